Background: an optimization exercise with open tools, aiming at small area, a short achievable clock period and few clock cycles per item. Do not read the settings as production practice. In this exercise RTL edits were held to simulation tests only and were not proved equivalent to the original. Order is by start time. A run may have started before the one above it ended, and the first run may already hold edits. The series may have gaps, and a smaller design here may also do less where the tests do not look.

## flow/constraint.sdc

```tcl
create_clock -name core_clock -period 6.0 [get_ports {clk}]
set_input_delay 1.2000 -clock core_clock [delete_from_list [all_inputs] [get_ports {clk}]]
set_output_delay 1.2000 -clock core_clock [all_outputs]
set_load 0.01 [all_outputs]
```

## flow/config.mk

```make
export PLATFORM = sky130hd
export DESIGN_NAME = mc_alu
export DESIGN_NICKNAME = mc_alu
export VERILOG_FILES = /design/flow/design.v
export SDC_FILE = /design/flow/constraint.sdc
export NUM_CORES = 4
export LEC_CHECK = 0
export CAP_MARGIN = 20
export CORE_MARGIN = 2
export CORE_UTILIZATION = 40
export SLEW_MARGIN = 20
```

## flow/design.v

```verilog
module mc_alu #(
    parameter int unsigned WIDTH = 64,
    parameter int unsigned CNT_W = $clog2(WIDTH + 1)
) (
    input  logic             clk,
    input  logic             rst,
    input  logic             in_valid,
    output logic             in_ready,
    input  logic [3:0]       ctl,
    input  logic [WIDTH-1:0] a,
    input  logic [WIDTH-1:0] b,
    output logic             out_valid,
    input  logic             out_ready,
    output logic [WIDTH-1:0] out,
    output logic             zero,
    output logic             carry,
    output logic             dz
);
    localparam int DW = 70;    
    function automatic logic [6:0] lzc64(input logic [63:0] v);
        logic [63:0] c1;    
        logic [47:0] c2;    
        logic [31:0] c3;    
        logic [19:0] c4;    
        logic [11:0] c5;    
        logic [31:0] z1;
        logic [15:0] z2;
        logic [7:0]  z3;
        logic [3:0]  z4;
        logic [1:0]  z5;
        for (int i = 0; i < 32; i++) begin
            z1[i] = ~(v[2*i+1] | v[2*i]);
            c1[2*i +: 2] = v[2*i+1] ? 2'd0 : (v[2*i] ? 2'd1 : 2'd2);
        end
        for (int i = 0; i < 16; i++) begin
            z2[i] = z1[2*i+1] & z1[2*i];
            c2[3*i +: 3] = z1[2*i+1] ? {1'b0, c1[2*(2*i) +: 2]} + 3'd2 : {1'b0, c1[2*(2*i+1) +: 2]};
        end
        for (int i = 0; i < 8; i++) begin
            z3[i] = z2[2*i+1] & z2[2*i];
            c3[4*i +: 4] = z2[2*i+1] ? {1'b0, c2[3*(2*i) +: 3]} + 4'd4 : {1'b0, c2[3*(2*i+1) +: 3]};
        end
        for (int i = 0; i < 4; i++) begin
            z4[i] = z3[2*i+1] & z3[2*i];
            c4[5*i +: 5] = z3[2*i+1] ? {1'b0, c3[4*(2*i) +: 4]} + 5'd8 : {1'b0, c3[4*(2*i+1) +: 4]};
        end
        for (int i = 0; i < 2; i++) begin
            z5[i] = z4[2*i+1] & z4[2*i];
            c5[6*i +: 6] = z4[2*i+1] ? {1'b0, c4[5*(2*i) +: 5]} + 6'd16 : {1'b0, c4[5*(2*i+1) +: 5]};
        end
        lzc64 = z5[1] ? {1'b0, c5[5:0]} + 7'd32 : {1'b0, c5[11:6]};
    endfunction
    logic             s2_valid;    
    logic             ov_q;        
    logic             first;       
    logic [6:0]       cnt;
    logic             o_add, o_sub, o_mul, o_div, o_rem, o_log, o_shl, o_shr, o_dz;
    logic [3:0]       tt;          
    logic [63:0]      X, Y, L, H;
    logic             carry_q, dz_q;
    logic [3:0]  op;
    logic        b_zero, b_big;
    logic [2:0]  nch_a, nch_b;
    logic        mswap;
    logic [63:0] mplier, malign;
    logic [6:0]  lza, lzb, s_div;
    always_comb begin
        op = ctl;
        if (ctl == 4'd0 || ctl > 4'd11) op = 4'd1;
    end
    function automatic logic [2:0] nchunks(input logic [63:0] v);
        if (|v[63:48])      nchunks = 3'd4;
        else if (|v[47:32]) nchunks = 3'd3;
        else if (|v[31:16]) nchunks = 3'd2;
        else                nchunks = 3'd1;
    endfunction
    always_comb begin
        b_zero = (b == '0);
        b_big  = |b[63:6];
        nch_a  = nchunks(a);
        nch_b  = nchunks(b);
        mswap  = (nch_b < nch_a);             
        mplier = mswap ? b : a;
        case (mswap ? nch_b : nch_a)
            3'd1:    malign = {mplier[15:0], 48'd0};
            3'd2:    malign = {mplier[31:0], 32'd0};
            3'd3:    malign = {mplier[47:0], 16'd0};
            default: malign = mplier;
        endcase
        lza   = lzc64(a);
        lzb   = lzc64(b);
        s_div = (lzb >= lza) ? (lzb - lza + 7'd1) : 7'd0;
    end
    logic        L_free, step, last, done, accept;
    logic        one1, two1, neg1, one0, two0, neg0;
    logic        m_one1, m_two1, m_neg1, m_one0, m_two0, m_neg0;
    logic [DW-1:0] xe, pph, ppl, in1, cs_s, cs_c, T;
    logic [63:0] msrc;
    logic [64:0] rsh;
    logic        ge, ovf;
    logic [63:0] H_next;
    always_comb begin
        m_one1 = Y[62] ^ Y[61];
        m_two1 = (Y[63] & ~Y[62] & ~Y[61]) | (~Y[63] & Y[62] & Y[61]);
        m_neg1 = Y[63] & ~(Y[62] & Y[61]);
        m_one0 = Y[60] ^ Y[59];
        m_two0 = (Y[61] & ~Y[60] & ~Y[59]) | (~Y[61] & Y[60] & Y[59]);
        m_neg0 = Y[61] & ~(Y[60] & Y[59]);
        if (o_mul) begin
            one1 = m_one1; two1 = m_two1; neg1 = m_neg1;
            one0 = m_one0; two0 = m_two0; neg0 = m_neg0;
        end else begin
            one1 = 1'b0; two1 = 1'b0; neg1 = 1'b0;
            one0 = 1'b1; two0 = 1'b0; neg0 = o_sub | o_div;
        end
        xe  = {{(DW-64){1'b0}}, X};
        pph = (({DW{one1}} & xe) | ({DW{two1}} & {xe[DW-2:0], 1'b0})) ^ {DW{neg1}};
        pph = {pph[DW-3:0], 2'b00};
        ppl = (({DW{one0}} & xe) | ({DW{two0}} & {xe[DW-2:0], 1'b0})) ^ {DW{neg0}};
        msrc = first ? (X & {64{Y[63]}}) : L;
        rsh  = {H, L[63]};
        if (o_mul)      in1 = {2'b00, msrc, 1'b0, neg1, 2'b00};
        else if (o_div) in1 = {5'd0, rsh};
        else            in1 = {6'd0, Y};
        cs_s = in1 ^ pph ^ ppl;
        cs_c = {((in1 & pph) | (in1 & ppl) | (pph & ppl)), neg0};
        cs_c = cs_c[DW-1:0];
        T    = cs_s + cs_c;
        ge     = ~T[DW-1];
        ovf    = |T[DW-1:64];
        H_next = ge ? T[63:0] : rsh[63:0];
    end
    logic [6:0]  m_amt, t_amt;
    logic [5:0]  r_amt;
    logic [63:0] rot, msk, rot_lo, rot_hi, lres, res1;
    always_comb begin
        m_amt = o_div ? cnt : {1'b0, X[5:0]};
        r_amt = o_shl ? (6'd0 - X[5:0]) : m_amt[5:0];
        t_amt = o_shl ? {1'b0, X[5:0]} : (7'd64 - m_amt);
        rot   = (Y >> r_amt) | (Y << (7'd64 - {1'b0, r_amt}));
        for (int i = 0; i < 64; i++) msk[i] = (7'(i) < t_amt);
        rot_lo = rot & msk;
        rot_hi = rot & ~msk;
        for (int i = 0; i < 64; i++) lres[i] = tt[{X[i], Y[i]}];
        if (o_add)      res1 = T[63:0];
        else if (o_shl) res1 = rot_hi;
        else if (o_shr) res1 = rot_lo;
        else            res1 = lres;
    end
    always_comb begin
        if (o_mul)      last = (cnt == 7'd1);
        else if (o_div) last = first ? (cnt == 7'd0) : (cnt == 7'd1);
        else            last = 1'b1;
        L_free   = ~ov_q | out_ready;
        step     = s2_valid & L_free;
        done     = step & last;
        in_ready = ~s2_valid | done;
        accept   = in_valid & in_ready;
    end
    always_ff @(posedge clk or posedge rst) begin
        if (rst) begin
            s2_valid <= 1'b0;
            ov_q     <= 1'b0;
        end else begin
            s2_valid <= accept | (s2_valid & ~done);
            ov_q     <= done | (ov_q & ~out_ready);
        end
    end
    always_ff @(posedge clk) begin
        if (accept) begin
            o_add <= (op == 4'd1) || (op == 4'd2);
            o_sub <= (op == 4'd2);
            o_mul <= (op == 4'd3);
            o_div <= (op == 4'd6 || op == 4'd11) && !b_zero;
            o_rem <= (op == 4'd11);
            o_shl <= (op == 4'd4) && !b_big;
            o_shr <= (op == 4'd5) && !b_big;
            o_dz  <= (op == 4'd6 || op == 4'd11) && b_zero;
            case (op)
                4'd6:    tt <= 4'b1111;    
                4'd7:    tt <= 4'b0101;    
                4'd8:    tt <= 4'b1000;    
                4'd9:    tt <= 4'b1110;    
                4'd10:   tt <= 4'b0110;    
                4'd11:   tt <= 4'b1010;    
                default: tt <= 4'b0000;    
            endcase
            first <= 1'b1;
            if (op == 4'd3) begin
                X   <= mswap ? a : b;
                Y   <= malign;
                cnt <= {2'b00, (mswap ? nch_b : nch_a), 2'b00};
            end else begin
                X   <= b;
                Y   <= a;
                cnt <= s_div;
            end
        end else if (step) begin
            first <= 1'b0;
            if (o_mul) begin
                Y   <= {Y[59:0], 4'd0};
                cnt <= cnt - 7'd1;
            end else if (o_div && !first) begin
                cnt <= cnt - 7'd1;
            end
        end
    end
    always_ff @(posedge clk) begin
        if (step) begin
            if (o_mul) begin
                L       <= T[63:0];
                carry_q <= (carry_q & ~first) | ovf;
                dz_q    <= 1'b0;
            end else if (o_div) begin
                carry_q <= 1'b0;
                dz_q    <= 1'b0;
                if (first) begin
                    H <= rot_lo;
                    L <= (o_rem && cnt == 7'd0) ? rot_lo : rot_hi;
                end else begin
                    H <= H_next;
                    L <= (o_rem && cnt == 7'd1) ? H_next : {L[62:0], ge};
                end
            end else begin
                L       <= res1;
                carry_q <= o_add & T[64];
                dz_q    <= o_dz;
            end
        end
    end
    assign out_valid = ov_q;
    assign out       = L;
    assign zero      = (L == '0);
    assign carry     = carry_q;
    assign dz        = dz_q;
endmodule
```

## flow/run.sh

```bash
#!/bin/bash
# synth_recipe.tcl (not shown) runs the flow's synth.tcl, then flattens the netlist and writes it again
# the make line also repeats each setting of config.mk as NAME=value (left out here)
make -C /OpenROAD-flow-scripts/flow DESIGN_CONFIG=/design/flow/config.mk WORK_HOME=/design/flow/orfs CLKGATE_MAP_FILE= SYNTH_SCRIPT=/design/flow/synth_recipe.tcl finish
```

==> results of run 1 <==
[layout make-up]
class                           count  area (sq um)  area share [%]
Timing Repair Buffer              771          6680            13.8
Clock buffer                       41           898            1.86
Inverter                          196           747            1.55
Antenna cell                        7          17.5          0.0362
Multi-Input combinational cell   3944         29700            61.4
Clock inverter                     22           239           0.495
Tap cell                         1357          1700            3.51
Sequential cell                   280          8390            17.4
[flip-flops by register name (all words and copies together) (netlist names), 4 cells and up]
signal,flops
H,64
cnt,7
Y,64
L,64
tt,4
X,64
[what timing repair did]
action / 4_1_cts / 5_1_grt
setup buffers: 0 / 2
endpoints found under the hold margin: 0 / 0
resized for setup: 0 / 20
endpoints found under the setup margin: 0 / 107
[routing by layer]
layer / vias up / part of all wire (%) / routed length, um
met3: 733 / 15 / 36800
met5: - / 0.057 / 141
li1: 19231 / - / -
met2: 3621 / 41 / 101000
met4: 4 / 6.6 / 16300
met1: 22366 / 38 / 93300
[path summary, 6_finish.rpt]
kind	endpoint	slack (ns)
max	H[50]	0.20
min	ov_q	0.53
max reg2reg	H[50]	0.20
min reg2reg	ov_q	0.53
max in group asynchronous	ov_q	5.12
min in group asynchronous	s2_valid	0.77
[worst register-to-register path, delay by kind of cell (launching register included)]
kind                       cells  cell delay, ns
AOI/OAI and AO/OA              6            1.77
adders and majority gates      1            0.24
buffers and inverters          4            1.19
DFF                            1            0.64
muxes                          1            0.39
and+or+nand+nor                4            1.32
[through the flow]
stage | setup TNS, ns | hold WS [ns] | instances
after floorplan | 0 | 0.533 | 4874
after global placement | 0 | 0.509 | 6544
after detailed placement | 0 | 0.506 | 6545
after CTS | 0 | 0.530 | 6608
after global routing | -0.00234 | 0.557 | 6611
final | 0 | 0.528 | 6618
[cells in the final DEF, fill, tap and decap left out, types with 44 or more instances in the layout]
cell type / instances
mux2_2: 110
ha_1: 97
nor2_1: 369
clkdlybuf4s50_1: 204
a21o_1: 102
inv_1: 187
a22oi_1: 157
nand3_1: 103
mux2i_1: 395
a21oi_1: 357
nor3_1: 91
fa_1: 71
edfxtp_1: 277
mux4_2: 122
o21ai_0: 213
xnor2_1: 165
xor2_1: 47
o22ai_1: 64
o21ai_1: 89
nand2_1: 510
a221oi_1: 78
a211oi_1: 48
o211ai_1: 55
and3_1: 45
a222oi_1: 44
buf_4: 535
a31oi_1: 55
[logic make-up after synthesis]
family | Yosys count | synth area share (%)
flops | 280 | 20.7
fa+ha+maj | 171 | 6.59
simple gates | 1331 | 14.7
mux | 631 | 19.7
xor+xnor | 219 | 4.87
buf+inv | 650 | 6.79
compound gates | 1592 | 26.7
==> impl_metrics.yaml, run 1 <==
grt:
  grt_start_max_net_pins: 81
  gr-usage-met1_pct: 58.1
  busiest_layer: "met2"
  grtUsageMet2_pct: 66.5
  grt_pass1_wl_mm: 338
  grt_pass1_vias: 42987
  antenna_found_initial: 17
  grt_usage_pct: 46.1
  gr-total-overflow: 0
  use_met3_pct: 20.1
synth:
  synthTopCellsByArea: "edfxtp_1 21%, mux2i_1 9.8%, mux4_2 6.8%"
  ys.flop_type: "edfxtp_1"
  async_flop_share_pct: 0.714
  synth_area_sq_um: 40500
  syn_avg_cell_area_sq_um: 8.32
  synth_edf_count: 277
  synth_common_cells: "512 x nand2_1, 396 x mux2i_1, 375 x nor2_1"
  synth_top_area_share_pct: 20.5
  ys_seq_area_share_pct: 20.7
  yosysTopAreaCell: "edfxtp_1"
  synthMostInstantiatedCell: "nand2_1"
  syn_inst: 4874
  syn-num-nets: 5181
  ys_ff_latch: 280
  ys_types: 112
  synth_warnings: 1
route:
  vias: 45955
  detail_route.first_pass.iterations: 7
  drc_errors: 0
  drt-total-wl_mm: 247
  drt_iter0_markers: 7702
  vias_per_cell: 6.94
  routedWlPerCell_um: 37.4
  detail-route-antenna-nets: 0
sta:
  maxSlewHeadroom_pct: 17.7
  drv_slew: 0
  min_period_over_period_pct: 96.7
  fin_skew_ns: 0.0404
  setup_ws_ns: 0.197
  max_freq_mhz: 172
  period_minus_slack_ns: 5.80
  setup_viol_count_final: 0
  worst_pin_slew_ns: 1.22
  hold_viol: 0
finish:
  post-route-util_pct: 48.2
  finalNetCount: 5535
  fin_area_sq_um: 48300
  filler_cell_count: 9887
  syn_to_final_growth_pct: 19.2
  layout-drive-gt1-share_pct: 18.1
floorplanning:
  io_pins: 205
  coreArea_sq_um: 100000
  die_w_um: 322
  start_util_pct: 40.4
  die_h_um: 322
  die_area_sq_um: 104000
  rows: 116
clock_network:
  cts_tree: "done"
  numCtsBuffers: 35
  htree_levels: 2
  cts_sinks: 280
  clock_latency_ns: 0.60
  cts_hold_buf: 0
  clk_path_buf_depth: 3
  cts-root-buf: "clkbuf_16"
  path_clk_slew_ns: 0.06
placement:
  place_congestion: 1.09
  placement.cell_area_sq_um: 47100
  dp_slack_ns: 0.0218
  io_buffers: 204
  dpl.hpwl_mm: 198
worst_setup_path:
  worst-path-stages: 16
  crit_family: "compound AO/OA/AOI/OAI gates"
  worst_setup_path_end_kind: "register"
  path_cells: "clkbuf_16, nand2b_1, a21o_4, inv_4, ha_1, nor3_2, nor2_4, buf_4, mux4_2, a211oi_1, a21oi_1, nand2_1, o21ai_0, a221oi_1, buf_4, o22ai_1"
  reg2reg_depth: 16
  cp_slowest_stage_delay_ns: 0.67
  cp_num_buf_inv: 4
  slowest_stage: "nor2_4"
  worstPathRequired_ns: 6.32
  crit_type: "reg -> reg"
  crit_fanout: 40
  critical_path_arrival_ns: 6.12
  critPathLaunch: "o_div"
  worstReg2RegStart: "o_div"
  crit_path_start_kind: "register"
  cpMostUsedCell: "buf_4"
outcome:
  status: "no timing/DRC/antenna violations"
run:
  drv_cap: 0
min_path:
  whs_path_depth: 2
  hold_path_class: "reg -> reg"
  hold_start: "ov_q"
Testbench counts, summed over its fixed seeds: cycles 17,447, items 3,200.
Power of run 1 is not shown: default switching activity piles up to over one toggle a cycle in this logic, so the estimate is an artifact.
==> inputs of run 2 (changes only) <==
--- a/flow/design.v
+++ b/flow/design.v
@@ -16,7 +16,7 @@
     output logic             carry,
     output logic             dz
 );
-    localparam int DW = 70;    
+    localparam int DW = 74;    
     function automatic logic [6:0] lzc64(input logic [63:0] v);
         logic [63:0] c1;    
         logic [47:0] c2;    
@@ -55,7 +55,7 @@
     logic             first;       
     logic [6:0]       cnt;
     logic             o_add, o_sub, o_mul, o_div, o_rem, o_log, o_shl, o_shr, o_dz;
-    logic [3:0]       tt;          
+    logic             lx, ln, ls, lc;  
     logic [63:0]      X, Y, L, H;
     logic             carry_q, dz_q;
     logic [3:0]  op;
@@ -92,39 +92,37 @@
         s_div = (lzb >= lza) ? (lzb - lza + 7'd1) : 7'd0;
     end
     logic        L_free, step, last, done, accept;
-    logic        one1, two1, neg1, one0, two0, neg0;
-    logic        m_one1, m_two1, m_neg1, m_one0, m_two0, m_neg0;
-    logic [DW-1:0] xe, pph, ppl, in1, cs_s, cs_c, T;
-    logic [63:0] msrc;
-    logic [64:0] rsh;
-    logic        ge, ovf;
-    logic [63:0] H_next;
-    always_comb begin
-        m_one1 = Y[62] ^ Y[61];
-        m_two1 = (Y[63] & ~Y[62] & ~Y[61]) | (~Y[63] & Y[62] & Y[61]);
-        m_neg1 = Y[63] & ~(Y[62] & Y[61]);
-        m_one0 = Y[60] ^ Y[59];
-        m_two0 = (Y[61] & ~Y[60] & ~Y[59]) | (~Y[61] & Y[60] & Y[59]);
-        m_neg0 = Y[61] & ~(Y[60] & Y[59]);
-        if (o_mul) begin
-            one1 = m_one1; two1 = m_two1; neg1 = m_neg1;
-            one0 = m_one0; two0 = m_two0; neg0 = m_neg0;
-        end else begin
-            one1 = 1'b0; two1 = 1'b0; neg1 = 1'b0;
-            one0 = 1'b1; two0 = 1'b0; neg0 = o_sub | o_div;
-        end
+    logic [3:0]    b_one, b_two, b_neg;       
+    logic [3:0]    bn_one, bn_two, bn_neg;    
+    logic [DW-1:0] xe, pp0, pp1, pp2, pp3, in1, s1, c1, s2, c2, cs_s, cs_c, T;
+    logic [63:0]   msrc, Y_d;
+    logic [64:0]   rsh;
+    logic          ge, ovf;
+    logic [63:0]   H_next;
+    function automatic logic [DW-1:0] booth_pp(input logic one, input logic two, input logic neg,
+                                               input logic [DW-1:0] x);
+        booth_pp = (({DW{one}} & x) | ({DW{two}} & {x[DW-2:0], 1'b0})) ^ {DW{neg}};
+    endfunction
+    always_comb begin
         xe  = {{(DW-64){1'b0}}, X};
-        pph = (({DW{one1}} & xe) | ({DW{two1}} & {xe[DW-2:0], 1'b0})) ^ {DW{neg1}};
-        pph = {pph[DW-3:0], 2'b00};
-        ppl = (({DW{one0}} & xe) | ({DW{two0}} & {xe[DW-2:0], 1'b0})) ^ {DW{neg0}};
+        pp0 = booth_pp(b_one[0], b_two[0], b_neg[0], xe);
+        pp1 = booth_pp(b_one[1], b_two[1], b_neg[1], xe);
+        pp2 = booth_pp(b_one[2], b_two[2], b_neg[2], xe);
+        pp3 = booth_pp(b_one[3], b_two[3], b_neg[3], xe);
+        pp1 = {pp1[DW-3:0], 2'b00};
+        pp2 = {pp2[DW-5:0], 4'b0000};
+        pp3 = {pp3[DW-7:0], 6'b000000};
         msrc = first ? (X & {64{Y[63]}}) : L;
         rsh  = {H, L[63]};
-        if (o_mul)      in1 = {2'b00, msrc, 1'b0, neg1, 2'b00};
-        else if (o_div) in1 = {5'd0, rsh};
-        else            in1 = {6'd0, Y};
-        cs_s = in1 ^ pph ^ ppl;
-        cs_c = {((in1 & pph) | (in1 & ppl) | (pph & ppl)), neg0};
-        cs_c = cs_c[DW-1:0];
+        if (o_mul)      in1 = {2'b00, msrc, 1'b0, b_neg[3], 1'b0, b_neg[2], 1'b0, b_neg[1], 2'b00};
+        else if (o_div) in1 = {9'd0, rsh};
+        else            in1 = {10'd0, Y};
+        s1   = pp3 ^ pp2 ^ pp1;
+        c1   = {((pp3 & pp2) | (pp3 & pp1) | (pp2 & pp1)), 1'b0};
+        s2   = s1 ^ c1 ^ pp0;
+        c2   = {((s1 & c1) | (s1 & pp0) | (c1 & pp0)), 1'b0};
+        cs_s = s2 ^ c2 ^ in1;
+        cs_c = {((s2 & c2) | (s2 & in1) | (c2 & in1)), b_neg[0]};
         T    = cs_s + cs_c;
         ge     = ~T[DW-1];
         ovf    = |T[DW-1:64];
@@ -132,16 +130,19 @@
     end
     logic [6:0]  m_amt, t_amt;
     logic [5:0]  r_amt;
-    logic [63:0] rot, msk, rot_lo, rot_hi, lres, res1;
+    logic [63:0] rot, msk, rot_lo, rot_hi, lres, res1, lmaj;
     always_comb begin
         m_amt = o_div ? cnt : {1'b0, X[5:0]};
         r_amt = o_shl ? (6'd0 - X[5:0]) : m_amt[5:0];
         t_amt = o_shl ? {1'b0, X[5:0]} : (7'd64 - m_amt);
-        rot   = (Y >> r_amt) | (Y << (7'd64 - {1'b0, r_amt}));
+        rot   = Y;
+        for (int k = 0; k < 6; k++)
+            if (r_amt[k]) rot = (rot >> (1 << k)) | (rot << (64 - (1 << k)));
         for (int i = 0; i < 64; i++) msk[i] = (7'(i) < t_amt);
         rot_lo = rot & msk;
         rot_hi = rot & ~msk;
-        for (int i = 0; i < 64; i++) lres[i] = tt[{X[i], Y[i]}];
+        lmaj = in1[63:0] & pp0[63:0];
+        lres = ({64{ls}} & cs_s[63:0]) | ({64{lc}} & lmaj);
         if (o_add)      res1 = T[63:0];
         else if (o_shl) res1 = rot_hi;
         else if (o_shr) res1 = rot_lo;
@@ -176,34 +177,63 @@
             o_shl <= (op == 4'd4) && !b_big;
             o_shr <= (op == 4'd5) && !b_big;
             o_dz  <= (op == 4'd6 || op == 4'd11) && b_zero;
+            o_log <= !((op == 4'd1) || (op == 4'd2) || (op == 4'd3) || ((op == 4'd6 || op == 4'd11) && !b_zero) ||
+                       ((op == 4'd4 || op == 4'd5) && !b_big));
             case (op)
-                4'd6:    tt <= 4'b1111;    
-                4'd7:    tt <= 4'b0101;    
-                4'd8:    tt <= 4'b1000;    
-                4'd9:    tt <= 4'b1110;    
-                4'd10:   tt <= 4'b0110;    
-                4'd11:   tt <= 4'b1010;    
-                default: tt <= 4'b0000;    
+                4'd6:    {lx, ln, ls, lc} <= 4'b0111;    
+                4'd7:    {lx, ln, ls, lc} <= 4'b0110;    
+                4'd8:    {lx, ln, ls, lc} <= 4'b1001;    
+                4'd9:    {lx, ln, ls, lc} <= 4'b1011;    
+                4'd10:   {lx, ln, ls, lc} <= 4'b1010;    
+                4'd11:   {lx, ln, ls, lc} <= 4'b0010;    
+                default: {lx, ln, ls, lc} <= 4'b0000;    
             endcase
             first <= 1'b1;
             if (op == 4'd3) begin
                 X   <= mswap ? a : b;
-                Y   <= malign;
-                cnt <= {2'b00, (mswap ? nch_b : nch_a), 2'b00};
+                cnt <= {3'b000, (mswap ? nch_b : nch_a), 1'b0};
             end else begin
                 X   <= b;
-                Y   <= a;
                 cnt <= s_div;
             end
         end else if (step) begin
             first <= 1'b0;
             if (o_mul) begin
-                Y   <= {Y[59:0], 4'd0};
                 cnt <= cnt - 7'd1;
             end else if (o_div && !first) begin
                 cnt <= cnt - 7'd1;
             end
         end
+    end
+    logic n_mul, n_sub;
+    always_comb begin
+        if (accept)                Y_d = (op == 4'd3) ? malign : a;
+        else if (step && o_mul)    Y_d = {Y[55:0], 8'd0};
+        else                       Y_d = Y;
+        n_mul = accept ? (op == 4'd3) : o_mul;
+        for (int j = 0; j < 4; j++) begin
+            bn_one[j] = Y_d[56+2*j] ^ Y_d[55+2*j];
+            bn_two[j] = (Y_d[57+2*j] & ~Y_d[56+2*j] & ~Y_d[55+2*j]) |
+                        (~Y_d[57+2*j] & Y_d[56+2*j] & Y_d[55+2*j]);
+            bn_neg[j] = Y_d[57+2*j] & ~(Y_d[56+2*j] & Y_d[55+2*j]);
+        end
+        if (!n_mul) begin
+            bn_one = '0; bn_two = '0; bn_neg = '0;
+            if (accept) begin
+                bn_one[0] = (op == 4'd1) || (op == 4'd2) || (op == 4'd6 && !b_zero) ||
+                            (op == 4'd11 && !b_zero) || (op == 4'd8) || (op == 4'd9) || (op == 4'd10);
+                bn_neg[0] = (op == 4'd2) || (op == 4'd6) || (op == 4'd11 && !b_zero) || (op == 4'd7);
+            end else begin
+                bn_one[0] = b_one[0];
+                bn_neg[0] = b_neg[0];
+            end
+        end
+    end
+    always_ff @(posedge clk) begin
+        Y     <= Y_d;
+        b_one <= bn_one;
+        b_two <= bn_two;
+        b_neg <= bn_neg;
     end
     always_ff @(posedge clk) begin
         if (step) begin
@@ -215,10 +245,8 @@
                 carry_q <= 1'b0;
                 dz_q    <= 1'b0;
                 if (first) begin
-                    H <= rot_lo;
                     L <= (o_rem && cnt == 7'd0) ? rot_lo : rot_hi;
                 end else begin
-                    H <= H_next;
                     L <= (o_rem && cnt == 7'd1) ? H_next : {L[62:0], ge};
                 end
             end else begin
@@ -228,6 +256,7 @@
             end
         end
     end
+    always_ff @(posedge clk) H <= (o_div & first) ? rot_lo : H_next;
     assign out_valid = ov_q;
     assign out       = L;
     assign zero      = (L == '0);
==> run 2 against run 1 <==
  * Critical path type unchanged
  * Largest cell class unchanged
  * The layout now fails its checks (negative setup slack)
  * Critical path depth up 8
  * Sequential share of layout area down 4.2 points
  * Die area is 6.1% higher
  * Global-route usage up 2.9 points
==> impl_metrics.yaml, run 2 <==
synth:
  synth_common_cells: "512 x mux2i_1, 383 x a21oi_1, 377 x nor2_1"
  ys_ff_latch: 289
  synth_warnings: 1
  synthMostInstantiatedCell: "mux2i_1"
  async_flop_share_pct: 0.692
  synthTopCellsByArea: "edfxtp_1 14%, mux2i_1 12%, fa_1 9.6%"
  syn-num-nets: 5723
  synth_area_sq_um: 43100
  ys_types: 104
  ys.flop_type: "edfxtp_1"
  syn_avg_cell_area_sq_um: 8.17
  syn_inst: 5269
  synth_top_area_share_pct: 14.1
  yosysTopAreaCell: "edfxtp_1"
  ys_seq_area_share_pct: 18.2
  synth_edf_count: 202
route:
  detail-route-antenna-nets: 0
  detail_route.first_pass.iterations: 7
  drt_iter0_markers: 7735
  routedWlPerCell_um: 36.8
  drc_errors: 0
  vias_per_cell: 6.74
  drt-total-wl_mm: 285
  vias: 52240
sta:
  period_minus_slack_ns: 6.21
  drv_slew: 0
  maxSlewHeadroom_pct: 10.8
  rsz0062_at_grt: "true"
  setup_ws_ns: -0.215
  fin_skew_ns: 0.0293
  setup_viol_count_final: 59
  hold_viol: 0
  worst_pin_slew_ns: 1.33
  hold_slack_ns: 0.519
  max_freq_mhz: 161
  min_period_over_period_pct: 104
  tns_ns: -5.52
worst_setup_path:
  crit_family: "adder cells"
  crit_type: "reg -> reg"
  slowest_stage: "fa_1"
  path_cells: "buf_12, buf_12, clkbuf_16, a22oi_1, xnor2_1, fa_1, inv_2, fa_1, fa_1, inv_1, ha_4, buf_6, nand2_1, o21ai_0, buf_4, a221oi_2, o31a_1, nand2_2, o311a_4, nand2_8, buf_12, mux2_4, a2111oi_4, a211oi_1"
  reg2reg_depth: 24
  cp_slowest_stage_delay_ns: 0.59
  crit_fanout: 13
  cp_num_buf_inv: 8
  critical_path_arrival_ns: 6.56
  crit_path_start_kind: "register"
  worstReg2RegStart: "b_one[1]"
  worst-path-stages: 24
  r2r-end: "L[35]"
  worst_setup_path_end_kind: "register"
  worstPathRequired_ns: 6.35
  rrSetupSlack_ns: -0.21
clock_network:
  cts-root-buf: "clkbuf_16"
  cts_hold_buf: 0
  cts_sinks: 289
  htree_levels: 2
  numCtsBuffers: 40
  clock_latency_ns: 0.64
  cts_tree: "done"
  path_clk_slew_ns: 0.06
  clk_path_buf_depth: 3
grt:
  antenna_found_initial: 46
  grt_usage_pct: 49.1
  grt_pass1_vias: 48610
  grt_pass1_wl_mm: 385
  gr-total-overflow: 0
  grt_start_max_net_pins: 77
placement:
  dpl.hpwl_mm: 223
  place_congestion: 1.09
  io_buffers: 204
run:
  drv_cap: 0
min_path:
  min_to: "ov_q"
  whs_path_depth: 2
  hold_path_class: "reg -> reg"
  hold_start: "ov_q"
floorplanning:
  die_h_um: 332
  rows: 120
  coreArea_sq_um: 107000
  die_area_sq_um: 110000
  die_w_um: 332
  start_util_pct: 40.3
  io_pins: 205
finish:
  layout-drive-gt1-share_pct: 28.5
  post-route-util_pct: 55.7
  finalNetCount: 6740
  mostFrequentLayoutCells: "1,095 x buf_4, 484 x mux2i_1, 362 x nor2_1"
  syn_to_final_growth_pct: 38.2
  mostFrequentLayoutCell: "buf_4"
outcome:
  violations: "negative setup slack"
  status: "failed layout checks"
run 2: cell types whose count changed in the layout (fill, tap and decap cells not counted), sizes merged, moves of 43 or more:
cell	delta
nand2	-138
a222oi	-43
a221oi	-47
dfxtp	+84
mux2i	+117
a21o	-46
a22oi	+160
xnor2	+192
buf	+633
edfxtp	-75
fa	+136
mux4	-121
inv	+154
run 2: repair_timing:
item                                   CTS  global route
gates cloned                            12            16
endpoints found under the hold margin    0             0
setup buffers                           45            72
setup endpoints to repair              121           109
gates resized for setup                201           265
pin swaps                               47            98
run 2: metrics by stage:
step / std cells / area, sq um / setup WS [ns]
after detailed placement: 7505 / 54200 / -0.844
final: 7750 / 59500 / -0.215
after CTS: 7633 / 57100 / -0.00929
after floorplan: 5269 / 43200 / 0.00913
after global routing: 7728 / 59400 / -0.291
after global placement: 7504 / 54200 / -0.910
run 2: area by class of cell:
class / instances / area [sq um]
Fill cell: 9990 / 47400
Inverter: 350 / 1320
Clock inverter: 17 / 183
Antenna cell: 32 / 80.1
Multi-Input combinational cell: 4181 / 34400
Timing Repair Buffer: 1424 / 12800
Sequential cell: 289 / 7850
Clock buffer: 54 / 1100
Tap cell: 1403 / 1760
run 2: tightest hold or removal path, cell delays in order, from the launching register on:
cell      delay, ns
dfrtp_1        0.34
nand2b_1       0.08
nand2_1        0.06
run 2: metal layers:
metal | vias to the layer above | track usage, % | wire length (um)
li1 | 21479 | - | -
met1 | 25252 | 61.1 | 104000
met2 | 4297 | 68.9 | 113000
met3 | 1178 | 17.5 | 39600
met4 | 34 | 37.5 | 28700
met5 | - | 0 | 218
run 2: logic make-up (layout without fill, tap and decap cells):
logic type	Yosys count	in the layout	synth area share [%]
other	0	32	0
multiplexers	622	622	14.8
XOR/XNOR	401	401	8.16
buffers and inverters	801	1845	7.26
AO/OA/AOI/OAI	1655	1655	26.1
flip-flops	289	289	18.2
AND/OR/NAND/NOR	1183	1185	12.7
adder cells (fa/ha/maj)	318	318	12.9
run 2: how the worst max path moves through the flow:
| stage | from | endpoint |
|---|---|---|
| 6_report | b_one[1] | L[35] |
| 3_5_place_dp | b[38] | b_neg[3] |
| 3_3_place_gp | b[38] | b_neg[3] |
| 5_1_grt | b_one[2] | L[35] |
| 2_1_floorplan | X[5] | L[36] |
| 4_1_cts | b_one[3] | L[6] |
Testbench counts for the RTL of run 2, summed over its fixed seeds: cycles 13,465, items 3,200.
Power of run 2 is left out for the same reason.
==> inputs of run 3 (changes only) <==
==> flow/design.v (replaced) <==
module mc_alu #(
    parameter int unsigned WIDTH = 64,
    parameter int unsigned CNT_W = $clog2(WIDTH + 1)
) (
    input  logic             clk,
    input  logic             rst,
    input  logic             in_valid,
    output logic             in_ready,
    input  logic [3:0]       ctl,
    input  logic [WIDTH-1:0] a,
    input  logic [WIDTH-1:0] b,
    output logic             out_valid,
    input  logic             out_ready,
    output logic [WIDTH-1:0] out,
    output logic             zero,
    output logic             carry,
    output logic             dz
);
    localparam int LW = 65;    
    function automatic logic [6:0] lzc64(input logic [63:0] v);
        logic [63:0] c1;    
        logic [47:0] c2;    
        logic [31:0] c3;    
        logic [19:0] c4;    
        logic [11:0] c5;    
        logic [31:0] z1;
        logic [15:0] z2;
        logic [7:0]  z3;
        logic [3:0]  z4;
        logic [1:0]  z5;
        for (int i = 0; i < 32; i++) begin
            z1[i] = ~(v[2*i+1] | v[2*i]);
            c1[2*i +: 2] = v[2*i+1] ? 2'd0 : (v[2*i] ? 2'd1 : 2'd2);
        end
        for (int i = 0; i < 16; i++) begin
            z2[i] = z1[2*i+1] & z1[2*i];
            c2[3*i +: 3] = z1[2*i+1] ? {1'b0, c1[2*(2*i) +: 2]} + 3'd2 : {1'b0, c1[2*(2*i+1) +: 2]};
        end
        for (int i = 0; i < 8; i++) begin
            z3[i] = z2[2*i+1] & z2[2*i];
            c3[4*i +: 4] = z2[2*i+1] ? {1'b0, c2[3*(2*i) +: 3]} + 4'd4 : {1'b0, c2[3*(2*i+1) +: 3]};
        end
        for (int i = 0; i < 4; i++) begin
            z4[i] = z3[2*i+1] & z3[2*i];
            c4[5*i +: 5] = z3[2*i+1] ? {1'b0, c3[4*(2*i) +: 4]} + 5'd8 : {1'b0, c3[4*(2*i+1) +: 4]};
        end
        for (int i = 0; i < 2; i++) begin
            z5[i] = z4[2*i+1] & z4[2*i];
            c5[6*i +: 6] = z4[2*i+1] ? {1'b0, c4[5*(2*i) +: 5]} + 6'd16 : {1'b0, c4[5*(2*i+1) +: 5]};
        end
        lzc64 = z5[1] ? {1'b0, c5[5:0]} + 7'd32 : {1'b0, c5[11:6]};
    endfunction
    function automatic logic [11:0] booth4(input logic [8:0] v);
        logic [3:0] one, two, neg;
        for (int j = 0; j < 4; j++) begin
            one[j] = v[2*j+1] ^ v[2*j];
            two[j] = (v[2*j+2] & ~v[2*j+1] & ~v[2*j]) | (~v[2*j+2] & v[2*j+1] & v[2*j]);
            neg[j] = v[2*j+2] & ~(v[2*j+1] & v[2*j]);
        end
        booth4 = {one, two, neg};
    endfunction
    function automatic logic [LW-1:0] booth_pp(input logic one, input logic two, input logic neg,
                                               input logic [63:0] x);
        booth_pp = (({LW{one}} & {1'b0, x}) | ({LW{two}} & {x, 1'b0})) ^ {LW{neg}};
    endfunction
    logic          s2_valid;    
    logic          bres;        
    logic          ov_q;        
    logic          first;       
    logic [6:0]    cnt;
    logic          o_add, o_sub, o_mul, o_div, o_rem, o_shl, o_shr, o_dz, c_def, c_amb;
    logic [3:0]    tt;          
    logic [5:0]    r_q;         
    logic [6:0]    t_q;         
    logic [63:0]   X, Y, H;
    logic [LW-1:0] Ls, Lc;      
    logic          cin_q, cf_use, cf_const, dz_b, rem_b;
    logic [3:0]    b_one, b_two, b_neg;
    logic [63:0]   out_q;
    logic          zero_q, carry_q, dz_q;
    logic [3:0]  op;
    logic        b_zero, b_big, is_mul;
    logic [3:1]  za, zb;
    logic [2:0]  nch_a, nch_b, nch_m;
    logic        mswap;
    logic [63:0] mplier, malign;
    logic [11:0] bc_a [1:4];
    logic [11:0] bc_b [1:4];
    logic [11:0] bc_m;
    logic [6:0]  lza, lzb, s_div;
    logic [7:0]  s_dif, lzsum;
    logic [5:0]  r_n;
    logic [6:0]  t_n;
    always_comb begin
        op = ctl;
        if (ctl == 4'd0 || ctl > 4'd11) op = 4'd1;
        is_mul = (op == 4'd3);
    end
    always_comb begin
        b_zero = (b == '0);
        b_big  = |b[63:6];
        za     = {|a[63:48], |a[47:32], |a[31:16]};
        zb     = {|b[63:48], |b[47:32], |b[31:16]};
        nch_a  = za[3] ? 3'd4 : za[2] ? 3'd3 : za[1] ? 3'd2 : 3'd1;
        nch_b  = zb[3] ? 3'd4 : zb[2] ? 3'd3 : zb[1] ? 3'd2 : 3'd1;
        mswap  = (nch_b < nch_a);             
        nch_m  = mswap ? nch_b : nch_a;
        mplier = mswap ? b : a;
        case (nch_m)
            3'd1:    malign = {mplier[15:0], 48'd0};
            3'd2:    malign = {mplier[31:0], 32'd0};
            3'd3:    malign = {mplier[47:0], 16'd0};
            default: malign = mplier;
        endcase
        bc_a[1] = booth4({a[15:8], a[7]});   bc_b[1] = booth4({b[15:8], b[7]});
        bc_a[2] = booth4({a[31:24], a[23]}); bc_b[2] = booth4({b[31:24], b[23]});
        bc_a[3] = booth4({a[47:40], a[39]}); bc_b[3] = booth4({b[47:40], b[39]});
        bc_a[4] = booth4({a[63:56], a[55]}); bc_b[4] = booth4({b[63:56], b[55]});
        case (nch_m)
            3'd1:    bc_m = mswap ? bc_b[1] : bc_a[1];
            3'd2:    bc_m = mswap ? bc_b[2] : bc_a[2];
            3'd3:    bc_m = mswap ? bc_b[3] : bc_a[3];
            default: bc_m = mswap ? bc_b[4] : bc_a[4];
        endcase
        lza   = lzc64(a);
        lzb   = lzc64(b);
        s_dif = {1'b0, lzb} - {1'b0, lza} + 8'd2;             
        s_div = s_dif[7] ? 7'd0 : {1'b0, s_dif[6:1]};         
        lzsum = {1'b0, lza} + {1'b0, lzb};
        if (op == 4'd4) begin
            r_n = 6'd0 - b[5:0];
            t_n = {1'b0, b[5:0]};
        end else if (op == 4'd5) begin
            r_n = b[5:0];
            t_n = 7'd64 - {1'b0, b[5:0]};
        end else begin
            r_n = {s_div[4:0], 1'b0};
            t_n = 7'd64 - {s_div[5:0], 1'b0};
        end
    end
    logic        c_free, b_move, b_free, step, last, done, accept;
    logic [LW-1:0] pp0, pp1, pp2, pp3, m1, m2, sa, ca, sb, cb, sc, cc, sd, cd;
    logic [63:0]   ms, mc;
    always_comb begin
        pp0 = booth_pp(b_one[0], b_two[0], b_neg[0], X);
        pp1 = booth_pp(b_one[1], b_two[1], b_neg[1], X) << 2;
        pp2 = booth_pp(b_one[2], b_two[2], b_neg[2], X) << 4;
        pp3 = booth_pp(b_one[3], b_two[3], b_neg[3], X) << 6;
        ms  = first ? (X & {64{Y[63]}}) : Ls[63:0];
        mc  = first ? 64'd0 : Lc[63:0];
        m1  = {ms[56:0], 1'b0, b_neg[3], 1'b0, b_neg[2], 1'b0, b_neg[1], 1'b0, b_neg[0]};
        m2  = {mc[56:0], 8'd0};
        sa  = pp3 ^ pp2 ^ pp1;
        ca  = {((pp3 & pp2) | (pp3 & pp1) | (pp2 & pp1)), 1'b0};
        sb  = m1 ^ m2 ^ pp0;
        cb  = {((m1 & m2) | (m1 & pp0) | (m2 & pp0)), 1'b0};
        sc  = sa ^ ca ^ sb;
        cc  = {((sa & ca) | (sa & sb) | (ca & sb)), 1'b0};
        sd  = sc ^ cc ^ cb;
        cd  = {((sc & cc) | (sc & cb) | (cc & cb)), 1'b0};
    end
    logic [65:0] rs;
    logic [67:0] d1, d2, d3, t1, t2, t3s, t3c;
    logic [68:0] d3f;
    logic        ge1, ge2, ge3;
    logic [1:0]  qd;
    logic [63:0] H_next;
    always_comb begin
        rs     = {H, Ls[63:62]};
        d1     = {2'b00, rs} - {4'b0000, X};
        d2     = {2'b00, rs} - {3'b000, X, 1'b0};
        t1     = {2'b00, rs};
        t2     = ~{4'b0000, X};
        t3s    = t1 ^ t2 ^ ~{3'b000, X, 1'b0};
        t3c    = {((t1 & t2) | (t1 & ~{3'b000, X, 1'b0}) | (t2 & ~{3'b000, X, 1'b0})), 1'b1};
        t3c    = t3c;
        d3f    = {t3s, 1'b1} + {t3c[67:0], 1'b1};
        d3     = d3f[68:1];
        ge1    = ~d1[67];
        ge2    = ~d2[67];
        ge3    = ~d3[67];
        qd     = {ge2, ge3 | (ge1 & ~ge2)};
        H_next = ge3 ? d3[63:0] : ge2 ? d2[63:0] : ge1 ? d1[63:0] : rs[63:0];
    end
    logic [63:0] rot, msk, rot_lo, rot_hi, lres;
    always_comb begin
        rot = Y;
        for (int k = 0; k < 6; k++)
            if (r_q[k]) rot = (rot >> (1 << k)) | (rot << (64 - (1 << k)));
        for (int i = 0; i < 64; i++) msk[i] = (7'(i) < t_q);
        rot_lo = rot & msk;
        rot_hi = rot & ~msk;
        for (int i = 0; i < 64; i++) lres[i] = tt[{X[i], Y[i]}];
    end
    always_comb begin
        if (o_mul)      last = (cnt == 7'd1);
        else if (o_div) last = first ? (cnt == 7'd0) : (cnt == 7'd1);
        else            last = 1'b1;
        c_free   = ~ov_q | out_ready;
        b_move   = bres & c_free;
        b_free   = ~bres | c_free;
        step     = s2_valid & b_free;
        done     = step & last;
        in_ready = ~s2_valid | done;
        accept   = in_valid & in_ready;
    end
    always_ff @(posedge clk or posedge rst) begin
        if (rst) begin
            s2_valid <= 1'b0;
            bres     <= 1'b0;
            ov_q     <= 1'b0;
        end else begin
            s2_valid <= accept | (s2_valid & ~done);
            bres     <= done | (bres & ~b_move);
            ov_q     <= b_move | (ov_q & ~out_ready);
        end
    end
    always_ff @(posedge clk) begin
        if (accept) begin
            o_add <= (op == 4'd1) || (op == 4'd2);
            o_sub <= (op == 4'd2);
            o_mul <= is_mul;
            o_div <= (op == 4'd6 || op == 4'd11) && !b_zero;
            o_rem <= (op == 4'd11);
            o_shl <= (op == 4'd4) && !b_big;
            o_shr <= (op == 4'd5) && !b_big;
            o_dz  <= (op == 4'd6 || op == 4'd11) && b_zero;
            c_def <= (lzsum <= 8'd62);
            c_amb <= (lzsum == 8'd63);
            r_q   <= r_n;
            t_q   <= t_n;
            case (op)
                4'd6:    tt <= 4'b1111;    
                4'd7:    tt <= 4'b0101;    
                4'd8:    tt <= 4'b1000;    
                4'd9:    tt <= 4'b1110;    
                4'd10:   tt <= 4'b0110;    
                4'd11:   tt <= 4'b1010;    
                default: tt <= 4'b0000;    
            endcase
            first <= 1'b1;
            if (is_mul) begin
                X   <= mswap ? a : b;
                cnt <= {3'b000, nch_m, 1'b0};
            end else begin
                X   <= b;
                cnt <= s_div;
            end
        end else if (step) begin
            first <= 1'b0;
            if (o_mul || (o_div && !first)) cnt <= cnt - 7'd1;
        end
    end
    always_ff @(posedge clk) begin
        if (accept) begin
            Y <= is_mul ? malign : a;
            {b_one, b_two, b_neg} <= is_mul ? bc_m : 12'd0;
        end else if (step && o_mul) begin
            Y <= {Y[55:0], 8'd0};
            {b_one, b_two, b_neg} <= booth4(Y[55:47]);
        end
    end
    always_ff @(posedge clk) begin
        if (step) begin
            dz_b  <= o_dz;
            rem_b <= o_div & o_rem;
            if (o_mul) begin
                Ls       <= sd;
                Lc       <= cd;
                cin_q    <= 1'b0;
                cf_use   <= c_amb;
                cf_const <= c_def;
            end else if (o_div) begin
                cin_q    <= 1'b0;
                cf_use   <= 1'b0;
                cf_const <= 1'b0;
                Lc       <= '0;
                if (first) begin
                    Ls <= {1'b0, rot_hi};
                    H  <= rot_lo;
                end else begin
                    Ls <= {1'b0, Ls[61:0], qd};
                    H  <= H_next;
                end
            end else begin
                cin_q    <= o_sub;
                cf_use   <= o_add;
                cf_const <= 1'b0;
                if (o_add)      Ls <= {1'b0, Y};
                else if (o_shl) Ls <= {1'b0, rot_hi};
                else if (o_shr) Ls <= {1'b0, rot_lo};
                else            Ls <= {1'b0, lres};
                Lc <= o_add ? ({1'b0, X} ^ {LW{o_sub}}) : '0;
            end
        end
    end
    logic [LW:0]   sum1;
    logic [LW-1:0] sum;
    logic [63:0]   zp, zt;
    logic          zero_sum;
    always_comb begin
        sum1     = {Ls, cin_q} + {Lc, 1'b1};
        sum      = sum1[LW:1];
        zp       = Ls[63:0] ^ Lc[63:0];
        zt       = {Ls[62:0] | Lc[62:0], cin_q};
        zero_sum = (zp == zt);
    end
    always_ff @(posedge clk) begin
        if (b_move) begin
            out_q   <= rem_b ? H : sum[63:0];
            zero_q  <= rem_b ? (H == '0) : zero_sum;
            carry_q <= cf_const | (cf_use & sum[64]);
            dz_q    <= dz_b;
        end
    end
    assign out_valid = ov_q;
    assign out       = out_q;
    assign zero      = zero_q;
    assign carry     = carry_q;
    assign dz        = dz_q;
endmodule
==> run 3 against run 2 <==
  * The run now finishes clean
  * Sequential share of layout area grew 4.1 points
  * Sequential cell count rose by 154
  * Wire length is 34% higher
==> impl_metrics.yaml, run 3 <==
route:
  vias_per_cell: 6.66
  detail-route-antenna-nets: 0
  drt-total-wl_mm: 382
  drc_errors: 0
  detail_route.first_pass.iterations: 28
  vias: 70306
  drt_iter0_markers: 10709
  routedWlPerCell_um: 36.2
clock_network:
  clock_latency_ns: 0.78
  clk_path_buf_depth: 3
  cts-root-buf: "clkbuf_16"
  ctsResizeCount: 0
  cts_hold_buf: 0
  cts_sinks: 443
  numCtsBuffers: 60
  htree_levels: 2
  post_cts_buffers: 0
  path_clk_slew_ns: 0.06
  cts_tree: "done"
worst_setup_path:
  reg2reg_depth: 19
  cp_slowest_stage_delay_ns: 0.50
  critical_path_arrival_ns: 6.14
  worstPathRequired_ns: 6.44
  slowest_stage: "or4_1"
  worst_setup_path_end_kind: "register"
  crit_fanout: 4
  cp_num_buf_inv: 4
  crit_path_start_kind: "input port"
  worst-path-stages: 25
  cpMostUsedCell: "a21oi_1"
  crit_type: "in -> reg"
  crit_family: "simple AND/OR/NAND/NOR gates"
synth:
  synth_warnings: 3
  async_flop_share_pct: 0.677
  syn_avg_cell_area_sq_um: 8.33
  ys_types: 100
  yosysTopAreaCell: "edfxtp_1"
  synth_common_cells: "898 x nand2_1, 635 x a21oi_1, 626 x inv_1"
  ys.flop_type: "edfxtp_1"
  synth_area_sq_um: 66400
  synthTopCellsByArea: "edfxtp_1 20%, fa_1 9.0%, ha_1 7.6%"
  syn-num-nets: 8817
  synth_top_area_share_pct: 19.8
  synth_edf_count: 439
  synthMostInstantiatedCell: "nand2_1"
  ys_ff_latch: 443
  ys_seq_area_share_pct: 20.0
  syn_inst: 7980
grt:
  grt_pass1_wl_mm: 526
  grt_pass1_vias: 66646
  grt_start_max_net_pins: 104
  gr-total-overflow: 0
  antenna_found_initial: 31
  grt_usage_pct: 44.0
finish:
  syn_to_final_growth_pct: 15.7
  mostFrequentLayoutCells: "894 x nand2_1, 666 x buf_4, 635 x a21oi_1"
  layout-drive-gt1-share_pct: 14.1
  post-route-util_pct: 46.6
  finalNetCount: 9150
  largest_registers: "Lc: 65 flops, Ls: 65 flops"
  mostFrequentLayoutCell: "nand2_1"
sta:
  maxSlewHeadroom_pct: 16.6
  period_minus_slack_ns: 5.69
  hold_viol: 0
  max_freq_mhz: 176
  setup_viol_count_final: 0
  drv_slew: 0
  fin_skew_ns: 0.0819
  min_period_over_period_pct: 94.9
  worst_pin_slew_ns: 1.25
  rsz0062_at_grt: "false"
floorplanning:
  die_w_um: 412
  io_pins: 205
  rows: 149
  die_area_sq_um: 169000
  coreArea_sq_um: 165000
  start_util_pct: 40.3
  die_h_um: 412
placement:
  dpl.hpwl_mm: 308
  io_buffers: 204
  place_congestion: 1.09
run:
  drv_cap: 0
min_path:
  whs_path_depth: 0
  hold_path_class: "reg -> reg"
outcome:
  status: "no timing/DRC/antenna violations"
## run 3: cell types whose count changed in the layout (fill, tap and decap cells not counted), sizes merged, moves of 191 or more
cell    previous run  this run
nand2            374       900
buf             1199       724
mux2i            513       180
ha               111       401
inv              348       633
o21ai            296       567
a21oi            388       640
edfxtp           202       439
mux4               1       192
## run 3: per-layer routing
layer  up-vias  wire length (um)  global-route usage (%)
li1      29495                 -                       -
met1     34184            134000                    50.7
met2      5156            161000                    65.7
met3      1439             45400                    15.0
met4        32             41300                    37.1
met5         -               293                       0
## run 3: stage by stage
| stage | worst slack (ns) | instances | setup TNS (ns) | instance area [sq um] | hold slack, ns |
|---|---|---|---|---|---|
| floorplan | 0.414 | 7980 | 0 | 66400 | 0.400 |
| CTS | 0.0908 | 10548 | 0 | 76800 | 0.419 |
| global placement | -0.563 | 10438 | -3.76 | 74700 | 0.403 |
| finish | 0.308 | 10562 | 0 | 76900 | 0.417 |
| detailed placement | -0.574 | 10439 | -4.18 | 74700 | 0.406 |
| global route | 0.00797 | 10551 | 0 | 76900 | 0.426 |
## run 3: cell type report
cell class	count	area (sq um)
well taps	2189	2740
inverters	627	2360
repair buffers	928	8190
flip-flops and latches	443	13300
multi-input cells	6253	48200
fillers	16230	88100
diodes	13	32.5
clock buffers	62	1510
clock inverters	47	554
## run 3: kinds of logic after synthesis
group	share of synthesized area [%]
AO/OA/AOI/OAI	23.2
buffers and inverters	7.68
adder cells (fa/ha/maj)	16.6
AND/OR/NAND/NOR	14.2
multiplexers	10.5
XOR/XNOR	7.78
flip-flops	20.0
## run 3: path summary, 6_finish.rpt
path | start | to | slack [ns]
hold reg to reg | o_dz | dz_b | 0.42
min in group asynchronous | rst | ov_q | 0.66
setup / recovery | b[51] | t_q[5] | 0.31
hold / removal | o_dz | dz_b | 0.42
setup reg to reg | X[1] | H[38] | 0.31
max in group asynchronous | rst | bres | 5.21
Testbench counts for the RTL of run 3, summed over its fixed seeds: cycles 9,979, items 3,200.
Power of run 3 is left out for the same reason.
==> inputs of run 4 (changes only) <==
==> flow/design.v (replaced) <==
module mc_alu #(
    parameter int unsigned WIDTH = 64,
    parameter int unsigned CNT_W = $clog2(WIDTH + 1)
) (
    input  logic             clk,
    input  logic             rst,
    input  logic             in_valid,
    output logic             in_ready,
    input  logic [3:0]       ctl,
    input  logic [WIDTH-1:0] a,
    input  logic [WIDTH-1:0] b,
    output logic             out_valid,
    input  logic             out_ready,
    output logic [WIDTH-1:0] out,
    output logic             zero,
    output logic             carry,
    output logic             dz
);
    localparam int DW = 74;    
    function automatic logic [6:0] lzc64(input logic [63:0] v);
        logic [63:0] c1;    
        logic [47:0] c2;    
        logic [31:0] c3;    
        logic [19:0] c4;    
        logic [11:0] c5;    
        logic [31:0] z1;
        logic [15:0] z2;
        logic [7:0]  z3;
        logic [3:0]  z4;
        logic [1:0]  z5;
        for (int i = 0; i < 32; i++) begin
            z1[i] = ~(v[2*i+1] | v[2*i]);
            c1[2*i +: 2] = v[2*i+1] ? 2'd0 : (v[2*i] ? 2'd1 : 2'd2);
        end
        for (int i = 0; i < 16; i++) begin
            z2[i] = z1[2*i+1] & z1[2*i];
            c2[3*i +: 3] = z1[2*i+1] ? {1'b0, c1[2*(2*i) +: 2]} + 3'd2 : {1'b0, c1[2*(2*i+1) +: 2]};
        end
        for (int i = 0; i < 8; i++) begin
            z3[i] = z2[2*i+1] & z2[2*i];
            c3[4*i +: 4] = z2[2*i+1] ? {1'b0, c2[3*(2*i) +: 3]} + 4'd4 : {1'b0, c2[3*(2*i+1) +: 3]};
        end
        for (int i = 0; i < 4; i++) begin
            z4[i] = z3[2*i+1] & z3[2*i];
            c4[5*i +: 5] = z3[2*i+1] ? {1'b0, c3[4*(2*i) +: 4]} + 5'd8 : {1'b0, c3[4*(2*i+1) +: 4]};
        end
        for (int i = 0; i < 2; i++) begin
            z5[i] = z4[2*i+1] & z4[2*i];
            c5[6*i +: 6] = z4[2*i+1] ? {1'b0, c4[5*(2*i) +: 5]} + 6'd16 : {1'b0, c4[5*(2*i+1) +: 5]};
        end
        lzc64 = z5[1] ? {1'b0, c5[5:0]} + 7'd32 : {1'b0, c5[11:6]};
    endfunction
    function automatic logic [11:0] booth4(input logic [8:0] v);
        logic [3:0] one, two, neg;
        for (int j = 0; j < 4; j++) begin
            one[j] = v[2*j+1] ^ v[2*j];
            two[j] = (v[2*j+2] & ~v[2*j+1] & ~v[2*j]) | (~v[2*j+2] & v[2*j+1] & v[2*j]);
            neg[j] = v[2*j+2] & ~(v[2*j+1] & v[2*j]);
        end
        booth4 = {one, two, neg};
    endfunction
    logic             s2_valid;    
    logic             ov_q;        
    logic             first;       
    logic [6:0]       cnt;
    logic             o_add, o_sub, o_mul, o_div, o_rem, o_log, o_shl, o_shr, o_dz;
    logic             lx, ln, ls, lc;  
    logic [63:0]      X, Y, L, H;
    logic [1:0]       Y3h;         
    logic             carry_q, dz_q;
    logic [3:0]  op;
    logic        b_zero, b_big;
    logic [2:0]  nch_a, nch_b;
    logic        mswap;
    logic [63:0] mplier, malign;
    logic [6:0]  lza, lzb, s_div;
    logic [7:0]  lzsum;
    logic [2:0]  nch_m;
    logic [11:0] bc_a1, bc_a2, bc_a3, bc_a4, bc_b1, bc_b2, bc_b3, bc_b4, bc_m;
    logic        c_def, c_amb;
    always_comb begin
        op = ctl;
        if (ctl == 4'd0 || ctl > 4'd11) op = 4'd1;
    end
    function automatic logic [2:0] nchunks(input logic [63:0] v);
        if (|v[63:48])      nchunks = 3'd4;
        else if (|v[47:32]) nchunks = 3'd3;
        else if (|v[31:16]) nchunks = 3'd2;
        else                nchunks = 3'd1;
    endfunction
    always_comb begin
        b_zero = (b == '0);
        b_big  = |b[63:6];
        nch_a  = nchunks(a);
        nch_b  = nchunks(b);
        mswap  = (nch_b < nch_a);             
        mplier = mswap ? b : a;
        nch_m  = mswap ? nch_b : nch_a;
        bc_a1 = booth4({a[15:8], a[7]});   bc_b1 = booth4({b[15:8], b[7]});
        bc_a2 = booth4({a[31:24], a[23]}); bc_b2 = booth4({b[31:24], b[23]});
        bc_a3 = booth4({a[47:40], a[39]}); bc_b3 = booth4({b[47:40], b[39]});
        bc_a4 = booth4({a[63:56], a[55]}); bc_b4 = booth4({b[63:56], b[55]});
        case (nch_m)
            3'd1:    bc_m = mswap ? bc_b1 : bc_a1;
            3'd2:    bc_m = mswap ? bc_b2 : bc_a2;
            3'd3:    bc_m = mswap ? bc_b3 : bc_a3;
            default: bc_m = mswap ? bc_b4 : bc_a4;
        endcase
        case (nch_m)
            3'd1:    malign = {mplier[15:0], 48'd0};
            3'd2:    malign = {mplier[31:0], 32'd0};
            3'd3:    malign = {mplier[47:0], 16'd0};
            default: malign = mplier;
        endcase
        lza   = lzc64(a);
        lzb   = lzc64(b);
        s_div = (lzb >= lza) ? (lzb - lza + 7'd1) : 7'd0;
        lzsum = {1'b0, lza} + {1'b0, lzb};
    end
    logic        L_free, step, last, done, accept;
    logic [3:0]    b_one, b_two, b_neg;       
    logic [3:0]    bn_one, bn_two, bn_neg;    
    logic [DW-1:0] xe, pp0, pp1, pp2, pp3, in1, s1, c1, s2, c2, cs_s, cs_c, T;
    logic [63:0]   msrc, Y_d;
    logic [65:0]   rs;
    logic [67:0]   d2, d3;
    logic          ge1, ge2, ge3;
    logic [1:0]    qd;
    logic [63:0]   H_next;
    function automatic logic [DW-1:0] booth_pp(input logic one, input logic two, input logic neg,
                                               input logic [DW-1:0] x);
        booth_pp = (({DW{one}} & x) | ({DW{two}} & {x[DW-2:0], 1'b0})) ^ {DW{neg}};
    endfunction
    always_comb begin
        xe  = {{(DW-64){1'b0}}, X};
        pp0 = booth_pp(b_one[0], b_two[0], b_neg[0], xe);
        pp1 = booth_pp(b_one[1], b_two[1], b_neg[1], xe);
        pp2 = booth_pp(b_one[2], b_two[2], b_neg[2], xe);
        pp3 = booth_pp(b_one[3], b_two[3], b_neg[3], xe);
        pp1 = {pp1[DW-3:0], 2'b00};
        pp2 = {pp2[DW-5:0], 4'b0000};
        pp3 = {pp3[DW-7:0], 6'b000000};
        msrc = first ? (X & {64{Y[63]}}) : L;
        rs   = {H, L[63:62]};
        if (o_mul)      in1 = {2'b00, msrc, 1'b0, b_neg[3], 1'b0, b_neg[2], 1'b0, b_neg[1], 2'b00};
        else if (o_div) in1 = first ? '0 : {8'd0, rs};
        else            in1 = {10'd0, Y};
        s1   = pp3 ^ pp2 ^ pp1;
        c1   = {((pp3 & pp2) | (pp3 & pp1) | (pp2 & pp1)), 1'b0};
        s2   = s1 ^ c1 ^ pp0;
        c2   = {((s1 & c1) | (s1 & pp0) | (c1 & pp0)), 1'b0};
        cs_s = s2 ^ c2 ^ in1;
        cs_c = {((s2 & c2) | (s2 & in1) | (c2 & in1)), b_neg[0]};
        T      = cs_s + cs_c;
        ge1    = ~T[DW-1];
        ge2    = ~d2[67];
        ge3    = ~d3[67];
        qd     = {ge2, ge3 | (ge1 & ~ge2)};
        H_next = ge3 ? d3[63:0] : ge2 ? d2[63:0] : ge1 ? T[63:0] : rs[63:0];
    end
    mc_alu_add #(68) u_d2 (.x({2'b00, rs}), .y(~{3'b000, X, 1'b0}), .ci(1'b1), .s(d2));
    mc_alu_add #(68) u_d3 (.x({2'b00, rs}), .y(~{2'b00, Y3h, Y}), .ci(1'b1), .s(d3));
    logic [6:0]  m_amt, t_amt;
    logic [5:0]  r_amt;
    logic [63:0] rot, msk, rot_lo, rot_hi, lres, res1, lmaj;
    always_comb begin
        m_amt = o_div ? {cnt[5:0], 1'b0} : {1'b0, X[5:0]};
        r_amt = o_shl ? (6'd0 - X[5:0]) : m_amt[5:0];
        t_amt = o_shl ? {1'b0, X[5:0]} : (7'd64 - m_amt);
        rot   = Y;
        for (int k = 0; k < 6; k++)
            if (r_amt[k]) rot = (rot >> (1 << k)) | (rot << (64 - (1 << k)));
        for (int i = 0; i < 64; i++) msk[i] = (7'(i) < t_amt);
        rot_lo = rot & msk;
        rot_hi = rot & ~msk;
        lmaj = in1[63:0] & pp0[63:0];
        lres = ({64{ls}} & cs_s[63:0]) | ({64{lc}} & lmaj);
        if (o_add)      res1 = T[63:0];
        else if (o_shl) res1 = rot_hi;
        else if (o_shr) res1 = rot_lo;
        else            res1 = lres;
    end
    always_comb begin
        if (o_mul)      last = (cnt == 7'd1);
        else if (o_div) last = first ? (cnt == 7'd0) : (cnt == 7'd1);
        else            last = 1'b1;
        L_free   = ~ov_q | out_ready;
        step     = s2_valid & L_free;
        done     = step & last;
        in_ready = ~s2_valid | done;
        accept   = in_valid & in_ready;
    end
    always_ff @(posedge clk or posedge rst) begin
        if (rst) begin
            s2_valid <= 1'b0;
            ov_q     <= 1'b0;
        end else begin
            s2_valid <= accept | (s2_valid & ~done);
            ov_q     <= done | (ov_q & ~out_ready);
        end
    end
    always_ff @(posedge clk) begin
        if (accept) begin
            o_add <= (op == 4'd1) || (op == 4'd2);
            o_sub <= (op == 4'd2);
            o_mul <= (op == 4'd3);
            o_div <= (op == 4'd6 || op == 4'd11) && !b_zero;
            o_rem <= (op == 4'd11);
            o_shl <= (op == 4'd4) && !b_big;
            o_shr <= (op == 4'd5) && !b_big;
            o_dz  <= (op == 4'd6 || op == 4'd11) && b_zero;
            c_def <= (lzsum <= 8'd62);
            c_amb <= (lzsum == 8'd63);
            o_log <= !((op == 4'd1) || (op == 4'd2) || (op == 4'd3) || ((op == 4'd6 || op == 4'd11) && !b_zero) ||
                       ((op == 4'd4 || op == 4'd5) && !b_big));
            case (op)
                4'd6:    {lx, ln, ls, lc} <= 4'b0111;    
                4'd7:    {lx, ln, ls, lc} <= 4'b0110;    
                4'd8:    {lx, ln, ls, lc} <= 4'b1001;    
                4'd9:    {lx, ln, ls, lc} <= 4'b1011;    
                4'd10:   {lx, ln, ls, lc} <= 4'b1010;    
                4'd11:   {lx, ln, ls, lc} <= 4'b0010;    
                default: {lx, ln, ls, lc} <= 4'b0000;    
            endcase
            first <= 1'b1;
            if (op == 4'd3) begin
                X   <= mswap ? a : b;
                cnt <= {3'b000, (mswap ? nch_b : nch_a), 1'b0};
            end else begin
                X   <= b;
                cnt <= (s_div + {6'd0, s_div[0]}) >> 1;    
            end
        end else if (step) begin
            first <= 1'b0;
            if (o_mul) begin
                cnt <= cnt - 7'd1;
            end else if (o_div && !first) begin
                cnt <= cnt - 7'd1;
            end
        end
    end
    logic n_mul, n_sub;
    always_comb begin
        if (accept)                Y_d = (op == 4'd3) ? malign : a;
        else if (step && o_mul)    Y_d = {Y[55:0], 8'd0};
        else if (step && o_div && first) Y_d = T[63:0];    
        else                       Y_d = Y;
        n_mul = accept ? (op == 4'd3) : o_mul;
        if (accept)             {bn_one, bn_two, bn_neg} = bc_m;
        else if (step && o_mul) {bn_one, bn_two, bn_neg} = booth4(Y[55:47]);
        else                    {bn_one, bn_two, bn_neg} = {b_one, b_two, b_neg};
        if (!n_mul) begin
            bn_one = '0; bn_two = '0; bn_neg = '0;
            if (accept) begin
                bn_one[1] = (op == 4'd6 || op == 4'd11) && !b_zero;
                bn_one[0] = (op == 4'd1) || (op == 4'd2) || (op == 4'd6 && !b_zero) ||
                            (op == 4'd11 && !b_zero) || (op == 4'd8) || (op == 4'd9) || (op == 4'd10);
                bn_neg[0] = (op == 4'd2) || (op == 4'd6) || (op == 4'd11 && !b_zero) || (op == 4'd7);
            end else begin
                bn_one[0] = b_one[0];
                bn_neg[0] = b_neg[0];
                bn_one[1] = b_one[1] & ~step;
            end
        end
    end
    always_ff @(posedge clk) begin
        Y     <= Y_d;
        if (step && o_div && first) Y3h <= T[65:64];
        b_one <= bn_one;
        b_two <= bn_two;
        b_neg <= bn_neg;
    end
    always_ff @(posedge clk) begin
        if (step) begin
            if (o_mul) begin
                L       <= T[63:0];
                carry_q <= c_def | (c_amb & T[64]);    
                dz_q    <= 1'b0;
            end else if (o_div) begin
                carry_q <= 1'b0;
                dz_q    <= 1'b0;
                if (first) L <= rot_hi;
                else       L <= {L[61:0], qd};
            end else begin
                L       <= res1;
                carry_q <= o_add & T[64];
                dz_q    <= o_dz;
            end
        end
    end
    always_ff @(posedge clk) if (step && o_div) H <= first ? rot_lo : H_next;
    logic rem_out;    
    always_ff @(posedge clk) if (done) rem_out <= o_div & o_rem;
    assign out_valid = ov_q;
    assign out       = rem_out ? H : L;
    assign zero      = (out == '0);
    assign carry     = carry_q;
    assign dz        = dz_q;
endmodule
module mc_alu_add #(parameter int N = 64) (
    input  logic [N-1:0] x,
    input  logic [N-1:0] y,
    input  logic         ci,
    output logic [N-1:0] s
);
    logic [N-1:0] p, g, G, P;
    always_comb begin
        p = x ^ y;
        g = x & y;
        G = g;
        P = p;
        G[0] = g[0] | (p[0] & ci);
        for (int l = 0; (1 << l) < N; l++)
            for (int i = (2 << l) - 1; i < N; i += (2 << l)) begin
                G[i] = G[i] | (P[i] & G[i - (1 << l)]);
                P[i] = P[i] & P[i - (1 << l)];
            end
        for (int l = 6; l >= 0; l--)
            for (int i = 3 * (1 << l) - 1; i < N; i += (2 << l)) begin
                G[i] = G[i] | (P[i] & G[i - (1 << l)]);
                P[i] = P[i] & P[i - (1 << l)];
            end
        s = p ^ {G[N-2:0], ci};
    end
endmodule
--- a/flow/config.mk
+++ b/flow/config.mk
@@ -8,4 +8,5 @@
 export CAP_MARGIN = 20
 export CORE_MARGIN = 2
 export CORE_UTILIZATION = 40
+export SETUP_SLACK_MARGIN = 0.25
 export SLEW_MARGIN = 20
==> run 4 against run 3 <==
  * The layout now fails its checks (negative setup slack)
  * Synthesized cell count down 15%
  * Non-clock buffer count up 494
  * Sequential share of layout area down 4.6 points
  * Register-to-register slack worse by 0.60 ns
  * Critical endpoint is now H[57]
  * Critical path depth down 1
  * Maximum frequency down 9.5%
  * Core utilization up 5.8 points
  * Synthesized area down 20%
  * Worst hold slack better by 0.11 ns
  * Global-route usage up 9.2 points
==> impl_metrics.yaml, run 4 <==
placement:
  io_buffers: 204
  placement.cell_area_sq_um: 64900
  place_congestion: 1.17
  dpl.hpwl_mm: 300
worst_setup_path:
  worst_setup_path_end_kind: "register"
  crit_type: "reg -> reg"
  crit_path_start_kind: "register"
  critical_path_arrival_ns: 6.70
  rrSetupSlack_ns: -0.29
  worstPathRequired_ns: 6.41
  crit_fanout: 13
grt:
  grt_start_max_net_pins: 81
  grt_pass1_vias: 62552
  antenna_found_initial: 34
  grt_usage_pct: 53.2
  gr-total-overflow: 0
  grt_pass1_wl_mm: 508
route:
  routedWlPerCell_um: 39.6
  detail_route.first_pass.iterations: 8
  drc_errors: 0
  detail-route-antenna-nets: 0
  drt-total-wl_mm: 377
  vias: 67358
  drt_iter0_markers: 11713
  vias_per_cell: 7.08
synth:
  syn_inst: 6788
  synth_xor_area_share_pct: 6.73
  synth_edf_count: 281
  async_flop_share_pct: 0.680
  synth_compound_gate_area_share_pct: 27.9
  synthSimpleGateAreaFrac_pct: 15.9
  synthAdderAreaFrac_pct: 16.8
  synth_common_cells: "684 x nand2_1, 551 x inv_1, 524 x a21oi_1"
  syn-num-nets: 7475
  muxShareOfSynthArea_pct: 8.22
  synthTopCellsByArea: "edfxtp_1 16%, fa_1 10%, ha_1 6.6%"
  synth_warnings: 2
  synth_area_sq_um: 53300
  synth_top_area_share_pct: 15.8
  ys_seq_area_share_pct: 16.4
  synthMostInstantiatedCell: "nand2_1"
  ys_types: 103
  yosysTopAreaCell: "edfxtp_1"
  synth_comb_area_leader: "compound AO/OA/AOI/OAI gates"
  ys_ff_latch: 294
  syn_avg_cell_area_sq_um: 7.85
  ys.flop_type: "edfxtp_1"
sta:
  worst_pin_slew_ns: 1.38
  setup_viol_count_final: 72
  setup_ws_ns: -0.289
  maxSlewHeadroom_pct: 7.46
  drv_slew: 0
  fin_skew_ns: 0.0397
  period_minus_slack_ns: 6.29
  rsz0062_at_grt: "true"
  hold_viol: 0
  max_freq_mhz: 159
  min_period_over_period_pct: 105
outcome:
  status: "failed layout checks"
  violations: "negative setup slack"
clock_network:
  path_clk_slew_ns: 0.06
  clk_path_buf_depth: 3
  cts_tree: "done"
  clock_latency_ns: 0.68
  cts_hold_buf: 0
  cts_sinks: 294
  htree_levels: 2
  numCtsBuffers: 46
  cts-root-buf: "clkbuf_16"
finish:
  fin_area_sq_um: 69000
  mostFrequentLayoutCells: "1,111 x buf_4, 675 x nand2_1, 539 x inv_1"
  filler_cell_count: 12615
  finalNetCount: 8383
  layout-drive-gt1-share_pct: 24.3
  mostFrequentLayoutCell: "buf_4"
  syn_to_final_growth_pct: 29.6
floorplanning:
  die_area_sq_um: 136000
  rows: 133
  start_util_pct: 40.4
  die_w_um: 369
  coreArea_sq_um: 132000
  io_pins: 205
  die_h_um: 369
min_path:
  hold_path_class: "reg -> reg"
run:
  drv_cap: 0
run 4: stage by stage:
step / TNS, ns / utilization [%] / setup slack [ns] / hold slack [ns] / std cells
CTS: -0.427 / 51.2 / -0.0807 / 0.533 / 9452
global route: -15.28 / 52.3 / -0.344 / 0.546 / 9489
floorplan: 0 / - / 0.255 / 0.497 / 6788
finish: -9.63 / 52.4 / -0.289 / 0.529 / 9514
global placement: -15.14 / 49.2 / -0.831 / 0.477 / 9338
detailed placement: -22.41 / 49.2 / -0.996 / 0.523 / 9338
run 4: critical path, cell delays in order (launching register included):
cell	delay (ns)
dfxtp_4	0.36
buf_12	0.14
clkbuf_16	0.19
a22oi_1	0.28
xnor2_1	0.15
fa_1	0.54
inv_1	0.06
fa_1	0.45
fa_1	0.53
inv_2	0.06
ha_4	0.29
and4_4	0.24
and4_4	0.25
nand4_1	0.11
o311a_4	0.36
a2bb2oi_4	0.17
buf_12	0.19
a211o_1	0.20
nand4_1	0.13
buf_4	0.20
nand2b_4	0.30
buf_6	0.19
mux2i_1	0.19
a21oi_1	0.12
a311o_1	0.30
run 4: cell families after synthesis:
family | Yosys count
fa+ha+maj | 551
mux | 388
compound gates | 2193
flops | 294
buf+inv | 1122
simple gates | 1831
xor+xnor | 409
run 4: final timing paths:
path,startpoint,cells after the start,to
max reg2reg,b_one[2],24,H[57]
max,b_one[2],24,H[57]
min,ov_q,2,ov_q
min reg2reg,ov_q,2,ov_q
max in group asynchronous,rst,2,s2_valid
min in group asynchronous,rst,2,ov_q
run 4: layout make-up:
class                           count  area (sq um)  share of cell area, %
Multi-Input combinational cell   5372         42200                   61.1
Timing Repair Buffer             1422         12300                   17.8
Sequential cell                   294          8740                   12.7
Tap cell                         1755          2200                   3.18
Inverter                          560          2110                   3.06
Clock buffer                       53          1180                   1.71
Clock inverter                     33           288                  0.417
Antenna cell                       25          62.6                 0.0906
run 4: routing by layer:
metal,GRT usage (%),part of all wire [%],vias to the layer above
li1,-,-,26778
met2,73.8,39,6282
met4,42.8,11,22
met3,22.3,15,1756
met5,1.60,0.11,-
met1,63.8,35,32520
run 4: timing repair:
| item | CTS | global route |
|---|---|---|
| cloned | 2 | 5 |
| resized for setup | 160 | 237 |
| endpoints found under the setup margin | 130 | 142 |
| setup buffers | 26 | 32 |
| pin swaps | 32 | 48 |
Testbench counts for the RTL of run 4, summed over its fixed seeds: cycles 9,971, items 3,200.
Power of run 4 is left out for the same reason.
==> inputs of run 5 (changes only) <==
==> flow/design.v (replaced) <==
module mc_alu #(
    parameter int unsigned WIDTH = 64,
    parameter int unsigned CNT_W = $clog2(WIDTH + 1)
) (
    input  logic             clk,
    input  logic             rst,
    input  logic             in_valid,
    output logic             in_ready,
    input  logic [3:0]       ctl,
    input  logic [WIDTH-1:0] a,
    input  logic [WIDTH-1:0] b,
    output logic             out_valid,
    input  logic             out_ready,
    output logic [WIDTH-1:0] out,
    output logic             zero,
    output logic             carry,
    output logic             dz
);
    localparam int LW = 65;    
    function automatic logic [6:0] lzc64(input logic [63:0] v);
        logic [63:0] c1;    
        logic [47:0] c2;    
        logic [31:0] c3;    
        logic [19:0] c4;    
        logic [11:0] c5;    
        logic [31:0] z1;
        logic [15:0] z2;
        logic [7:0]  z3;
        logic [3:0]  z4;
        logic [1:0]  z5;
        for (int i = 0; i < 32; i++) begin
            z1[i] = ~(v[2*i+1] | v[2*i]);
            c1[2*i +: 2] = v[2*i+1] ? 2'd0 : (v[2*i] ? 2'd1 : 2'd2);
        end
        for (int i = 0; i < 16; i++) begin
            z2[i] = z1[2*i+1] & z1[2*i];
            c2[3*i +: 3] = z1[2*i+1] ? {1'b0, c1[2*(2*i) +: 2]} + 3'd2 : {1'b0, c1[2*(2*i+1) +: 2]};
        end
        for (int i = 0; i < 8; i++) begin
            z3[i] = z2[2*i+1] & z2[2*i];
            c3[4*i +: 4] = z2[2*i+1] ? {1'b0, c2[3*(2*i) +: 3]} + 4'd4 : {1'b0, c2[3*(2*i+1) +: 3]};
        end
        for (int i = 0; i < 4; i++) begin
            z4[i] = z3[2*i+1] & z3[2*i];
            c4[5*i +: 5] = z3[2*i+1] ? {1'b0, c3[4*(2*i) +: 4]} + 5'd8 : {1'b0, c3[4*(2*i+1) +: 4]};
        end
        for (int i = 0; i < 2; i++) begin
            z5[i] = z4[2*i+1] & z4[2*i];
            c5[6*i +: 6] = z4[2*i+1] ? {1'b0, c4[5*(2*i) +: 5]} + 6'd16 : {1'b0, c4[5*(2*i+1) +: 5]};
        end
        lzc64 = z5[1] ? {1'b0, c5[5:0]} + 7'd32 : {1'b0, c5[11:6]};
    endfunction
    function automatic logic [11:0] booth4(input logic [8:0] v);
        logic [3:0] one, two, neg;
        for (int j = 0; j < 4; j++) begin
            one[j] = v[2*j+1] ^ v[2*j];
            two[j] = (v[2*j+2] & ~v[2*j+1] & ~v[2*j]) | (~v[2*j+2] & v[2*j+1] & v[2*j]);
            neg[j] = v[2*j+2] & ~(v[2*j+1] & v[2*j]);
        end
        booth4 = {one, two, neg};
    endfunction
    function automatic logic [LW-1:0] booth_pp(input logic one, input logic two, input logic neg,
                                               input logic [63:0] x);
        booth_pp = (({LW{one}} & {1'b0, x}) | ({LW{two}} & {x, 1'b0})) ^ {LW{neg}};
    endfunction
    logic          s2_valid;    
    logic          div_itq;     
    logic          bres;        
    logic          ov_q;        
    logic          first;       
    logic [6:0]    cnt;
    logic          o_add, o_sub, o_mul, o_div, o_rem, o_shl, o_shr, o_dz, c_def, c_amb;
    logic [3:0]    tt;          
    logic [5:0]    r_q;         
    logic [6:0]    t_q;         
    logic [63:0]   X, Y, H;
    logic [LW-1:0] Ls, Lc;      
    logic          cin_q, cf_use, cf_const, dz_b, rem_b;
    logic [3:0]    b_one, b_two, b_neg;
    logic [63:0]   out_q;
    logic          zero_q, carry_q, dz_q;
    logic [3:0]  op;
    logic        b_zero, b_big, is_mul;
    logic [3:1]  za, zb;
    logic [2:0]  nch_a, nch_b, nch_m;
    logic        mswap;
    logic [63:0] mplier, malign;
    logic [11:0] bc_a [1:4];
    logic [11:0] bc_b [1:4];
    logic [11:0] bc_m;
    logic [6:0]  lza, lzb, s_div;
    logic [7:0]  s_dif, lzsum;
    logic [5:0]  r_n;
    logic [6:0]  t_n;
    always_comb begin
        op = ctl;
        if (ctl == 4'd0 || ctl > 4'd11) op = 4'd1;
        is_mul = (op == 4'd3);
    end
    always_comb begin
        b_zero = (b == '0);
        b_big  = |b[63:6];
        za     = {|a[63:48], |a[47:32], |a[31:16]};
        zb     = {|b[63:48], |b[47:32], |b[31:16]};
        nch_a  = za[3] ? 3'd4 : za[2] ? 3'd3 : za[1] ? 3'd2 : 3'd1;
        nch_b  = zb[3] ? 3'd4 : zb[2] ? 3'd3 : zb[1] ? 3'd2 : 3'd1;
        mswap  = (nch_b < nch_a);             
        nch_m  = mswap ? nch_b : nch_a;
        mplier = mswap ? b : a;
        case (nch_m)
            3'd1:    malign = {mplier[15:0], 48'd0};
            3'd2:    malign = {mplier[31:0], 32'd0};
            3'd3:    malign = {mplier[47:0], 16'd0};
            default: malign = mplier;
        endcase
        bc_a[1] = booth4({a[15:8], a[7]});   bc_b[1] = booth4({b[15:8], b[7]});
        bc_a[2] = booth4({a[31:24], a[23]}); bc_b[2] = booth4({b[31:24], b[23]});
        bc_a[3] = booth4({a[47:40], a[39]}); bc_b[3] = booth4({b[47:40], b[39]});
        bc_a[4] = booth4({a[63:56], a[55]}); bc_b[4] = booth4({b[63:56], b[55]});
        case (nch_m)
            3'd1:    bc_m = mswap ? bc_b[1] : bc_a[1];
            3'd2:    bc_m = mswap ? bc_b[2] : bc_a[2];
            3'd3:    bc_m = mswap ? bc_b[3] : bc_a[3];
            default: bc_m = mswap ? bc_b[4] : bc_a[4];
        endcase
        lza   = lzc64(a);
        lzb   = lzc64(b);
        s_dif = {1'b0, lzb} - {1'b0, lza} + 8'd2;             
        s_div = s_dif[7] ? 7'd0 : {1'b0, s_dif[6:1]};         
        lzsum = {1'b0, lza} + {1'b0, lzb};
        if (op == 4'd4) begin
            r_n = 6'd0 - b[5:0];
            t_n = {1'b0, b[5:0]};
        end else if (op == 4'd5) begin
            r_n = b[5:0];
            t_n = 7'd64 - {1'b0, b[5:0]};
        end else begin
            r_n = {s_div[4:0], 1'b0};
            t_n = 7'd64 - {s_div[5:0], 1'b0};
        end
    end
    logic        c_free, b_move, b_free, step, last, done, accept;
    logic [LW-1:0] pp0, pp1, pp2, pp3, m1, m2, sa, ca, sb, cb, sc, cc, sd, cd;
    logic [63:0]   ms, mc;
    always_comb begin
        pp0 = booth_pp(b_one[0], b_two[0], b_neg[0], X);
        pp1 = booth_pp(b_one[1], b_two[1], b_neg[1], X) << 2;
        pp2 = booth_pp(b_one[2], b_two[2], b_neg[2], X) << 4;
        pp3 = booth_pp(b_one[3], b_two[3], b_neg[3], X) << 6;
        ms  = first ? (X & {64{Y[63]}}) : Ls[63:0];
        mc  = first ? 64'd0 : Lc[63:0];
        m1  = {ms[56:0], 1'b0, b_neg[3], 1'b0, b_neg[2], 1'b0, b_neg[1], 1'b0, b_neg[0]};
        m2  = {mc[56:0], 8'd0};
        sa  = pp3 ^ pp2 ^ pp1;
        ca  = {((pp3 & pp2) | (pp3 & pp1) | (pp2 & pp1)), 1'b0};
        sb  = m1 ^ m2 ^ pp0;
        cb  = {((m1 & m2) | (m1 & pp0) | (m2 & pp0)), 1'b0};
        sc  = sa ^ ca ^ sb;
        cc  = {((sa & ca) | (sa & sb) | (ca & sb)), 1'b0};
        sd  = sc ^ cc ^ cb;
        cd  = {((sc & cc) | (sc & cb) | (cc & cb)), 1'b0};
    end
    logic [65:0] rs;
    logic [67:0] ca_x, cb_x, csum;
    logic [68:0] csum1;
    logic        cci, div_it;       
    always_comb begin
        div_it = div_itq;
        ca_x   = div_it ? {2'b00, H, Ls[63:62]} : {3'b000, Ls};
        cb_x   = div_it ? ~{4'b0000, X} : {3'b000, Lc};
        cci    = div_it | cin_q;
        csum1  = {ca_x, cci} + {cb_x, 1'b1};
        csum   = csum1[68:1];
    end
    logic [67:0] d2, d3, t1, t2, t3s, t3c;
    logic [68:0] d3f;
    logic        ge1, ge2, ge3;
    logic [1:0]  qd;
    logic [63:0] H_next;
    always_comb begin
        rs     = {H, Ls[63:62]};
        d2     = {2'b00, rs} - {3'b000, X, 1'b0};
        t1     = {2'b00, rs};
        t2     = ~{4'b0000, X};
        t3s    = t1 ^ t2 ^ ~{3'b000, X, 1'b0};
        t3c    = {((t1 & t2) | (t1 & ~{3'b000, X, 1'b0}) | (t2 & ~{3'b000, X, 1'b0})), 1'b1};
        t3c    = t3c;
        d3f    = {t3s, 1'b1} + {t3c[67:0], 1'b1};
        d3     = d3f[68:1];
        ge1    = ~csum[67];         
        ge2    = ~d2[67];
        ge3    = ~d3[67];
        qd     = {ge2, ge3 | (ge1 & ~ge2)};
        H_next = ge3 ? d3[63:0] : ge2 ? d2[63:0] : ge1 ? csum[63:0] : rs[63:0];
    end
    logic [63:0] rot, msk, rot_lo, rot_hi, lres;
    always_comb begin
        rot = Y;
        for (int k = 0; k < 6; k++)
            if (r_q[k]) rot = (rot >> (1 << k)) | (rot << (64 - (1 << k)));
        for (int i = 0; i < 64; i++) msk[i] = (7'(i) < t_q);
        rot_lo = rot & msk;
        rot_hi = rot & ~msk;
        for (int i = 0; i < 64; i++) lres[i] = tt[{X[i], Y[i]}];
    end
    always_comb begin
        if (o_mul)      last = (cnt == 7'd1);
        else if (o_div) last = first ? (cnt == 7'd0) : (cnt == 7'd1);
        else            last = 1'b1;
        c_free   = ~ov_q | out_ready;
        b_move   = bres & c_free;
        b_free   = ~bres | c_free;
        step     = s2_valid & b_free;
        done     = step & last;
        in_ready = ~s2_valid | done;
        accept   = in_valid & in_ready;
    end
    always_ff @(posedge clk or posedge rst) begin
        if (rst) begin
            s2_valid <= 1'b0;
            bres     <= 1'b0;
            ov_q     <= 1'b0;
            div_itq  <= 1'b0;
        end else begin
            div_itq  <= ~accept & s2_valid & ~done & o_div & ~(first & ~step) & ~(bres & ~b_move);
            s2_valid <= accept | (s2_valid & ~done);
            bres     <= done | (bres & ~b_move);
            ov_q     <= b_move | (ov_q & ~out_ready);
        end
    end
    always_ff @(posedge clk) begin
        if (accept) begin
            o_add <= (op == 4'd1) || (op == 4'd2);
            o_sub <= (op == 4'd2);
            o_mul <= is_mul;
            o_div <= (op == 4'd6 || op == 4'd11) && !b_zero;
            o_rem <= (op == 4'd11);
            o_shl <= (op == 4'd4) && !b_big;
            o_shr <= (op == 4'd5) && !b_big;
            o_dz  <= (op == 4'd6 || op == 4'd11) && b_zero;
            c_def <= (lzsum <= 8'd62);
            c_amb <= (lzsum == 8'd63);
            r_q   <= r_n;
            t_q   <= t_n;
            case (op)
                4'd6:    tt <= 4'b1111;    
                4'd7:    tt <= 4'b0101;    
                4'd8:    tt <= 4'b1000;    
                4'd9:    tt <= 4'b1110;    
                4'd10:   tt <= 4'b0110;    
                4'd11:   tt <= 4'b1010;    
                default: tt <= 4'b0000;    
            endcase
            first <= 1'b1;
            if (is_mul) begin
                X   <= mswap ? a : b;
                cnt <= {3'b000, nch_m, 1'b0};
            end else begin
                X   <= b;
                cnt <= s_div;
            end
        end else if (step) begin
            first <= 1'b0;
            if (o_mul || (o_div && !first)) cnt <= cnt - 7'd1;
        end
    end
    always_ff @(posedge clk) begin
        if (accept) begin
            Y <= is_mul ? malign : a;
            {b_one, b_two, b_neg} <= is_mul ? bc_m : 12'd0;
        end else if (step && o_mul) begin
            Y <= {Y[55:0], 8'd0};
            {b_one, b_two, b_neg} <= booth4(Y[55:47]);
        end
    end
    always_ff @(posedge clk) begin
        if (step) begin
            dz_b  <= o_dz;
            rem_b <= o_div & o_rem;
            if (o_mul) begin
                Ls       <= sd;
                Lc       <= cd;
                cin_q    <= 1'b0;
                cf_use   <= c_amb;
                cf_const <= c_def;
            end else if (o_div) begin
                cin_q    <= 1'b0;
                cf_use   <= 1'b0;
                cf_const <= 1'b0;
                Lc       <= '0;
                if (first) begin
                    Ls <= {1'b0, rot_hi};
                    H  <= rot_lo;
                end else begin
                    Ls <= {1'b0, Ls[61:0], qd};
                    H  <= H_next;
                end
            end else begin
                cin_q    <= o_sub;
                cf_use   <= o_add;
                cf_const <= 1'b0;
                if (o_add)      Ls <= {1'b0, Y};
                else if (o_shl) Ls <= {1'b0, rot_hi};
                else if (o_shr) Ls <= {1'b0, rot_lo};
                else            Ls <= {1'b0, lres};
                Lc <= o_add ? ({1'b0, X} ^ {LW{o_sub}}) : '0;
            end
        end
    end
    logic [LW-1:0] sum;
    logic [63:0]   zp, zt;
    logic          zero_sum;
    always_comb begin
        sum      = csum[LW-1:0];
        zp       = Ls[63:0] ^ Lc[63:0];
        zt       = {Ls[62:0] | Lc[62:0], cin_q};
        zero_sum = (zp == zt);
    end
    always_ff @(posedge clk) begin
        if (b_move) begin
            out_q   <= rem_b ? H : sum[63:0];
            zero_q  <= rem_b ? (H == '0) : zero_sum;
            carry_q <= cf_const | (cf_use & sum[64]);
            dz_q    <= dz_b;
        end
    end
    assign out_valid = ov_q;
    assign out       = out_q;
    assign zero      = zero_q;
    assign carry     = carry_q;
    assign dz        = dz_q;
endmodule
--- a/flow/config.mk
+++ b/flow/config.mk
@@ -8,5 +8,4 @@
 export CAP_MARGIN = 20
 export CORE_MARGIN = 2
 export CORE_UTILIZATION = 40
-export SETUP_SLACK_MARGIN = 0.25
 export SLEW_MARGIN = 20
==> run 5 against run 4 <==
  * The run now finishes clean
  * Sequential share of layout area is 5.3 points higher
  * Non-clock buffer count is 583 lower
  * Design area is 7.1% higher
  * Global-route usage is 12 points lower
  * Critical path depth is 3 lower
  * Core utilization is 6.2 points lower
  * Synthesized cell count is 11% higher
  * Cell count is 4.8% higher
  * Clock skew is 0.0036 ns higher
  * Largest cell class unchanged
  * Critical path type is now in -> reg
  * Wire length is 8.6% lower
  * Setup slack better by 0.56 ns
==> impl_metrics.yaml, run 5 <==
outcome:
  status: "no timing/DRC/antenna violations"
synth:
  synth_warnings: 3
  ys_ff_latch: 444
  synth_edf_count: 439
  yosysTopAreaCell: "edfxtp_1"
  synth_area_sq_um: 64200
  muxShareOfSynthArea_pct: 12.4
  syn_avg_cell_area_sq_um: 8.53
  synthTopCellsByArea: "edfxtp_1 21%, fa_1 9.3%, mux4_2 6.7%"
  synth_compound_gate_area_share_pct: 21.9
  synthMostInstantiatedCell: "nand2_1"
  syn-num-nets: 8311
  synthSimpleGateAreaFrac_pct: 13.9
  ys_types: 108
  synth_xor_area_share_pct: 7.69
  synth_common_cells: "756 x nand2_1, 608 x inv_1, 580 x a21oi_1"
  synthAdderAreaFrac_pct: 16.0
  synth_comb_area_leader: "compound AO/OA/AOI/OAI gates"
  synth_top_area_share_pct: 20.5
  syn_inst: 7535
  ys.flop_type: "edfxtp_1"
  ys_seq_area_share_pct: 20.7
  async_flop_share_pct: 0.901
run:
  drv_cap: 0
sta:
  setup_viol_count_final: 0
  maxSlewHeadroom_pct: 15.5
  period_minus_slack_ns: 5.73
  fin_skew_ns: 0.0434
  tns_ns: 0
  setup_ws_ns: 0.270
  min_period_over_period_pct: 95.5
  rsz0062_at_grt: "false"
  hold_viol: 0
  drv_slew: 0
  worst_pin_slew_ns: 1.26
  max_freq_mhz: 175
placement:
  dp_slack_ns: -0.567
  placement.cell_area_sq_um: 71700
  io_buffers: 204
  place_congestion: 1.06
  dpl.hpwl_mm: 274
finish:
  layout-drive-gt1-share_pct: 14.8
  fin_area_sq_um: 73900
  syn_to_final_growth_pct: 15.1
  filler_cell_count: 15715
  largest_registers: "Lc: 65 flops, Ls: 65 flops"
  mostFrequentLayoutCells: "753 x nand2_1, 605 x inv_1, 600 x buf_4"
  regArea_sq_um: 13300
  multi_input_area_sq_um: 46200
  finalNetCount: 8603
  mostFrequentLayoutCell: "nand2_1"
clock_network:
  post_cts_buffers: 0
  clock_latency_ns: 0.72
  cts-root-buf: "clkbuf_16"
  htree_levels: 3
  cts_tree: "done"
  path_clk_slew_ns: 0.06
  numCtsBuffers: 68
  cts_sinks: 444
  clk_path_buf_depth: 3
worst_setup_path:
  cp_num_buf_inv: 2
  endpoint: "t_q[3]"
  cpMostUsedCell: "ha_1"
  cp_slowest_stage_delay_ns: 0.53
  path_cells: "clkdlybuf4s50_1, nor4_4, nand4_1, or4_1, o21ai_2, a22oi_1, o22ai_1, buf_4, ha_1, ha_1, fa_1, a21oi_1, o21bai_1, a21o_1, a21oi_1, xnor2_2, nand2_1, ha_1, xnor2_1, nor2_1, o32a_1"
  worstPathRequired_ns: 6.43
  worstReg2RegStart: "div_itq"
  critical_path_arrival_ns: 6.16
  slowest_stage: "or4_1"
  r2r-end: "H[62]"
  crit_path_start_kind: "input port"
  rrSetupSlack_ns: 0.36
  crit_fanout: 4
  crit_type: "in -> reg"
  worst-path-stages: 21
  worst_setup_path_end_kind: "register"
  reg2reg_depth: 17
  critPathLaunch: "b[30]"
  crit_family: "compound AO/OA/AOI/OAI gates"
floorplanning:
  start_util_pct: 40.1
  io_pins: 205
  rows: 147
  die_area_sq_um: 164000
  coreArea_sq_um: 160000
  die_h_um: 405
  die_w_um: 405
route:
  drt-total-wl_mm: 345
  detail_route.first_pass.iterations: 6
  drt_iter0_markers: 10125
  drc_errors: 0
  vias: 65754
  vias_per_cell: 6.59
  routedWlPerCell_um: 34.5
  detail-route-antenna-nets: 0
grt:
  grt_start_max_net_pins: 88
  grt_usage_pct: 41.1
  antenna_found_initial: 20
  grt_pass1_vias: 62126
  grt_pass1_wl_mm: 480
  gr-total-overflow: 0
min_path:
  hold_path_class: "reg -> reg"
==> run 5: changes by cell type in the layout (fill, tap and decap cells not counted), moves of 69 or more <==
cell and change:
edfxtp_1 +158, buf_4 -511, nor2_1 +105, ha_1 +85
o21ai_0 +141, nand3_1 -96, a21oi_1 +99, mux4_2 +165
a22oi_1 +69, nand2_1 +78, xor2_1 +87, xnor2_1 +93
==> run 5: per-layer routing <==
metal	part of all wire, %	vias to the layer above	global-route usage, %
li1	-	27817	-
met1	39	32393	53.6
met2	41	4655	59.2
met3	13	867	12.8
met4	7.3	22	25.0
met5	0.037	-	0
==> run 5: worst min-delay path by stage <==
stage | startpoint | end | slack, ns | cells after the start
2_1_floorplan | o_dz | dz_b | 0.40 | 0
3_3_place_gp | o_dz | dz_b | 0.40 | 0
3_5_place_dp | dz_b | dz_q | 0.41 | 0
4_1_cts | o_dz | dz_b | 0.42 | 0
5_1_grt | o_dz | dz_b | 0.42 | 0
6_report | o_dz | dz_b | 0.42 | 0
==> run 5: logic make-up (layout without fill, tap and decap cells) <==
group / after synthesis / in the layout
compound gates: 2175 / 2175
simple gates: 1939 / 1939
buf+inv: 1231 / 1577
fa+ha+maj: 640 / 640
xor+xnor: 564 / 564
mux: 542 / 542
flops: 444 / 444
other cells: 0 / 7
==> run 5: cell type report <==
type	instances	share of cell area, %
multi-input combinational	5860	62.6
tap	2086	3.53
inverter	614	3.13
timing repair buffer	839	9.80
clock buffer	80	2.42
sequential	444	18.0
clock inverter	44	0.526
antenna	7	0.0237
==> run 5: what timing repair did <==
| item | 4_1_cts | 5_1_grt |
|---|---|---|
| hold buffers | 0 | 0 |
| setup endpoints to repair | 0 | 5 |
| resized for setup | 0 | 10 |
==> run 5: through the flow <==
stage | cells | hold WS, ns | util [%]
global route | 9967 | 0.423 | 46.2
detailed placement | 9843 | 0.408 | 44.8
finish | 9974 | 0.419 | 46.2
CTS | 9967 | 0.422 | 46.2
floorplan | 7535 | 0.400 | -
global placement | 9843 | 0.405 | 44.8
Testbench counts for the RTL of run 5, summed over its fixed seeds: cycles 9,979, items 3,200.
Power of run 5 is left out for the same reason.
==> inputs of run 6 (changes only) <==
--- a/flow/config.mk
+++ b/flow/config.mk
@@ -8,4 +8,5 @@
 export CAP_MARGIN = 20
 export CORE_MARGIN = 2
 export CORE_UTILIZATION = 40
+export SETUP_SLACK_MARGIN = 0.2
 export SLEW_MARGIN = 20
==> run 6 against run 5 <==
  * Die area is the same
  * Clock skew grew 0.0035 ns
  * Register-to-register slack is essentially flat
  * Highest routed layer unchanged
  * Cell count is essentially flat
  * Count of clock-buffer cells in the layout is the same
  * Critical path type is now reg -> reg
  * Synthesized cell count is the same
  * Worst hold slack gained 0.0014 ns
  * Synthesized area is the same
  * Critical endpoint is now H[62]
  * Core utilization is essentially flat
  * Critical path depth shrank 4
  * Sequential cell count is the same
==> impl_metrics.yaml, run 6 <==
placement:
  io_buffers: 204
  place_congestion: 1.06
  placement.cell_area_sq_um: 71700
  dpl.hpwl_mm: 274
route:
  vias_per_cell: 6.57
  detail-route-antenna-nets: 0
  vias: 65548
  drc_errors: 0
  drt-total-wl_mm: 344
  routedWlPerCell_um: 34.5
  detail_route.first_pass.iterations: 9
  drt_iter0_markers: 9860
grt:
  gr-total-overflow: 0
  use_met3_pct: 12.8
  antenna_found_initial: 20
  grt_usage_pct: 41.1
  grt_start_max_net_pins: 88
  gr-usage-met1_pct: 53.6
  grt_pass1_vias: 62128
  grtUsageMet2_pct: 59.2
  grt_pass1_wl_mm: 480
  busiest_layer: "met2"
finish:
  syn_to_final_growth_pct: 15.1
  filler_cell_count: 15709
  layout-drive-gt1-share_pct: 14.9
  largest_registers: "Lc: 65 flops, Ls: 65 flops"
  fin_area_sq_um: 74000
  mostFrequentLayoutCell: "nand2_1"
  finalNetCount: 8603
  post-route-util_pct: 46.2
  mostFrequentLayoutCells: "752 x nand2_1, 605 x inv_1, 600 x buf_4"
worst_setup_path:
  worst-path-stages: 17
  slowest_stage: "dfrtp_4"
  worstReg2RegStart: "div_itq"
  crit_type: "reg -> reg"
  crit_path_start_kind: "register"
  worstPathRequired_ns: 6.44
  critPathLaunch: "div_itq"
  cp_slowest_stage_delay_ns: 0.76
  critical_path_arrival_ns: 6.07
  reg2reg_depth: 17
  rrSetupSlack_ns: 0.37
  cp_num_buf_inv: 4
  cpMostUsedCell: "buf_4"
  crit_family: "compound AO/OA/AOI/OAI gates"
  r2r-end: "H[62]"
  worst_setup_path_end_kind: "register"
  path_cells: "buf_12, buf_4, mux2i_1, ha_1, a21oi_1, o21ai_1, a21o_1, a311o_1, nor3_2, a2111oi_4, nor3_4, buf_4, nor2_4, buf_4, nand4_1, o211ai_1, a221o_1"
  crit_fanout: 39
sta:
  fin_skew_ns: 0.0469
  min_period_over_period_pct: 93.9
  tns_ns: 0
  maxSlewHeadroom_pct: 14.3
  worst_pin_slew_ns: 1.27
  setup_viol_count_final: 0
  hold_slack_ns: 0.420
  drv_slew: 0
  period_minus_slack_ns: 5.63
  hold_viol: 0
  rsz0062_at_grt: "false"
  max_freq_mhz: 178
synth:
  async_flop_share_pct: 0.901
  ys_types: 108
  ys_ff_latch: 444
  synth_top_area_share_pct: 20.5
  synth_edf_count: 439
  synth_warnings: 3
  synthAdderAreaFrac_pct: 16.0
  yosysTopAreaCell: "edfxtp_1"
  synth_comb_area_leader: "compound AO/OA/AOI/OAI gates"
  synth_compound_gate_area_share_pct: 21.9
  syn_inst: 7535
  syn_avg_cell_area_sq_um: 8.53
  synthTopCellsByArea: "edfxtp_1 21%, fa_1 9.3%, mux4_2 6.7%"
  ys.flop_type: "edfxtp_1"
  synth_area_sq_um: 64200
  synthMostInstantiatedCell: "nand2_1"
  synth_xor_area_share_pct: 7.69
  muxShareOfSynthArea_pct: 12.4
  synthSimpleGateAreaFrac_pct: 13.9
  ys_seq_area_share_pct: 20.7
  synth_common_cells: "756 x nand2_1, 608 x inv_1, 580 x a21oi_1"
  syn-num-nets: 8311
clock_network:
  cts-root-buf: "clkbuf_16"
  numCtsBuffers: 68
  cts_tree: "done"
  clock_latency_ns: 0.73
  clk_path_buf_depth: 3
  cts_sinks: 444
  htree_levels: 3
  post_cts_buffers: 0
  path_clk_slew_ns: 0.06
floorplanning:
  die_area_sq_um: 164000
  coreArea_sq_um: 160000
  die_h_um: 405
  rows: 147
  io_pins: 205
  start_util_pct: 40.1
  die_w_um: 405
min_path:
  hold_start: "o_dz"
  min_to: "dz_b"
  hold_path_class: "reg -> reg"
  whs_path_depth: 0
outcome:
  status: "no timing/DRC/antenna violations"
run:
  drv_cap: 0
[run 6: cell counts after synthesis]
Identical to the previous run, type by type.
[run 6: cells by family (layout without fill, tap and decap cells)]
logic type,count (synthesis),after routing
compound gates,2175,2175
simple gates,1939,1939
buf+inv,1231,1577
fa+ha+maj,640,640
xor+xnor,564,564
mux,542,542
flops,444,444
other cells,0,10
[run 6: routing by layer]
layer	share of wire, %	up-vias
li1	-	27815
met5	0.033	-
met2	41	4640
met4	7.2	20
met1	39	32250
met3	13	823
[run 6: repair_timing]
item	in CTS	in global routing
hold endpoints to repair	0	0
hold buffers	0	0
pin swaps	0	2
endpoints found under the setup margin	2	9
resized for setup	3	13
[run 6: worst max-delay path by stage]
stage	endpoint	slack, ns
after global routing	t_q[6]	0.24
after floorplan	t_q[3]	0.29
after CTS	t_q[3]	0.20
after detailed placement	t_q[3]	-0.57
final	H[62]	0.37
after global placement	t_q[3]	-0.53
[run 6: metrics by stage]
stage	worst slack, ns	std cells
3_5_place_dp	-0.567	9843
5_1_grt	0.241	9967
6_report	0.367	9977
3_3_place_gp	-0.531	9843
2_1_floorplan	0.285	7535
4_1_cts	0.201	9967
[run 6: layout make-up]
cell class	instances	area, sq um	area share, %
clock inverter	44	389	0.526
antenna	10	25.0	0.0338
timing repair buffer	839	7250	9.80
multi-input combinational	5860	46300	62.6
inverter	614	2320	3.13
sequential	444	13300	18.0
tap	2086	2610	3.53
clock buffer	80	1790	2.42
Power of run 6 is left out for the same reason.
==> inputs of run 7 (changes only) <==
--- a/flow/design.v
+++ b/flow/design.v
@@ -136,7 +136,7 @@
             t_n = 7'd64 - {1'b0, b[5:0]};
         end else begin
             r_n = {s_div[4:0], 1'b0};
-            t_n = 7'd64 - {s_div[5:0], 1'b0};
+            t_n = s_dif[7] ? 7'd64 : (7'd62 + lza - lzb + {6'd0, lza[0] ^ lzb[0]});
         end
     end
     logic        c_free, b_move, b_free, step, last, done, accept;
--- a/flow/config.mk
+++ b/flow/config.mk
@@ -8,5 +8,5 @@
 export CAP_MARGIN = 20
 export CORE_MARGIN = 2
 export CORE_UTILIZATION = 40
-export SETUP_SLACK_MARGIN = 0.2
+export SETUP_SLACK_MARGIN = 0.5
 export SLEW_MARGIN = 20
==> run 7 against run 6 <==
  * Still clean
  * Cell count up 0.34%
  * Count of clock-buffer cells in the layout fell by 16
  * Maximum frequency increased by 3.6%
  * Critical path depth shrank 2
  * Worst hold slack lost 0.043 ns
  * Register-to-register slack better by 0.20 ns
  * Non-clock buffer count down 113
  * Global-route usage rose by 0.58 points
  * Core utilization decreased by 0.16 points
  * Sequential cell count is the same
  * Synthesized area down 0.56%
  * Critical endpoint is now H[60]
==> impl_metrics.yaml, run 7 <==
outcome:
  status: "no timing/DRC/antenna violations"
finish:
  finalNetCount: 8655
  multi_input_area_sq_um: 46000
  largest_registers: "Lc: 65 flops, Ls: 65 flops"
  syn_to_final_growth_pct: 14.3
  filler_cell_count: 15692
  mostFrequentLayoutCell: "nand2_1"
  layout-drive-gt1-share_pct: 12.2
  mostFrequentLayoutCells: "956 x nand2_1, 627 x o21ai_0, 612 x inv_1"
  regArea_sq_um: 13300
route:
  drt_iter0_markers: 10914
  detail-route-antenna-nets: 0
  detail_route.first_pass.iterations: 8
  drc_errors: 0
  vias_per_cell: 6.71
  vias: 67222
  drt-total-wl_mm: 349
  routedWlPerCell_um: 34.9
sta:
  maxSlewHeadroom_pct: 15.0
  rsz0062_at_grt: "true"
  fin_skew_ns: 0.0670
  period_minus_slack_ns: 5.44
  setup_viol_count_final: 0
  min_period_over_period_pct: 90.6
  max_freq_mhz: 184
  worst_pin_slew_ns: 1.26
  setup_ws_ns: 0.565
  hold_viol: 0
  drv_slew: 0
worst_setup_path:
  worstPathRequired_ns: 6.45
  worst_setup_path_end_kind: "register"
  worstReg2RegStart: "X[36]"
  cp_slowest_stage_delay_ns: 0.73
  slowest_stage: "edfxtp_1"
  crit_type: "reg -> reg"
  path_cells: "inv_1, fa_1, ha_1, a21oi_1, a21oi_1, a211oi_1, o31ai_1, a221oi_2, a31oi_1, buf_4, o211ai_1, a21oi_1, o41ai_2, a221oi_2, o211a_1"
  critPathLaunch: "X[36]"
  cpMostUsedCell: "a21oi_1"
  crit_path_start_kind: "register"
  crit_fanout: 8
  critical_path_arrival_ns: 5.89
floorplanning:
  die_h_um: 404
  coreArea_sq_um: 159000
  die_area_sq_um: 163000
  start_util_pct: 40.3
  die_w_um: 404
  io_pins: 205
  rows: 146
grt:
  grt_usage_pct: 41.7
  grt_pass1_vias: 63710
  grt_pass1_wl_mm: 487
  grt_start_max_net_pins: 119
  gr-total-overflow: 0
  antenna_found_initial: 25
clock_network:
  cts_tree: "done"
  cts-root-buf: "clkbuf_16"
  cts_sinks: 444
  path_clk_slew_ns: 0.06
  cts_hold_buf: 0
  htree_levels: 2
  numCtsBuffers: 61
  clk_path_buf_depth: 3
  clock_latency_ns: 0.74
synth:
  synthTopCellsByArea: "edfxtp_1 21%, fa_1 9.4%, ha_1 6.8%"
  synth_edf_count: 439
  ys_types: 88
  yosysTopAreaCell: "edfxtp_1"
  syn_inst: 7724
  synth_warnings: 3
  ys_ff_latch: 444
  ys_seq_area_share_pct: 20.8
  syn_avg_cell_area_sq_um: 8.27
  ys.flop_type: "edfxtp_1"
  syn-num-nets: 8507
  synth_common_cells: "962 x nand2_1, 629 x o21ai_0, 615 x inv_1"
  synth_top_area_share_pct: 20.6
  synth_area_sq_um: 63900
  async_flop_share_pct: 0.901
  synthMostInstantiatedCell: "nand2_1"
min_path:
  hold_path_class: "reg -> reg"
  hold_start: "o_dz"
placement:
  dp_slack_ns: -0.130
  place_congestion: 1.05
  io_buffers: 204
  dpl.hpwl_mm: 270
run:
  drv_cap: 0
==> run 7: cell count changes after synthesis, sizes merged, moves of 19 or more <==
cell	change
a221oi	+25
mux2	-74
o21ai	+99
a211o	-25
o211ai	+19
nor2	-25
o311ai	-22
buf	-37
a311o	-25
nand2	+205
nor3	-39
clkbuf	+61
==> run 7: through the flow <==
stage | setup TNS (ns) | instances | util [%] | hold slack [ns] | area, sq um
global placement | -2.03 | 9875 | 44.5 | 0.405 | 70600
floorplan | 0 | 7724 | - | 0.400 | 63900
detailed placement | -0.787 | 9875 | 44.5 | 0.405 | 70600
global route | 0 | 9995 | 46.0 | 0.416 | 73000
finish | 0 | 10011 | 46.1 | 0.377 | 73000
CTS | 0 | 9989 | 45.9 | 0.390 | 72700
==> run 7: logic make-up (layout without fill, tap and decap cells) <==
group | count (synthesis) | in the layout | share of synthesized area (%)
adders and majority gates | 647 | 647 | 16.2
AOI/OAI and AO/OA | 2294 | 2294 | 22.6
xor gates and xnor gates | 565 | 565 | 7.75
and+or+nand+nor | 2061 | 2061 | 14.2
other | 0 | 16 | 0
DFF | 444 | 444 | 20.8
muxes | 452 | 452 | 11.0
buffers and inverters | 1261 | 1460 | 7.50
==> run 7: final cells by class <==
| type | count | share of cell area, % |
|---|---|---|
| multi-input cells | 6019 | 63.1 |
| flip-flops and latches | 444 | 18.2 |
| repair buffers | 726 | 9.06 |
| well taps | 2072 | 3.55 |
| inverters | 620 | 3.20 |
| clock buffers | 64 | 2.11 |
| clock inverters | 50 | 0.759 |
| diodes | 16 | 0.0548 |
==> run 7: worst paths after layout <==
path	cells after the start	slack (ns)	endpoint
worst max-delay path	15	0.56	H[60]
min in group asynchronous	2	0.66	div_itq
worst min-delay path	0	0.38	dz_b
worst min register to register	0	0.38	dz_b
worst max register to register	15	0.56	H[60]
max in group asynchronous	2	5.18	div_itq
==> run 7: worst max-delay path, delay by kind of cell, from the launching register on <==
| family | cells | cell delay [ns] |
|---|---|---|
| AO/OA/AOI/OAI | 11 | 2.98 |
| flip-flops | 1 | 0.73 |
| buffers and inverters | 2 | 0.53 |
| adder cells (fa/ha/maj) | 2 | 0.95 |
==> run 7: metal layers <==
| layer | share of wire, % | track usage (%) | wire length [um] | vias up |
|---|---|---|---|---|
| met4 | 7.2 | 24.3 | 25100 | 34 |
| met2 | 41 | 60.0 | 143000 | 5194 |
| met3 | 14 | 14.1 | 47900 | 1068 |
| li1 | - | - | - | 28086 |
| met1 | 38 | 54.1 | 133000 | 32840 |
| met5 | 0.10 | 0.476 | 355 | - |
==> run 7: repair_timing <==
action	4_1_cts	5_1_grt
setup buffers	0	6
setup endpoints to repair	5	80
pin swaps	0	3
cloned	0	0
resized for setup	3	29
hold endpoints to repair	0	0
Testbench counts for the RTL of run 7, summed over its fixed seeds: cycles 9,979, items 3,200.
Power of run 7 is not shown: the default activity estimate is doubtful for this run.
==> inputs of run 8 (changes only) <==
--- a/flow/config.mk
+++ b/flow/config.mk
@@ -7,6 +7,6 @@
 export LEC_CHECK = 0
 export CAP_MARGIN = 20
 export CORE_MARGIN = 2
-export CORE_UTILIZATION = 40
-export SETUP_SLACK_MARGIN = 0.5
+export CORE_UTILIZATION = 55
+export SETUP_SLACK_MARGIN = 0.6
 export SLEW_MARGIN = 20
==> run 8 against run 7 <==
  * Critical endpoint is now Ls[0]
  * Critical path type unchanged
  * Wire length fell by 5.8%
  * Via count is 3.1% higher
  * Sequential cell count unchanged
  * Still clean on timing, DRC and antenna
  * Non-clock buffer count shrank 90
  * Cell count decreased by 6.4%
  * Highest routed layer unchanged
==> impl_metrics.yaml, run 8 <==
outcome:
  status: "no timing/DRC/antenna violations"
clock_network:
  cts_sinks: 444
  clock_latency_ns: 0.73
  path_clk_slew_ns: 0.07
  cts-root-buf: "clkbuf_16"
  clk_path_buf_depth: 3
  cts_hold_buf: 0
  numCtsBuffers: 56
  htree_levels: 2
  cts_tree: "done"
grt:
  grt_pass1_vias: 65030
  grt_start_max_net_pins: 129
  grt_usage_pct: 54.0
  grt_pass1_wl_mm: 463
  gr-total-overflow: 0
  antenna_found_initial: 35
worst_setup_path:
  cpMostUsedCell: "o21ai_0"
  worst_setup_path_end_kind: "register"
  path_cells: "buf_16, buf_4, o21ai_0, ha_1, a21oi_1, o211ai_1, and3_1, o311a_1, o21ai_1, nand3_1, a41oi_4, buf_12, nand2b_1, nand2_1, o21ai_0, o21ai_0"
  crit_family: "compound AO/OA/AOI/OAI gates"
  cp_slowest_stage_delay_ns: 0.63
  critical_path_arrival_ns: 5.73
  crit_fanout: 29
  crit_type: "reg -> reg"
  worstPathRequired_ns: 6.42
  cp_num_buf_inv: 3
  slowest_stage: "dfrtp_4"
  crit_path_start_kind: "register"
synth:
  synth_warnings: 3
  ys_seq_area_share_pct: 20.8
  synthMostInstantiatedCell: "nand2_1"
  async_flop_share_pct: 0.901
  syn_inst: 7724
  ys_types: 88
  synth_edf_count: 439
  yosysTopAreaCell: "edfxtp_1"
  synthTopCellsByArea: "edfxtp_1 21%, fa_1 9.4%, ha_1 6.8%"
  syn_avg_cell_area_sq_um: 8.27
  ys.flop_type: "edfxtp_1"
  ys_ff_latch: 444
  synth_area_sq_um: 63900
  synth_common_cells: "962 x nand2_1, 629 x o21ai_0, 615 x inv_1"
  syn-num-nets: 8507
  synth_top_area_share_pct: 20.6
route:
  detail_route.first_pass.iterations: 22
  drc_errors: 0
  vias_per_cell: 7.40
  drt_iter0_markers: 13350
  detail-route-antenna-nets: 0
  drt-total-wl_mm: 329
  routedWlPerCell_um: 35.1
  vias: 69301
finish:
  mostFrequentLayoutCell: "nand2_1"
  layout-drive-gt1-share_pct: 10.9
  mostFrequentLayoutCells: "957 x nand2_1, 624 x o21ai_0, 611 x inv_1"
  fin_area_sq_um: 71100
  syn_to_final_growth_pct: 11.3
  largest_registers: "Lc: 65 flops, Ls: 65 flops"
  post-route-util_pct: 61.5
  finalNetCount: 8560
sta:
  maxSlewHeadroom_pct: 15.5
  max_freq_mhz: 188
  setup_ws_ns: 0.686
  fin_skew_ns: 0.0625
  hold_viol: 0
  worst_pin_slew_ns: 1.26
  min_period_over_period_pct: 88.6
  drv_slew: 0
  tns_ns: 0
  setup_viol_count_final: 0
  rsz0062_at_grt: "false"
  period_minus_slack_ns: 5.31
placement:
  dp_slack_ns: -0.202
  io_buffers: 204
  place_congestion: 1.13
  placement.cell_area_sq_um: 69000
  dpl.hpwl_mm: 249
min_path:
  hold_path_class: "reg -> reg"
floorplanning:
  coreArea_sq_um: 116000
  io_pins: 205
  die_h_um: 345
  die_w_um: 345
  rows: 125
  die_area_sq_um: 119000
  start_util_pct: 55.2
run:
  drv_cap: 0
-- run 8: cell counts after synthesis --
No cell type changed its count.
-- run 8: cells by family after synthesis --
group / Yosys count / synth area share, %
simple gates: 2061 / 14.2
mux: 452 / 11.0
fa+ha+maj: 647 / 16.2
xor+xnor: 565 / 7.75
compound gates: 2294 / 22.6
flops: 444 / 20.8
buf+inv: 1261 / 7.50
-- run 8: worst paths after layout --
| check | from | end | slack [ns] | cells past startpoint |
|---|---|---|---|---|
| setup / recovery | div_itq | Ls[0] | 0.69 | 16 |
| hold / removal | o_dz | dz_b | 0.44 | 0 |
| setup reg to reg | div_itq | Ls[0] | 0.69 | 16 |
| hold reg to reg | o_dz | dz_b | 0.44 | 0 |
| max in group asynchronous | rst | div_itq | 5.13 | 2 |
| min in group asynchronous | rst | ov_q | 0.69 | 2 |
-- run 8: per-stage QoR --
stage / cells / hold slack, ns
2_1_floorplan: 7724 / 0.400
3_3_place_gp: 9237 / 0.401
3_5_place_dp: 9237 / 0.417
4_1_cts: 9345 / 0.431
5_1_grt: 9352 / 0.452
6_report: 9370 / 0.438
-- run 8: layout make-up --
type                       count  area, sq um
antenna                       24         60.1
clock buffer                  65         1470
clock inverter                38          398
fill                        9864        44600
inverter                     620         2330
multi-input combinational   6019        46000
sequential                   444        13300
tap                         1524         1910
timing repair buffer         636         5680
-- run 8: repair_timing --
action	in CTS	in global routing
setup buffers	4	1
endpoints found under the setup margin	32	79
gates cloned	1	0
pin swaps	1	8
gates resized for setup	5	23
-- run 8: metal layers --
layer | GRT usage [%] | wire length, um
met2 | 74.6 | 129000
met5 | 3.29 | 802
met4 | 40.1 | 34000
met3 | 28.3 | 57600
met1 | 63.1 | 108000
Power of run 8 is not shown: the default activity estimate is doubtful for this run.
==> inputs of run 9 (changes only) <==
--- a/flow/config.mk
+++ b/flow/config.mk
@@ -8,5 +8,5 @@
 export CAP_MARGIN = 20
 export CORE_MARGIN = 2
 export CORE_UTILIZATION = 55
-export SETUP_SLACK_MARGIN = 0.6
+export SETUP_SLACK_MARGIN = 0.9
 export SLEW_MARGIN = 20
==> run 9 against run 8 <==
  * Still clean
  * Worst hold slack improved by 0.024 ns
  * Setup slack improved by 0.14 ns
  * Register-to-register slack improved by 0.14 ns
  * Synthesized area did not move
  * Via count rose by 0.22%
  * Design area rose by 1.5%
  * Maximum frequency rose by 2.6%
  * Non-clock buffer count rose by 39
  * Critical path type unchanged
==> impl_metrics.yaml, run 9 <==
synth:
  synth_common_cells: "962 x nand2_1, 629 x o21ai_0, 615 x inv_1"
  synthAdderAreaFrac_pct: 16.2
  syn_inst: 7724
  syn_avg_cell_area_sq_um: 8.27
  synthMostInstantiatedCell: "nand2_1"
  ys_seq_area_share_pct: 20.8
  ys_ff_latch: 444
  synthTopCellsByArea: "edfxtp_1 21%, fa_1 9.4%, ha_1 6.8%"
  synth_warnings: 3
  synthSimpleGateAreaFrac_pct: 14.2
  synth_area_sq_um: 63900
  synth_top_area_share_pct: 20.6
  synth_xor_area_share_pct: 7.75
  synth_comb_area_leader: "compound AO/OA/AOI/OAI gates"
  async_flop_share_pct: 0.901
  muxShareOfSynthArea_pct: 11.0
  ys.flop_type: "edfxtp_1"
  yosysTopAreaCell: "edfxtp_1"
  syn-num-nets: 8507
  synth_edf_count: 439
  synth_compound_gate_area_share_pct: 22.6
  ys_types: 88
worst_setup_path:
  crit_type: "reg -> reg"
  worstPathRequired_ns: 6.44
  path_cells: "inv_1, fa_1, ha_1, a21o_1, a21o_1, a21oi_1, o221ai_1, a211o_4, or3_4, a221oi_4, buf_4, buf_6, and2_1, buf_4, nand2_1, o21ai_0, o21ai_0"
  critical_path_arrival_ns: 5.62
  worst_setup_path_end_kind: "register"
  cp_num_buf_inv: 4
  crit_path_start_kind: "register"
  cp_slowest_stage_delay_ns: 0.85
  slowest_stage: "edfxtp_1"
  crit_fanout: 7
  crit_family: "compound AO/OA/AOI/OAI gates"
clock_network:
  clk_path_buf_depth: 3
  path_clk_slew_ns: 0.06
  htree_levels: 2
  numCtsBuffers: 59
  clock_latency_ns: 0.73
  cts-root-buf: "clkbuf_16"
  cts_tree: "done"
  cts_hold_buf: 0
  cts_sinks: 444
finish:
  finalNetCount: 8602
  largest_registers: "Lc: 65 flops, Ls: 65 flops"
  mostFrequentLayoutCell: "nand2_1"
  layout-drive-gt1-share_pct: 12.1
  mostFrequentLayoutCells: "956 x nand2_1, 617 x o21ai_0, 604 x inv_1"
  syn_to_final_growth_pct: 13.0
sta:
  worst_pin_slew_ns: 1.45
  drv_slew: 0
  hold_viol: 0
  period_minus_slack_ns: 5.18
  rsz0062_at_grt: "true"
  min_period_over_period_pct: 86.3
  setup_viol_count_final: 0
  max_freq_mhz: 193
  fin_skew_ns: 0.0216
  maxSlewHeadroom_pct: 2.17
  tns_ns: 0
floorplanning:
  start_util_pct: 55.2
  die_w_um: 345
  die_h_um: 345
  coreArea_sq_um: 116000
  die_area_sq_um: 119000
  io_pins: 205
  rows: 125
grt:
  grt_pass1_wl_mm: 462
  grt_usage_pct: 53.8
  grt_start_max_net_pins: 150
  gr-total-overflow: 0
  antenna_found_initial: 35
  grt_pass1_vias: 64935
placement:
  place_congestion: 1.13
  io_buffers: 204
  dpl.hpwl_mm: 250
outcome:
  status: "no timing/DRC/antenna violations"
route:
  drt-total-wl_mm: 328
  routedWlPerCell_um: 34.8
  drt_iter0_markers: 13209
  drc_errors: 0
  vias: 69452
  detail_route.first_pass.iterations: 17
  vias_per_cell: 7.37
  detail-route-antenna-nets: 0
min_path:
  hold_path_class: "reg -> reg"
run:
  drv_cap: 0
==> run 9: cell counts after synthesis <==
No cell type changed its count.
==> run 9: worst paths after layout <==
path	from	endpoint	slack, ns	cells after the start
setup / recovery	X[47]	Ls[0]	0.82	17
hold / removal	dz_b	dz_q	0.46	0
setup reg to reg	X[47]	Ls[0]	0.82	17
hold reg to reg	dz_b	dz_q	0.46	0
max in group asynchronous	rst	div_itq	5.15	2
min in group asynchronous	rst	bres	0.66	2
==> run 9: cell type report <==
cell class                      count  area (sq um)
Clock buffer                       63          1490
Antenna cell                       29          72.6
Multi-Input combinational cell   6019         46200
Fill cell                        9791         43500
Inverter                          620          2360
Tap cell                         1524          1910
Sequential cell                   444         13300
Clock inverter                     48           592
Timing Repair Buffer              675          6220
==> run 9: metrics by stage <==
stage	instance area [sq um]	util (%)	cells	hold slack (ns)	setup WS, ns
detailed placement	69000	59.6	9230	0.458	-0.200
global route	72100	62.3	9397	0.489	0.732
finish	72200	62.4	9422	0.461	0.822
CTS	71200	61.5	9346	0.473	0.905
floorplan	63900	-	7724	0.400	0.827
global placement	69000	59.6	9230	0.457	-0.283
==> run 9: layer usage <==
layer | share of wire [%] | wire length [um] | global-route usage [%]
met2 | 39 | 127000 | 73.5
met1 | 34 | 110000 | 65.0
met4 | 9.8 | 32200 | 38.8
met3 | 17 | 56100 | 26.7
met5 | 0.43 | 1410 | 3.25
==> run 9: logic make-up (layout without fill, tap and decap cells) <==
kind of cell / after synthesis / in the layout
adder cells (fa/ha/maj): 647 / 647
buffers and inverters: 1261 / 1406
multiplexers: 452 / 452
XOR/XNOR: 565 / 565
flip-flops: 444 / 444
AO/OA/AOI/OAI: 2294 / 2294
AND/OR/NAND/NOR: 2061 / 2061
other: 0 / 29
==> run 9: what timing repair did <==
action	in CTS	in global routing
gates resized for setup	23	75
setup buffers	4	47
pin swaps	3	30
cloned	1	0
endpoints found under the setup margin	87	89
Power of run 9 is not shown: the default activity estimate is doubtful for this run.

## afterwards: timing with drivers on the ports
The results above use ideal ports. As a check the final layouts listed here were re-extracted and re-timed, cells and wires unchanged.
Step 1 (the two cells are an assumption about what drives the block):
set clk [get_ports {clk}]
set_driving_cell -lib_cell sky130_fd_sc_hd__clkbuf_16 $clk
set_driving_cell -lib_cell sky130_fd_sc_hd__buf_2 [delete_from_list [all_inputs] $clk]
Step 2 times the ports against the registers' clock, not the clock port: input delays grow and output delays shrink by t, the midpoint of the rising clock arrivals with the driver on.
a / b / c = ideal / step 1 / step 2; a / b = the first two.
| run | shift t [ns] | slack for setup (ns) | worst setup path after step 2 | slew at the worst register clock pin (ns) | cell pins on the clock port's net |
|---|---|---|---|---|---|
| run 1 | 0.653 | 0.197 / 0.197 / 0.083 | input to register | 0.07 / 0.07 | 1 |
| run 2 | 0.703 | -0.215 / -0.215 / -0.766 | input to register | 0.08 / 0.08 | 1 |
| run 3 | 0.837 | 0.308 / 0.311 / -0.470 | input to register | 0.08 / 0.08 | 1 |
| run 4 | 0.742 | -0.289 / -0.289 / -0.347 | input to register | 0.08 / 0.08 | 1 |
| run 5 | 0.791 | 0.270 / 0.339 / -0.452 | input to register | 0.07 / 0.07 | 1 |
| run 6 | 0.793 | 0.367 / 0.367 / -0.324 | input to register | 0.07 / 0.07 | 1 |
| run 7 | 0.783 | 0.565 / 0.565 / -0.004 | input to register | 0.07 / 0.07 | 1 |
| run 8 | 0.786 | 0.686 / 0.686 / 0.125 | input to register | 0.08 / 0.08 | 1 |
| run 9 | 0.810 | 0.822 / 0.822 / 0.164 | input to register | 0.08 / 0.08 | 1 |
With both steps, setup timing fails in run 3, run 5, run 6 and run 7, where it was met with ideal ports. The setup slack of run 3, which loses most, moves by +0.003 ns with the drivers and by -0.778 ns with both steps.
